This is an optimization exercise on Yosys and OpenROAD, whose aim is small area, not a production implementation. Function was checked by simulation only, so behaviour that the tests miss may differ from the original. Runs are listed by start time; runs that overlapped did not see each other's results, and the first one shown may already differ from the original design. The series may have gaps, and a smaller design here may also do less where the tests do not look. Power figures rest on the tool's default switching activity, not on a simulated workload.

File: flow/design.v
`default_nettype none
package pipeTypesPkg;
    localparam int wordWidth     = 32;
    localparam int regIndexWidth = 5;
    typedef logic [wordWidth-1:0]     wordT;       
    typedef logic [regIndexWidth-1:0] regIndexT;   
    typedef struct packed {
        logic     writeEnable;   
        regIndexT dest;
        wordT     value;         
    } producerT;
    typedef struct packed {
        logic     writeEnable;
        regIndexT dest;
        wordT     value;         
        logic     isLoad;        
        wordT     loadData;      
    } loadProducerT;
    localparam producerT idleProducer = '0;
endpackage
`default_nettype wire
`default_nettype none
package forwardPkg;
    typedef enum logic [2:0] {
        srcNone      = 3'd0,   
        srcExecute   = 3'd1,   
        srcExeMem    = 3'd2,
        srcMemWb     = 3'd3,
        srcWriteback = 3'd4    
    } forwardSourceE;
    localparam logic [4:0] zeroReg = 5'd0;
    localparam logic [4:0] linkReg = 5'd31;   
endpackage
`default_nettype wire
`timescale 1ns/1ps
`default_nettype none
module producerSelect #(
    parameter bit UseExecute = 1'b1   
) (
    input  pipeTypesPkg::regIndexT     request,
    input  pipeTypesPkg::wordT         fallback,
    input  pipeTypesPkg::producerT     executeProd,
    input  pipeTypesPkg::loadProducerT exeMemProd,
    input  pipeTypesPkg::producerT     memWbProd,
    input  pipeTypesPkg::producerT     writebackProd,
    output pipeTypesPkg::wordT         value,
    output forwardPkg::forwardSourceE  source
);
    logic               requestLive;
    logic               executeHit;
    logic               exeMemHit;
    logic               memWbHit;
    logic               writebackHit;
    pipeTypesPkg::wordT exeMemValue;
    assign requestLive = (request != forwardPkg::zeroReg);   
    assign executeHit = UseExecute && requestLive && executeProd.writeEnable
                        && (executeProd.dest == request);
    assign exeMemHit = requestLive && exeMemProd.writeEnable
                       && (exeMemProd.dest == request);
    assign memWbHit = requestLive && memWbProd.writeEnable
                      && (memWbProd.dest == request);
    assign writebackHit = requestLive && writebackProd.writeEnable
                          && (writebackProd.dest == request);
    assign exeMemValue = exeMemProd.isLoad ? exeMemProd.loadData : exeMemProd.value;
    always_comb begin
        value  = fallback;
        source = forwardPkg::srcNone;
        if (executeHit) begin
            value  = executeProd.value;
            source = forwardPkg::srcExecute;
        end else if (exeMemHit) begin
            value  = exeMemValue;
            source = forwardPkg::srcExeMem;
        end else if (memWbHit) begin
            value  = memWbProd.value;
            source = forwardPkg::srcMemWb;
        end else if (writebackHit) begin
            value  = writebackProd.value;   
            source = forwardPkg::srcWriteback;
        end
    end
endmodule
`default_nettype wire
`timescale 1ns/1ps
`default_nettype none
module aluOperandForward (
    input  logic                       CLOCK,
    input  logic                       RESET,
    input  pipeTypesPkg::regIndexT     regS,
    input  pipeTypesPkg::regIndexT     regT,
    input  pipeTypesPkg::wordT         operandA,
    input  pipeTypesPkg::wordT         operandB,
    input  logic                       immediate,   
    input  logic                       jumpLink,    
    input  pipeTypesPkg::loadProducerT exeMemProd,
    input  pipeTypesPkg::producerT     memWbProd,
    input  pipeTypesPkg::producerT     writebackProd,
    output pipeTypesPkg::wordT         forwardA,
    output pipeTypesPkg::wordT         forwardB,
    output logic                       aluForwarded
);
    pipeTypesPkg::wordT        selectA;
    pipeTypesPkg::wordT        selectB;
    forwardPkg::forwardSourceE sourceA;
    forwardPkg::forwardSourceE sourceB;
    logic                      takeA;
    logic                      takeB;
    producerSelect #(
        .UseExecute(1'b0)
    ) selectA_i (
        .request      (regS),
        .fallback     (operandA),
        .executeProd  (pipeTypesPkg::idleProducer),
        .exeMemProd   (exeMemProd),
        .memWbProd    (memWbProd),
        .writebackProd(writebackProd),
        .value        (selectA),
        .source       (sourceA)
    );
    producerSelect #(
        .UseExecute(1'b0)
    ) selectB_i (
        .request      (regT),
        .fallback     (operandB),
        .executeProd  (pipeTypesPkg::idleProducer),
        .exeMemProd   (exeMemProd),
        .memWbProd    (memWbProd),
        .writebackProd(writebackProd),
        .value        (selectB),
        .source       (sourceB)
    );
    assign takeA = !jumpLink && (sourceA != forwardPkg::srcNone);
    assign takeB = !immediate && (sourceB != forwardPkg::srcNone);
    always_ff @(posedge CLOCK) begin
        if (!RESET) begin
            forwardA     <= '0;
            forwardB     <= '0;
            aluForwarded <= 1'b0;
        end else begin
            forwardA     <= takeA ? selectA : operandA;
            forwardB     <= takeB ? selectB : operandB;   
            aluForwarded <= takeA || takeB;
        end
    end
endmodule
`default_nettype wire
`timescale 1ns/1ps
`default_nettype none
module controlTransferForward (
    input  logic                       CLOCK,
    input  logic                       RESET,
    input  logic                       branchRequest,
    input  pipeTypesPkg::regIndexT     branchRegS,
    input  pipeTypesPkg::regIndexT     branchRegT,
    input  pipeTypesPkg::wordT         branchA,
    input  pipeTypesPkg::wordT         branchB,
    input  logic                       jumpRequest,
    input  pipeTypesPkg::regIndexT     jumpReg,
    input  pipeTypesPkg::wordT         jumpValue,
    input  pipeTypesPkg::producerT     executeProd,
    input  pipeTypesPkg::loadProducerT exeMemProd,
    input  pipeTypesPkg::producerT     memWbProd,
    input  pipeTypesPkg::producerT     writebackProd,
    output pipeTypesPkg::wordT         branchOutA,
    output pipeTypesPkg::wordT         branchOutB,
    output logic                       branchForwarded,
    output pipeTypesPkg::wordT         jumpTarget,
    output logic                       jumpForwarded
);
    pipeTypesPkg::wordT        selectA;
    pipeTypesPkg::wordT        selectB;
    pipeTypesPkg::wordT        selectJump;
    forwardPkg::forwardSourceE sourceA;
    forwardPkg::forwardSourceE sourceB;
    forwardPkg::forwardSourceE sourceJump;
    producerSelect #(
        .UseExecute(1'b1)
    ) branchSelectA_i (
        .request      (branchRegS),
        .fallback     (branchA),
        .executeProd  (executeProd),
        .exeMemProd   (exeMemProd),
        .memWbProd    (memWbProd),
        .writebackProd(writebackProd),
        .value        (selectA),
        .source       (sourceA)
    );
    producerSelect #(
        .UseExecute(1'b1)
    ) branchSelectB_i (
        .request      (branchRegT),
        .fallback     (branchB),
        .executeProd  (executeProd),
        .exeMemProd   (exeMemProd),
        .memWbProd    (memWbProd),
        .writebackProd(writebackProd),
        .value        (selectB),
        .source       (sourceB)
    );
    producerSelect #(
        .UseExecute(1'b1)
    ) jumpSelect_i (
        .request      (jumpReg),
        .fallback     (jumpValue),
        .executeProd  (executeProd),
        .exeMemProd   (exeMemProd),
        .memWbProd    (memWbProd),
        .writebackProd(writebackProd),
        .value        (selectJump),
        .source       (sourceJump)
    );
    always_ff @(posedge CLOCK) begin
        if (!RESET) begin
            branchOutA      <= '0;
            branchOutB      <= '0;
            branchForwarded <= 1'b0;
            jumpTarget      <= '0;
            jumpForwarded   <= 1'b0;
        end else begin
            if (branchRequest) begin   
                branchOutA <= selectA;
                branchOutB <= selectB;
            end
            if (jumpRequest) begin
                jumpTarget <= selectJump;
            end
            branchForwarded <= branchRequest && ((sourceA != forwardPkg::srcNone)
                                                 || (sourceB != forwardPkg::srcNone));
            jumpForwarded   <= jumpRequest && (sourceJump != forwardPkg::srcNone);
        end
    end
endmodule
`default_nettype wire
`timescale 1ns/1ps
`default_nettype none
module forwardUnit (
    input  logic                       CLOCK,
    input  logic                       RESET,
    input  pipeTypesPkg::regIndexT     regS,
    input  pipeTypesPkg::regIndexT     regT,
    input  pipeTypesPkg::wordT         operandA,
    input  pipeTypesPkg::wordT         operandB,
    input  logic                       immediate,
    input  logic                       jumpLink,
    input  logic                       branchRequest,
    input  pipeTypesPkg::regIndexT     branchRegS,
    input  pipeTypesPkg::regIndexT     branchRegT,
    input  pipeTypesPkg::wordT         branchA,
    input  pipeTypesPkg::wordT         branchB,
    input  logic                       jumpRequest,
    input  pipeTypesPkg::regIndexT     jumpReg,
    input  pipeTypesPkg::wordT         jumpValue,
    input  pipeTypesPkg::producerT     executeProd,
    input  pipeTypesPkg::loadProducerT exeMemProd,
    input  pipeTypesPkg::producerT     memWbProd,
    input  pipeTypesPkg::producerT     writebackProd,
    output pipeTypesPkg::wordT         forwardA,
    output pipeTypesPkg::wordT         forwardB,
    output logic                       aluForwarded,
    output pipeTypesPkg::wordT         branchOutA,
    output pipeTypesPkg::wordT         branchOutB,
    output logic                       branchForwarded,
    output pipeTypesPkg::wordT         jumpTarget,
    output logic                       jumpForwarded
);
    aluOperandForward alu_i (
        .CLOCK        (CLOCK),
        .RESET        (RESET),
        .regS         (regS),
        .regT         (regT),
        .operandA     (operandA),
        .operandB     (operandB),
        .immediate    (immediate),
        .jumpLink     (jumpLink),
        .exeMemProd   (exeMemProd),
        .memWbProd    (memWbProd),
        .writebackProd(writebackProd),
        .forwardA     (forwardA),
        .forwardB     (forwardB),
        .aluForwarded (aluForwarded)
    );
    controlTransferForward control_i (
        .CLOCK          (CLOCK),
        .RESET          (RESET),
        .branchRequest  (branchRequest),
        .branchRegS     (branchRegS),
        .branchRegT     (branchRegT),
        .branchA        (branchA),
        .branchB        (branchB),
        .jumpRequest    (jumpRequest),
        .jumpReg        (jumpReg),
        .jumpValue      (jumpValue),
        .executeProd    (executeProd),
        .exeMemProd     (exeMemProd),
        .memWbProd      (memWbProd),
        .writebackProd  (writebackProd),
        .branchOutA     (branchOutA),
        .branchOutB     (branchOutB),
        .branchForwarded(branchForwarded),
        .jumpTarget     (jumpTarget),
        .jumpForwarded  (jumpForwarded)
    );
endmodule
`default_nettype wire
File: flow/run.sh
#!/bin/bash
# synth_recipe.tcl (not shown) runs the flow's synth.tcl, then flattens the netlist and writes it again
# the make line also repeats each setting of config.mk as NAME=value (left out here)
make -C /OpenROAD-flow-scripts/flow DESIGN_CONFIG=/design/flow/config.mk WORK_HOME=/design/flow/orfs CLKGATE_MAP_FILE= SYNTH_SCRIPT=/design/flow/synth_recipe.tcl finish
File: flow/constraint.sdc
create_clock -name core_clock -period 4.0 [get_ports {CLOCK}]
set_input_delay 0.8000 -clock core_clock [delete_from_list [all_inputs] [get_ports {CLOCK}]]
set_output_delay 0.8000 -clock core_clock [all_outputs]
set_load 0.01 [all_outputs]
File: flow/config.mk
export PLATFORM = sky130hd
export DESIGN_NAME = forwardUnit
export DESIGN_NICKNAME = forwardUnit
export VERILOG_FILES = /design/flow/design.v
export SDC_FILE = /design/flow/constraint.sdc
export NUM_CORES = 4
export LEC_CHECK = 0
export CAP_MARGIN = 20
export CORE_MARGIN = 2
export CORE_UTILIZATION = 40
export SLEW_MARGIN = 20
==> flow_results.org, run 1 <==
** Global route
- The first global-routing pass estimated 121,000 µm of wire.
- The initial antenna violation count is 16.
- Summed over all layers, the global routing overflow is 0.
- The via count of the first global-routing pass was 17,900.
- Maximum number of pins on one net before global-route repair :: 79
- GRT Total Usage :: 0.443

** STA
- Setup repair after global routing missed its margin :: false
- The final number of max-transition violations is 0.
- After layout, the minimum clock period comes to 3260 ps.
- For this run, the top clock speed supported by timing is 307 MHz.
- Worst slew margin relative to its limit :: 0.186
- Post-route clock skew :: 0 ps
- In the finished design, the share of the clock period the worst path needs comes to 0.816.
- Setup violations remaining at the end of the flow were counted as 0.
- Worst slew pin tran :: 1220 ps
- For the final routed database, the setup TNS stands at 0 ps.
- The number of hold violations in the final report came to 0.

** Drt
- Dividing the detail-routed wire length by the instance count gives 31.1 µm.
- Total wire length after detailed routing :: 85,400 µm
- Iter 0 DRT Violations :: 2,676
- Final antenna-violating net count :: 0
- First-pass iteration count of the detailed router :: 8
- For this block, the via count after detailed routing is 19,000.
- In the routed layout, each cell is associated on average with a via count of 6.92.
- DRC viols :: 0

** Placement
- After legalization and detailed placement, the total HPWL measured 60,900 µm.
- Inst Count DP :: 2,696
- Buffers placed on the I/O ports in this run total 538.
- Routability-driven placement finished with a final weighted congestion of 0.958.

** Logic synthesis
- Top area cells in the synthesized netlist :: sky130_fd_sc_hd__dfxtp_1 (23%), sky130_fd_sc_hd__nand3_1 (5.6%), sky130_fd_sc_hd__clkbuf_1 (5.4%), sky130_fd_sc_hd__a31oi_1 (4.4%), sky130_fd_sc_hd__o311ai_1 (4.2%)
- Syn_area_per_cell :: 7.60 µm²
- Yosys mapped a number of flops with a built-in enable equal to 0.
- For this run, asynchronously set or reset flops after synthesis account for 0.
- Proportion of netlist area held by the largest area contributor :: 0.228
- The biggest area contributor in the post-synthesis netlist is sky130_fd_sc_hd__dfxtp_1.
- Cell area after synthesis :: 0.0143 mm²
- After synthesis, the netlist uses 50 different library cells.
- Yosys reg bits :: 163
- Sequential-to-total area share from yosys stat :: 0.228
- Count of mapped cells out of synthesis :: 1,879
- Count of synthesis-stage warnings from yosys :: 4
- Most frequently used flop master after synthesis :: sky130_fd_sc_hd__dfxtp_1

** Clock network
- Clock transition at path regs :: 80 ps
- Hold repair after CTS inserted 0 buffers.
- In this run, CTS created clock tree buffers numbering 17.
- Clock tree synthesis found a total of 163 sinks.
- H-Tree Depth :: 4
- Buffer levels on the longest clock path :: 2
- Worst-Skew Late Latency :: 440 ps
- CTS tree :: done
- Post-CTS timing repair inserted 0 buffers for setup.
- Once the clock tree was built, the resizer swapped 0 gates to a different size.
- Root buffer cell :: sky130_fd_sc_hd__clkbuf_16

** Power and ir drop
- In this run the power density over the cells is 263 mW/mm².
- VDD sags by at most 281 µV.
- In this run the static leakage power is 7.25 nW.

** Cells and area
- Most frequent standard cell in the layout excluding fill and tap cells :: sky130_fd_sc_hd__clkdlybuf4s50_1
- Excluding fillers, the count of instances in the completed layout stands at 2,742.
- Share of the core filled with cells :: 0.585
- Post-layout net count :: 2,630
- Share of post-route cells with drive strength above 1 :: 0.0989
- Leaving out fill and tap cells, the most frequent cells in the layout are sky130_fd_sc_hd__clkdlybuf4s50_1 (532), sky130_fd_sc_hd__dfxtp_1 (163), sky130_fd_sc_hd__nand3_1 (160).
- Number of filler instances in the final layout :: 3,282
- Area added between synthesis and finish :: 44.9%

** Floorplan
- Vertical extent of the die :: 193 µm
- Count of standard-cell rows :: 69
- The initial utilization of the core area, before any placement, comes to 0.404.
- The total area inside the core boundary comes to 0.0354 mm².
- The floorplan step defined a die boundary enclosing 0.0372 mm².
- For this design the top-level I/O count stands at 539.
- X dimension of the die :: 193 µm

** Status
- Outcome :: timing/DRC/antenna clean

** Critical path
- Data required time at the worst endpoint :: 4250 ps
- The worst setup path is captured at a register.
- Data on the critical path arrives at its endpoint at 3510 ps.
- The worst setup path is launched from an input port.
- Crit path kind :: input port to register
- Top fanout value on the critical path :: 31

** Run
- Across the run, the number of max-cap violations was 0.

** Min path
- Worst hold-check path type :: register to register
Yosys cell counts (all sizes together) (32+ instances only):
master and count:
nand2 72, mux2 32, xnor2 43, nor2 35, clkbuf 204, a311oi 32
dfxtp 163, a31oi 100, o221ai 32, o21bai 64, inv 70, o31a 32
xor2 47, nand2b 66, o31ai 63, a21boi 65, o21ai 97, a211oi 37
buf 54, and3 64, o311ai 129, nor3 66, a31o 32, nand3 161
routing by layer:
metal	global-route usage	part of all wire
met1	0.546	0.36
met5	0	0.00062
met2	0.688	0.44
met4	0.257	0.067
met3	0.127	0.13
registers in the layout (all words and copies together) (netlist names):
| name | flops |
|---|---|
| alu_i.forwardA | 32 |
| alu_i.forwardB | 32 |
| control_i.branchOutA | 32 |
| control_i.branchOutB | 32 |
| control_i.jumpTarget | 32 |
| alu_i.aluForwarded | 1 |
| control_i.branchForwarded | 1 |
| control_i.jumpForwarded | 1 |
area by class of cell:
| type | count | area (µm²) | share of cell area |
|---|---|---|---|
| Antenna cell | 15 | 37.5 | 0.00181 |
| Sequential cell | 163 | 3260 | 0.158 |
| Inverter | 70 | 263 | 0.0127 |
| Clock buffer | 19 | 443 | 0.0214 |
| Tap cell | 461 | 577 | 0.0279 |
| Multi-Input combinational cell | 1388 | 9870 | 0.477 |
| Timing Repair Buffer | 614 | 6150 | 0.297 |
| Clock inverter | 12 | 100 | 0.00483 |
logic make-up after synthesis:
family | after synthesis | share of synthesized area
flops | 163 | 0.228
mux | 63 | 0.0469
buf+inv | 328 | 0.0973
compound gates | 727 | 0.384
simple gates | 508 | 0.188
xor+xnor | 90 | 0.0552
worst paths after layout:
| check | cells past startpoint | slack, ps | startpoint | to |
|---|---|---|---|---|
| worst max register to register | 3 | 2930 | control_i.branchOutA[14] | control_i.branchOutA[14] |
| worst min-delay path | 2 | 590 | control_i.branchOutB[4] | control_i.branchOutB[4] |
| worst min register to register | 2 | 590 | control_i.branchOutB[4] | control_i.branchOutB[4] |
| worst max-delay path | 7 | 740 | branchRegT[0] | control_i.branchOutB[10] |
worst max-delay path: stages:
cell and delay (ps):
sky130_fd_sc_hd__clkdlybuf4s50_1 580, sky130_fd_sc_hd__nor4_2 330, sky130_fd_sc_hd__buf_4 190, sky130_fd_sc_hd__a211oi_1 130, sky130_fd_sc_hd__a21bo_2 270, sky130_fd_sc_hd__nor2b_4 940
sky130_fd_sc_hd__a221oi_1 260
power by group:
| part | leakage, nW | total, mW | internal, mW | switching [mW] |
|---|---|---|---|---|
| registers | 1.35 | 1.83 | 1.74 | 0.0911 |
| clock network | 0.259 | 1.63 | 0.823 | 0.805 |
| logic | 5.64 | 1.98 | 0.906 | 1.07 |
metrics by stage:
step	hold slack [ps]	area (µm²)	setup WS (ps)	power, mW
4_1_cts	583	20700	856	5.37
6_report	589	20700	738	5.44
5_1_grt	604	20700	661	5.57
3_5_place_dp	564	20100	392	3.77
2_1_floorplan	577	14300	1380	2.66
3_3_place_gp	560	20100	417	3.77
==> run 2: changes to the inputs <==
==> flow/design.v (replaced) <==
`default_nettype none
package pipeTypesPkg;
    localparam int wordWidth     = 32;
    localparam int regIndexWidth = 5;
    typedef logic [wordWidth-1:0]     wordT;       
    typedef logic [regIndexWidth-1:0] regIndexT;   
    typedef struct packed {
        logic     writeEnable;   
        regIndexT dest;
        wordT     value;         
    } producerT;
    typedef struct packed {
        logic     writeEnable;
        regIndexT dest;
        wordT     value;         
        logic     isLoad;        
        wordT     loadData;      
    } loadProducerT;
    localparam producerT idleProducer = '0;
endpackage
`default_nettype wire
`default_nettype none
package forwardPkg;
    typedef enum logic [2:0] {
        srcNone      = 3'd0,   
        srcExecute   = 3'd1,   
        srcExeMem    = 3'd2,
        srcMemWb     = 3'd3,
        srcWriteback = 3'd4    
    } forwardSourceE;
    localparam logic [4:0] zeroReg = 5'd0;
    localparam logic [4:0] linkReg = 5'd31;   
endpackage
`default_nettype wire
`timescale 1ns/1ps
`default_nettype none
module producerSelect #(
    parameter bit UseExecute = 1'b1,   
    parameter bit UseHold    = 1'b0    
) (
    input  pipeTypesPkg::regIndexT request,
    input  logic                   take,        
    input  logic                   keepFall,    
    input  logic                   useFall,     
    input  logic                   holdSel,     
    input  pipeTypesPkg::wordT     fallback,
    input  pipeTypesPkg::wordT     holdValue,
    input  logic                   executeOk,   
    input  pipeTypesPkg::regIndexT executeDest,
    input  pipeTypesPkg::wordT     executeValue,
    input  logic                   exeMemOk,
    input  pipeTypesPkg::regIndexT exeMemDest,
    input  pipeTypesPkg::wordT     exeMemValue,
    input  logic                   memWbOk,
    input  pipeTypesPkg::regIndexT memWbDest,
    input  pipeTypesPkg::wordT     memWbValue,
    input  logic                   writebackOk,
    input  pipeTypesPkg::regIndexT writebackDest,
    input  pipeTypesPkg::wordT     writebackValue,
    output pipeTypesPkg::wordT     value,
    output logic                   hit
);
    logic executeHit, exeMemHit, memWbHit, writebackHit;
    logic selFall, selExecute, selExeMem, selMemWb, selWriteback;
    assign executeHit   = UseExecute && executeOk && (executeDest == request);
    assign exeMemHit    = exeMemOk && (exeMemDest == request);
    assign memWbHit     = memWbOk && (memWbDest == request);
    assign writebackHit = writebackOk && (writebackDest == request);
    assign hit = executeHit || exeMemHit || memWbHit || writebackHit;
    assign selExecute   = take && !keepFall && executeHit;
    assign selExeMem    = take && !keepFall && !executeHit && exeMemHit;
    assign selMemWb     = take && !keepFall && !executeHit && !exeMemHit && memWbHit;
    assign selWriteback = take && !keepFall && !executeHit && !exeMemHit && !memWbHit
                          && writebackHit;
    assign selFall      = useFall && (keepFall || !hit);
    generate
        if (UseExecute && UseHold) begin : g_six
            wordSelect #(.N(6)) mux_i (
                .sel ({selFall, selExecute, selExeMem, selMemWb, selWriteback, holdSel}),
                .data({fallback, executeValue, exeMemValue, memWbValue, writebackValue,
                       holdValue}),
                .value(value)
            );
        end else if (UseExecute) begin : g_five
            wordSelect #(.N(5)) mux_i (
                .sel ({selFall, selExecute, selExeMem, selMemWb, selWriteback}),
                .data({fallback, executeValue, exeMemValue, memWbValue, writebackValue}),
                .value(value)
            );
        end else if (UseHold) begin : g_fiveh
            wordSelect #(.N(5)) mux_i (
                .sel ({selFall, selExeMem, selMemWb, selWriteback, holdSel}),
                .data({fallback, exeMemValue, memWbValue, writebackValue, holdValue}),
                .value(value)
            );
        end else begin : g_four
            wordSelect #(.N(4)) mux_i (
                .sel ({selFall, selExeMem, selMemWb, selWriteback}),
                .data({fallback, exeMemValue, memWbValue, writebackValue}),
                .value(value)
            );
        end
    endgenerate
endmodule
`default_nettype wire
`timescale 1ns/1ps
`default_nettype none
module wordSelect #(
    parameter int N = 4
) (
    input  logic [N-1:0]    sel,
    input  logic [N*32-1:0] data,
    output logic [31:0]     value
);
    localparam int NLow  = (N > 3) ? 3 : N;
    localparam int NHigh = N - NLow;
    logic [31:0] lowN, highN;
    aoiWord #(.K(NLow)) low_i (
        .sel (sel[NLow-1:0]),
        .data(data[NLow*32-1:0]),
        .outN(lowN)
    );
    generate
        if (NHigh > 0) begin : g_high
            aoiWord #(.K(NHigh)) high_i (
                .sel (sel[N-1:NLow]),
                .data(data[N*32-1:NLow*32]),
                .outN(highN)
            );
        end else begin : g_nohigh
            assign highN = '1;
        end
    endgenerate
    nandWord nand_i (
        .a    (lowN),
        .b    (highN),
        .value(value)
    );
endmodule
`default_nettype wire
`timescale 1ns/1ps
`default_nettype none
module aoiWord #(
    parameter int K = 3
) (
    input  logic [K-1:0]    sel,
    input  logic [K*32-1:0] data,
    output logic [31:0]     outN
);
    logic [31:0] acc;
    always_comb begin
        acc = '0;
        for (int k = 0; k < K; k++) begin
            acc = acc | ({32{sel[k]}} & data[k*32 +: 32]);
        end
    end
    assign outN = ~acc;
endmodule
`default_nettype wire
`timescale 1ns/1ps
`default_nettype none
module nandWord (
    input  logic [31:0] a,
    input  logic [31:0] b,
    output logic [31:0] value
);
    assign value = ~(a & b);
endmodule
`default_nettype wire
`timescale 1ns/1ps
`default_nettype none
module aluOperandForward (
    input  logic                   CLOCK,
    input  logic                   RESET,
    input  pipeTypesPkg::regIndexT regS,
    input  pipeTypesPkg::regIndexT regT,
    input  pipeTypesPkg::wordT     operandA,
    input  pipeTypesPkg::wordT     operandB,
    input  logic                   immediate,   
    input  logic                   jumpLink,    
    input  logic                   exeMemOk,
    input  pipeTypesPkg::regIndexT exeMemDest,
    input  pipeTypesPkg::wordT     exeMemValue,
    input  logic                   memWbOk,
    input  pipeTypesPkg::regIndexT memWbDest,
    input  pipeTypesPkg::wordT     memWbValue,
    input  logic                   writebackOk,
    input  pipeTypesPkg::regIndexT writebackDest,
    input  pipeTypesPkg::wordT     writebackValue,
    output pipeTypesPkg::wordT     forwardA,
    output pipeTypesPkg::wordT     forwardB,
    output logic                   aluForwarded
);
    pipeTypesPkg::wordT nextA, nextB;
    logic               hitA, hitB;
    producerSelect #(
        .UseExecute(1'b0),
        .UseHold   (1'b0)
    ) selectA_i (
        .request       (regS),
        .take          (RESET),
        .keepFall      (jumpLink),
        .useFall       (RESET),
        .holdSel       (1'b0),
        .fallback      (operandA),
        .holdValue     ('0),
        .executeOk     (1'b0),
        .executeDest   ('0),
        .executeValue  ('0),
        .exeMemOk      (exeMemOk),
        .exeMemDest    (exeMemDest),
        .exeMemValue   (exeMemValue),
        .memWbOk       (memWbOk),
        .memWbDest     (memWbDest),
        .memWbValue    (memWbValue),
        .writebackOk   (writebackOk),
        .writebackDest (writebackDest),
        .writebackValue(writebackValue),
        .value         (nextA),
        .hit           (hitA)
    );
    producerSelect #(
        .UseExecute(1'b0),
        .UseHold   (1'b0)
    ) selectB_i (
        .request       (regT),
        .take          (RESET),
        .keepFall      (immediate),
        .useFall       (RESET),
        .holdSel       (1'b0),
        .fallback      (operandB),
        .holdValue     ('0),
        .executeOk     (1'b0),
        .executeDest   ('0),
        .executeValue  ('0),
        .exeMemOk      (exeMemOk),
        .exeMemDest    (exeMemDest),
        .exeMemValue   (exeMemValue),
        .memWbOk       (memWbOk),
        .memWbDest     (memWbDest),
        .memWbValue    (memWbValue),
        .writebackOk   (writebackOk),
        .writebackDest (writebackDest),
        .writebackValue(writebackValue),
        .value         (nextB),
        .hit           (hitB)
    );
    always_ff @(posedge CLOCK) begin
        forwardA     <= nextA;
        forwardB     <= nextB;
        aluForwarded <= RESET && ((!jumpLink && hitA) || (!immediate && hitB));
    end
endmodule
`default_nettype wire
`timescale 1ns/1ps
`default_nettype none
module controlTransferForward (
    input  logic                   CLOCK,
    input  logic                   RESET,
    input  logic                   branchRequest,
    input  pipeTypesPkg::regIndexT branchRegS,
    input  pipeTypesPkg::regIndexT branchRegT,
    input  pipeTypesPkg::wordT     branchA,
    input  pipeTypesPkg::wordT     branchB,
    input  logic                   jumpRequest,
    input  pipeTypesPkg::regIndexT jumpReg,
    input  pipeTypesPkg::wordT     jumpValue,
    input  logic                   executeOk,
    input  pipeTypesPkg::regIndexT executeDest,
    input  pipeTypesPkg::wordT     executeValue,
    input  logic                   exeMemOk,
    input  pipeTypesPkg::regIndexT exeMemDest,
    input  pipeTypesPkg::wordT     exeMemValue,
    input  logic                   memWbOk,
    input  pipeTypesPkg::regIndexT memWbDest,
    input  pipeTypesPkg::wordT     memWbValue,
    input  logic                   writebackOk,
    input  pipeTypesPkg::regIndexT writebackDest,
    input  pipeTypesPkg::wordT     writebackValue,
    output pipeTypesPkg::wordT     branchOutA,
    output pipeTypesPkg::wordT     branchOutB,
    output logic                   branchForwarded,
    output pipeTypesPkg::wordT     jumpTarget,
    output logic                   jumpForwarded
);
    pipeTypesPkg::wordT nextA, nextB, nextJump;
    logic               hitA, hitB, hitJump;
    logic               branchTake, branchHold, jumpTake, jumpHold;
    assign branchTake = RESET && branchRequest;
    assign branchHold = RESET && !branchRequest;
    assign jumpTake   = RESET && jumpRequest;
    assign jumpHold   = RESET && !jumpRequest;
    producerSelect #(
        .UseExecute(1'b1),
        .UseHold   (1'b1)
    ) branchSelectA_i (
        .request       (branchRegS),
        .take          (branchTake),
        .keepFall      (1'b0),
        .useFall       (branchTake),
        .holdSel       (branchHold),
        .fallback      (branchA),
        .holdValue     (branchOutA),
        .executeOk     (executeOk),
        .executeDest   (executeDest),
        .executeValue  (executeValue),
        .exeMemOk      (exeMemOk),
        .exeMemDest    (exeMemDest),
        .exeMemValue   (exeMemValue),
        .memWbOk       (memWbOk),
        .memWbDest     (memWbDest),
        .memWbValue    (memWbValue),
        .writebackOk   (writebackOk),
        .writebackDest (writebackDest),
        .writebackValue(writebackValue),
        .value         (nextA),
        .hit           (hitA)
    );
    producerSelect #(
        .UseExecute(1'b1),
        .UseHold   (1'b1)
    ) branchSelectB_i (
        .request       (branchRegT),
        .take          (branchTake),
        .keepFall      (1'b0),
        .useFall       (branchTake),
        .holdSel       (branchHold),
        .fallback      (branchB),
        .holdValue     (branchOutB),
        .executeOk     (executeOk),
        .executeDest   (executeDest),
        .executeValue  (executeValue),
        .exeMemOk      (exeMemOk),
        .exeMemDest    (exeMemDest),
        .exeMemValue   (exeMemValue),
        .memWbOk       (memWbOk),
        .memWbDest     (memWbDest),
        .memWbValue    (memWbValue),
        .writebackOk   (writebackOk),
        .writebackDest (writebackDest),
        .writebackValue(writebackValue),
        .value         (nextB),
        .hit           (hitB)
    );
    producerSelect #(
        .UseExecute(1'b1),
        .UseHold   (1'b1)
    ) jumpSelect_i (
        .request       (jumpReg),
        .take          (jumpTake),
        .keepFall      (1'b0),
        .useFall       (jumpTake),
        .holdSel       (jumpHold),
        .fallback      (jumpValue),
        .holdValue     (jumpTarget),
        .executeOk     (executeOk),
        .executeDest   (executeDest),
        .executeValue  (executeValue),
        .exeMemOk      (exeMemOk),
        .exeMemDest    (exeMemDest),
        .exeMemValue   (exeMemValue),
        .memWbOk       (memWbOk),
        .memWbDest     (memWbDest),
        .memWbValue    (memWbValue),
        .writebackOk   (writebackOk),
        .writebackDest (writebackDest),
        .writebackValue(writebackValue),
        .value         (nextJump),
        .hit           (hitJump)
    );
    always_ff @(posedge CLOCK) begin
        branchOutA      <= nextA;
        branchOutB      <= nextB;
        jumpTarget      <= nextJump;
        branchForwarded <= branchTake && (hitA || hitB);
        jumpForwarded   <= jumpTake && hitJump;
    end
endmodule
`default_nettype wire
`timescale 1ns/1ps
`default_nettype none
module forwardUnit (
    input  logic                       CLOCK,
    input  logic                       RESET,
    input  pipeTypesPkg::regIndexT     regS,
    input  pipeTypesPkg::regIndexT     regT,
    input  pipeTypesPkg::wordT         operandA,
    input  pipeTypesPkg::wordT         operandB,
    input  logic                       immediate,
    input  logic                       jumpLink,
    input  logic                       branchRequest,
    input  pipeTypesPkg::regIndexT     branchRegS,
    input  pipeTypesPkg::regIndexT     branchRegT,
    input  pipeTypesPkg::wordT         branchA,
    input  pipeTypesPkg::wordT         branchB,
    input  logic                       jumpRequest,
    input  pipeTypesPkg::regIndexT     jumpReg,
    input  pipeTypesPkg::wordT         jumpValue,
    input  pipeTypesPkg::producerT     executeProd,
    input  pipeTypesPkg::loadProducerT exeMemProd,
    input  pipeTypesPkg::producerT     memWbProd,
    input  pipeTypesPkg::producerT     writebackProd,
    output pipeTypesPkg::wordT         forwardA,
    output pipeTypesPkg::wordT         forwardB,
    output logic                       aluForwarded,
    output pipeTypesPkg::wordT         branchOutA,
    output pipeTypesPkg::wordT         branchOutB,
    output logic                       branchForwarded,
    output pipeTypesPkg::wordT         jumpTarget,
    output logic                       jumpForwarded
);
    logic               executeOk, exeMemOk, memWbOk, writebackOk;
    pipeTypesPkg::wordT exeMemValue;
    assign executeOk   = executeProd.writeEnable && (executeProd.dest != forwardPkg::zeroReg);
    assign exeMemOk    = exeMemProd.writeEnable && (exeMemProd.dest != forwardPkg::zeroReg);
    assign memWbOk     = memWbProd.writeEnable && (memWbProd.dest != forwardPkg::zeroReg);
    assign writebackOk = writebackProd.writeEnable
                         && (writebackProd.dest != forwardPkg::zeroReg);
    assign exeMemValue = exeMemProd.isLoad ? exeMemProd.loadData : exeMemProd.value;
    aluOperandForward alu_i (
        .CLOCK         (CLOCK),
        .RESET         (RESET),
        .regS          (regS),
        .regT          (regT),
        .operandA      (operandA),
        .operandB      (operandB),
        .immediate     (immediate),
        .jumpLink      (jumpLink),
        .exeMemOk      (exeMemOk),
        .exeMemDest    (exeMemProd.dest),
        .exeMemValue   (exeMemValue),
        .memWbOk       (memWbOk),
        .memWbDest     (memWbProd.dest),
        .memWbValue    (memWbProd.value),
        .writebackOk   (writebackOk),
        .writebackDest (writebackProd.dest),
        .writebackValue(writebackProd.value),
        .forwardA      (forwardA),
        .forwardB      (forwardB),
        .aluForwarded  (aluForwarded)
    );
    controlTransferForward control_i (
        .CLOCK          (CLOCK),
        .RESET          (RESET),
        .branchRequest  (branchRequest),
        .branchRegS     (branchRegS),
        .branchRegT     (branchRegT),
        .branchA        (branchA),
        .branchB        (branchB),
        .jumpRequest    (jumpRequest),
        .jumpReg        (jumpReg),
        .jumpValue      (jumpValue),
        .executeOk      (executeOk),
        .executeDest    (executeProd.dest),
        .executeValue   (executeProd.value),
        .exeMemOk       (exeMemOk),
        .exeMemDest     (exeMemProd.dest),
        .exeMemValue    (exeMemValue),
        .memWbOk        (memWbOk),
        .memWbDest      (memWbProd.dest),
        .memWbValue     (memWbProd.value),
        .writebackOk    (writebackOk),
        .writebackDest  (writebackProd.dest),
        .writebackValue (writebackProd.value),
        .branchOutA     (branchOutA),
        .branchOutB     (branchOutB),
        .branchForwarded(branchForwarded),
        .jumpTarget     (jumpTarget),
        .jumpForwarded  (jumpForwarded)
    );
endmodule
`default_nettype wire
--- a/flow/config.mk
+++ b/flow/config.mk
@@ -9,3 +9,5 @@
 export CORE_MARGIN = 2
 export CORE_UTILIZATION = 40
 export SLEW_MARGIN = 20
+export SYNTH_HIERARCHICAL = 1
+export SYNTH_MINIMUM_KEEP_SIZE = 0
==> run 2 against run 1 <==
Net effect:
- worst setup slack worse by 110 ps
- combinational power fell by 37%
- power shrank 13%
- clock skew unchanged
- sequential power hardly changed
- die area decreased by 34%
==> flow_results.org, run 2 <==
** Status
- Outcome :: timing/DRC/antenna clean

** Critical path
- Crit path cell chain :: clkdlybuf4s50_1 -> or4_1 -> o21a_1 -> and3_1 -> or4_4 -> a21boi_4 -> buf_12 -> a222oi_1 -> nand2_1
- The largest individual stage delay along the critical path comes from the cell sky130_fd_sc_hd__clkdlybuf4s50_1.
- Kind of end point of the critical path :: register
- The length in cells of the worst reg-to-reg path is 2 (-1).
- The buffers plus inverters on the worst setup path was 2 (unchanged).
- The critical path is of the input port to register type.
- Longest individual stage delay on the worst path :: 590 ps (-350 ps)
- CP arrival :: 3750 ps (+240 ps)
- Largest delay share family, worst path :: simple AND/OR/NAND/NOR gates
- Top fanout value on the critical path :: 19 (-39%)
- The required time reported for the critical path endpoint is 4380 ps (+130 ps).
- The worst setup path is launched from an input port.
- Stages on the worst setup path :: 9 (+2)

** STA
- Worst slew pin tran :: 1080 ps (-139 ps)
- Setup TNS after final layout :: 0 ps (unchanged)
- Setup repair after global routing left no endpoint under its margin.
- The final worst clock skew was 0 ps (unchanged).
- The fmax was 296 MHz (-3.3%).
- Final Slew Violations :: 0 (unchanged)
- The number of hold violations in the final report came to 0 (unchanged).
- The total of endpoints with negative setup slack in the final report was 0 (unchanged).
- Worst slew margin relative to its limit :: 0.280 (+0.0941)
- Part of the cycle the worst path needs :: 0.844 (+0.0280)
- The final period demand of the worst path was 3370 ps (+112 ps).

** Power and ir drop
- Net Switching :: 1.38 mW (-30%)
- Peak supply drop :: 279 µV (-0.91%)
- The leakage power is 6.29 nW (-13%).
- Proportion of total power due to net switching :: 0.292 (-0.0691)
- The cell internal power dissipation was 3.34 mW (-3.8%).
- The portion of total power attributed to sequential cells came to 0.381 (+0.044).
- The share of power burned in combinational logic came to 0.263 (-0.100).
- Clk pwr share :: 0.357 (+0.058)
- The total power divided by cell area came to 306 mW/mm² (+17%).

** Cells and area
- Post-layout net count :: 1,845 (-30%)
- The top cell types in the final layout, fill and taps aside, are sky130_fd_sc_hd__clkdlybuf4s50_1 (537), sky130_fd_sc_hd__a222oi_1 (256), sky130_fd_sc_hd__nand2_1 (226).
- Number of filler instances in the final layout :: 1,865 (-43%)
- Leaving out fill and tap cells, the most frequent cell in the layout is sky130_fd_sc_hd__clkdlybuf4s50_1.
- The final instance area came to 0.0154 mm² (-26%).
- The share of final-layout standard cells stronger than drive strength 1 is 0.0951 (-0.00371).
- Final instance count without filler cells :: 1,781 (-35%)
- Share of the core filled with cells :: 0.679 (+0.0942)
- The area growth from synthesis to layout is 66.1%.

** Clock network
- The H-tree depth reported by CTS came to 4 (unchanged).
- TritonCTS built the clock tree.
- The quantity of gates resized following cts was 0 (unchanged).
- Clock transition at path regs :: 80 ps (about the same)
- Cts bufs inserted :: 17 (unchanged)
- Hold-fix buffer count after cts :: 0 (unchanged)
- Root buffer cell :: sky130_fd_sc_hd__clkbuf_16
- Buffer levels on the longest clock path :: 2 (unchanged)
- Setup Buffers After CTS :: 0 (unchanged)
- The insertion delay to the later sink of the worst-skew pair came to 430 ps (about the same).
- The CTS sink count was 163 (unchanged).

** Floorplan
- Vertical extent of the die :: 156 µm (-19%)
- The die extent in x is 156 µm (-19%).
- Standard cell core area :: 0.0227 mm² (-36%)
- Effective utilization at floorplan :: 0.409 (+0.00526)
- The number of rows created at floorplan was 55 (-20%).
- The boundary pin count came to 539 (unchanged).
- Overall die area :: 0.0244 mm² (-34%)

** Drt
- The number of iterations in the first detailed-routing pass was 14 (+6).
- Final antenna-violating net count :: 0 (unchanged)
- Total wire length after detailed routing :: 52,700 µm (-38%)
- The count of routing violations after the opening detailed-route iteration came to 2,568 (-4.0%).
- The total number of vias is 11,700 (-38%).
- The routed wire length per instance is 29.6 µm (-5.0%).
- Detail-routed via count per cell :: 6.59 (-4.8%)
- The post-route DRC violation count was 0 (unchanged).

** Min path
- Worst hold-check path type :: register to register
- The number of cells traversed by the worst hold path came to 2 (unchanged).

** Placement
- The number of port buffers is 538 (unchanged).
- The half-perimeter wire length after placement is 38,200 µm (-37%).
- The cell area after placement is 0.0148 mm² (-26%).
- Global placement routability congestion :: 0.946 (-1.3%)
- Inst Count DP :: 1,735 (-36%)

** Global route
- Via count of the first global-routing pass :: 11,400 (-37%)
- The overall global routing resource usage is 0.411 (-0.0311).
- Global-route wire length before repair :: 75,300 µm (-38%)
- The initial antenna violation count came to 12 (-4).
- Maximum number of pins on one net before global-route repair :: 40 (-49%)
- Aggregate global routing overflow :: 0 (unchanged)

** Run
- The number of violations of the max-capacitance limit is 0 (unchanged).

** Logic synthesis
- Cell area after synthesis :: 0.00929 mm² (-35%)
- Syn_area_per_cell :: 9.85 µm² (+30%)
- Count of synthesis-stage warnings from yosys :: 10 (+6)
- The count of mapped cells out of synthesis came to 943 (-50%).
==> run 2: changes by cell type in the layout (fill, tap and decap cells not counted), sizes merged, moves of 48 or more <==
| cell | before | now |
|---|---|---|
| nor3 | 66 | 2 |
| inv | 75 | 10 |
| a222oi | 0 | 256 |
| a21boi | 65 | 4 |
| o311ai | 129 | 0 |
| nand2b | 66 | 4 |
| nand2 | 72 | 226 |
| o21ai | 97 | 0 |
| a31oi | 100 | 0 |
| nand3 | 161 | 6 |
| and3 | 64 | 16 |
| o21bai | 64 | 0 |
| o31ai | 63 | 0 |
==> run 2: metal layers <==
metal / track usage / up-vias / routed length (µm)
met4: 0.174 / 0 / 2350
met5: 0 / - / 0
met1: 0.479 / 5548 / 17800
met3: 0.107 / 150 / 7110
met2: 0.714 / 1033 / 25400
li1: - / 5008 / -
==> run 2: cell type report <==
cell class | count | area [µm²] | share of cell area
well taps | 285 | 357 | 0.0231
diodes | 14 | 35.0 | 0.00227
clock inverters | 13 | 143 | 0.00925
clock buffers | 19 | 443 | 0.0287
inverters | 3 | 11.3 | 0.000730
multi-input cells | 703 | 5370 | 0.348
flip-flops and latches | 163 | 3260 | 0.212
repair buffers | 581 | 5800 | 0.376
==> run 2: worst reg2reg max path: cells and delay by family (launching register included) <==
kind	cells	cell delay [ps]
flops	1	340
compound gates	1	370
simple gates	1	80
==> run 2: worst paths after layout <==
check,from,slack [ps],endpoint
worst max-delay path,exeMemProd[67],630,control_i.jumpTarget[24]
worst max register to register,control_i.branchOutB[28],3090,control_i.branchOutB[28]
worst min-delay path,control_i.branchOutB[31],510,control_i.branchOutB[31]
worst min register to register,control_i.branchOutB[31],510,control_i.branchOutB[31]
==> run 2: through the flow <==
| step | power, mW | hold WS [ps] | setup slack, ps |
|---|---|---|---|
| 2_1_floorplan | 2.21 | 543 | 1220 |
| 3_3_place_gp | 3.04 | 486 | 323 |
| 3_5_place_dp | 3.05 | 493 | 255 |
| 4_1_cts | 4.71 | 509 | 708 |
| 5_1_grt | 4.86 | 524 | 545 |
| 6_report | 4.72 | 509 | 626 |
==> run 2: power groups by stage <==
stage | combinational [mW] | sequential, mW | clock, mW
3_5_place_dp | 1.22 | 1.83 | 0
2_1_floorplan | 0.327 | 1.89 | 0
3_3_place_gp | 1.21 | 1.83 | 0
6_report | 1.24 | 1.80 | 1.68
4_1_cts | 1.22 | 1.79 | 1.69
5_1_grt | 1.30 | 1.80 | 1.75
==> run 3: changes to the inputs <==
==> flow/flow/run.sh (new file) <==
#!/bin/bash
# The standard layout, with the port buffers made from the smallest buffer cell
set -euo pipefail
bash standard.sh 'BUFFER_PORTS_ARGS=-buffer_cell sky130_fd_sc_hd__buf_1' finish > standard_flow.log 2>&1
==> flow/standard.sh (new file) <==
#!/bin/bash
# synth_recipe.tcl (not shown) runs the flow's synth.tcl, then flattens the netlist and writes it again
# the make line also repeats each setting of config.mk as NAME=value (left out here)
make -C /OpenROAD-flow-scripts/flow DESIGN_CONFIG=/design/flow/config.mk WORK_HOME=/design/flow/orfs CLKGATE_MAP_FILE= SYNTH_SCRIPT=/design/flow/synth_recipe.tcl "${@:-finish}"
removed: flow/run.sh
==> run 3 against run 2 <==
Net effect:
- largest cell class is now multi-input gates
- area after synthesis did not move
- critical path type unchanged
- register-to-register slack got worse by 20 ps
- largest power group unchanged
- critical endpoint is now control_i.branchOutB[0]
- first-iteration DRC count shrank 6.0%
- clock power about the same
- via count decreased by 0.34%
- highest routed layer unchanged
- non-clock buffer count shrank 14
==> flow_results.org, run 3 <==
** Critical path
- The reg2reg setup slack came to 3070 ps (-20 ps).
- Number of cells on the worst reg-to-reg path :: 2 (unchanged)
- The worst setup path is captured at a register.
- Broken down by cell family, the worst path's largest delay share belongs to simple AND/OR/NAND/NOR gates.
- The slowest stage of the critical path is the sky130_fd_sc_hd__and3b_2 cell.
- Critical R2R Capture :: control_i.jumpTarget[11]
- STA classifies the critical path startpoint as an input port.
- Buffers plus inverters on the worst setup path :: 2 (unchanged)
- The longest individual stage delay on the worst path is 570 ps (-20 ps).
- Stages on the worst setup path :: 9 (unchanged)
- CP arrival :: 3470 ps (-280 ps)
- Crit path cell chain :: buf_1 -> or4_1 -> o21a_1 -> and3_1 -> nor4b_1 -> and3b_2 -> buf_4 -> a222oi_1 -> nand2_1
- The required time reported for the critical path endpoint was 4360 ps (-20 ps).
- Crit path kind :: input port to register
- Top fanout value on the critical path :: 15 (-4)
- The most critical setup path has its startpoint at exeMemProd[65].
- Launch instance of the worst register-to-register path :: control_i.jumpTarget[11]
- Endpoint of the worst setup timing path :: control_i.branchOutB[0]

** Floorplan
- X dimension of the die :: 156 µm (unchanged)
- The die span in y came to 156 µm (unchanged).
- Standard cell core area :: 0.0227 mm² (unchanged)
- The effective utilization at floorplan is 0.409 (unchanged).
- Count of standard-cell rows :: 55 (unchanged)
- The die footprint is 0.0244 mm² (unchanged).
- The boundary pin count is 539 (unchanged).

** Drt
- Iter 0 DRT Violations :: 2,413 (-6.0%)
- The routed wire length per instance came to 27.7 µm (-6.4%).
- The post-detailed-route via-to-cell ratio came to 6.64 (+0.79%).
- Total wire length after detailed routing :: 48,800 µm (-7.5%)
- Total via count in the routed design :: 11,700 (-0.34%)
- Final antenna-violating net count :: 0 (unchanged)
- First-pass iteration count of the detailed router :: 15 (+1)
- The post-route DRC violation count came to 0 (unchanged).

** Clock network
- Clock Sink Count :: 163 (unchanged)
- Setup Buffers After CTS :: 0 (unchanged)
- Buffer levels on the longest clock path :: 2 (unchanged)
- Cts bufs inserted :: 17 (unchanged)
- CTS tree :: done
- Hold-fix buffer count after cts :: 0 (unchanged)
- Clock transition at path regs :: 70 ps (about the same)
- Root buffer cell :: sky130_fd_sc_hd__clkbuf_16
- The quantity of gates resized following cts came to 0 (unchanged).
- H-Tree Depth :: 4 (unchanged)
- The insertion delay to the later sink of the worst-skew pair came to 420 ps (about the same).

** Global route
- The initial antenna violation count came to 5 (-7).
- GRT Total Usage :: 0.379 (-0.0323)
- The global-route wire length before repair was 69,500 µm (-7.6%).
- The maximum number of pins on one net before global-route repair is 33 (-18%).
- Aggregate global routing overflow :: 0 (unchanged)
- Via count of the first global-routing pass :: 11,300 (-0.91%)

** Power and ir drop
- The total power divided by cell area came to 361 mW/mm² (+18%).
- Peak supply drop :: 248 µV (-11%)
- Leakage power total :: 4.81 nW (-24%)

** Cells and area
- Most frequent standard cell in the layout excluding fill and tap cells :: sky130_fd_sc_hd__buf_1
- The fraction of the core area covered by cells at the end of the flow is 0.526 (-0.153).
- Area added between synthesis and finish :: 28.6%
- Post-layout net count :: 1,831 (-0.76%)
- Leaving out fill and tap cells, the most frequent cells in the layout are sky130_fd_sc_hd__buf_1 (537), sky130_fd_sc_hd__a222oi_1 (256), sky130_fd_sc_hd__nand2_1 (226).
- Number of filler instances in the final layout :: 2,280 (+22%)
- Share of post-route cells with drive strength above 1 :: 0.0872 (-0.00795)

** Placement
- The number of port buffers came to 538 (unchanged).
- DPL Wire Length :: 35,100 µm (-8.2%)
- The final weighted congestion in routability-driven placement is 0.944 (-0.24%).

** STA
- The worst-case headroom to the max-slew limit is 0.261 (-0.0197).
- Worst slew pin tran :: 1110 ps (+29.6 ps)
- The fmax was 322 MHz (+8.7%).
- Setup repair after global routing missed its margin :: false
- Number of setup violations in the final report :: 0 (unchanged)
- The setup TNS was 0 ps (unchanged).
- Clock period minus worst slack :: 3100 ps (-270 ps)
- Post-route clock skew :: 0 ps (unchanged)
- The ratio of final minimum period to clock period was 0.776 (-0.0676).
- The final number of max-transition violations was 0 (unchanged).
- The number of hold violations in the final report came to 0 (unchanged).

** Logic synthesis
- Count of synthesis-stage warnings from yosys :: 10 (unchanged)
- Syn_area_per_cell :: 9.85 µm² (unchanged)
- Cell area after synthesis :: 0.00929 mm² (unchanged)
- Count of mapped cells out of synthesis :: 943 (unchanged)

** Status
- The flow ran to the end and the layout has no timing, DRC or antenna violations.

** Run
- The number of violations of the max-capacitance limit was 0 (unchanged).

** Min path
- Worst hold-check path type :: register to register
-- run 3: cell type report --
| type | count | area (µm²) | share of cell area |
|---|---|---|---|
| multi-input cells | 703 | 5370 | 0.449 |
| clock buffers | 19 | 453 | 0.0379 |
| inverters | 3 | 11.3 | 0.000943 |
| clock inverters | 13 | 134 | 0.0112 |
| flip-flops and latches | 163 | 3260 | 0.273 |
| diodes | 8 | 20.0 | 0.00168 |
| repair buffers | 567 | 2340 | 0.196 |
| well taps | 285 | 357 | 0.0299 |
-- run 3: worst min-delay path by stage --
stage	from	endpoint	slack (ps)	cells past startpoint
after floorplan	control_i.branchOutA[30]	control_i.branchOutA[30]	540	2
after global placement	control_i.branchOutA[17]	control_i.branchOutA[17]	490	2
after detailed placement	control_i.branchOutA[19]	control_i.branchOutA[19]	490	2
after CTS	control_i.branchOutA[19]	control_i.branchOutA[19]	510	2
after global routing	control_i.branchOutA[20]	control_i.branchOutA[20]	520	2
final	control_i.branchOutA[19]	control_i.branchOutA[19]	510	2
-- run 3: worst register-to-register path, delay by kind of cell (launching register included) --
family / cells / cell delay, ps
compound gates: 1 / 380
flops: 1 / 350
simple gates: 1 / 90
-- run 3: per-stage QoR --
stage | power [mW] | hold slack (ps) | cell area [µm²] | setup WS [ps] | std cells
after global routing | 4.45 | 524 | 11900 | 757 | 1757
after floorplan | 2.21 | 543 | 9320 | 1220 | 951
after global placement | 2.65 | 486 | 11300 | 725 | 1721
after detailed placement | 2.65 | 494 | 11300 | 651 | 1721
final | 4.32 | 509 | 11900 | 896 | 1761
after CTS | 4.29 | 512 | 11900 | 965 | 1753
-- run 3: layer usage --
metal / vias to the layer above / track usage / share of wire
li1: 4973 / - / -
met1: 5465 / 0.463 / 0.35
met2: 1090 / 0.621 / 0.47
met3: 171 / 0.0991 / 0.13
met4: 0 / 0.181 / 0.045
met5: - / 0 / 0
-- run 3: power by group --
part | switching (mW) | total (mW) | internal [mW]
Clock | 0.810 | 1.68 | 0.867
Combinational | 0.533 | 0.838 | 0.305
Sequential | 0.0570 | 1.80 | 1.74
Total | 1.40 | 4.32 | 2.91
==> run 4: changes to the inputs <==
==> flow/flow/run.sh (replaced) <==
#!/bin/bash
# The standard layout, with the port buffers made from the smallest buffer cell
# and a clock tree built without dummy loads
set -euo pipefail
bash standard.sh 'BUFFER_PORTS_ARGS=-buffer_cell sky130_fd_sc_hd__buf_1' \
  'CTS_ARGS=-sink_clustering_enable -repair_clock_nets -buf_list sky130_fd_sc_hd__clkbuf_8 -dont_use_dummy_load' \
  finish > standard_flow.log 2>&1
--- a/flow/config.mk
+++ b/flow/config.mk
@@ -7,7 +7,9 @@
 export LEC_CHECK = 0
 export CAP_MARGIN = 20
 export CORE_MARGIN = 2
-export CORE_UTILIZATION = 40
+export CORE_UTILIZATION = 25
+export CTS_BUF_LIST = sky130_fd_sc_hd__clkbuf_8
+export PLACE_DENSITY = 0.45
 export SLEW_MARGIN = 20
 export SYNTH_HIERARCHICAL = 1
 export SYNTH_MINIMUM_KEEP_SIZE = 0
==> run 4 against run 3 <==
Net effect:
- cell area down 1.0%
- critical path depth unchanged
- first-iteration DRC count decreased by 14%
- combinational power up 0.6%
- worst setup slack better by 160 ps
- register-to-register slack better by 30 ps
- synthesized cell count did not move
- worst hold slack got worse by 26 ps
- clock power shrank 41%
- sequential power is essentially flat
- final cell count grew 9.7%
- sequential share of layout area up 0.27 points
- critical endpoint is now control_i.jumpTarget[28]
==> flow_results.org, run 4 <==
** Placement
- Post-placement cell area :: 0.0116 mm² (+2.1%)
- Setup slack at placement :: 579 ps (-71.6 ps)
- Inst Count DP :: 1,909 (+11%)
- The half-perimeter wire length after placement is 38,200 µm (+8.9%).
- Global placement routability congestion :: 0.866 (-8.2%)
- The number of port buffers came to 538 (unchanged).

** Global route
- Maximum number of pins on one net before global-route repair :: 35 (+6.1%)
- The initial antenna violation count was 6 (+1).
- Via count of the first global-routing pass :: 11,400 (+0.91%)
- Aggregate global routing overflow :: 0 (unchanged)
- Global-route wire length before repair :: 74,800 µm (+7.6%)
- The overall global routing resource usage was 0.261 (-0.118).

** Drt
- The wire length on met3 is 5770 µm (-9.9%).
- First-pass iteration count of the detailed router :: 11 (-4)
- Total via count in the routed design :: 11,300 (-3.0%)
- Met2 wire length :: 24,700 µm (+7.5%)
- The post-route DRC violation count came to 0 (unchanged).
- Top layer used by detailed routing :: met4
- Avg WL per Cell :: 27.3 µm (-1.4%)
- Final antenna-violating net count :: 0 (unchanged)
- The wire length the detailed router placed on met1 came to 20,300 µm (+18%).
- Total wire length after detailed routing :: 52,700 µm (+8.2%)
- The post-detailed-route via-to-cell ratio was 5.88 (-12%).
- The count of routing violations after the opening detailed-route iteration is 2,073 (-14%).

** Critical path
- STA classifies the critical path startpoint as an input port.
- The highest net fanout along the worst path came to 18 (+3).
- The critical path data arrival time was 3360 ps (-110 ps).
- Crit path cell chain :: buf_1 -> or4_1 -> o21a_1 -> and3_1 -> or4_4 -> a21boi_4 -> buf_4 -> a222oi_1 -> nand2_1
- The required time reported for the critical path endpoint was 4410 ps (+50 ps).
- Cell type of the slowest stage on the worst timing path :: sky130_fd_sc_hd__or4_1
- Kind of end point of the critical path :: register
- Crit path kind :: input port to register
- The longest individual stage delay on the worst path is 570 ps (about the same).

** Floorplan
- The placeable core region was 0.0366 mm² (+61%).
- Count of standard-cell rows :: 70 (+27%)
- Effective utilization at floorplan :: 0.254 (-0.155)
- The die extent in x was 197 µm (+26%).
- Overall die area :: 0.0387 mm² (+58%)
- The boundary pin count was 539 (unchanged).
- The die span in y was 197 µm (+26%).

** Clock network
- Cts bufs inserted :: 17 (unchanged)
- Resized Gates After CTS :: 0 (unchanged)
- Buffer levels on the longest clock path :: 2 (unchanged)
- The CTS sink count was 163 (unchanged).
- Clock transition at path regs :: 100 ps (+30 ps)
- The post-CTS setup-driven buffer insertion count was 0 (unchanged).
- Worst-Skew Late Latency :: 470 ps (+50 ps)
- CTS tree :: done
- Root buffer cell :: sky130_fd_sc_hd__clkbuf_8
- The H-tree depth reported by CTS is 4 (unchanged).
- The total of hold buffers inserted after clock tree synthesis is 0 (unchanged).

** STA
- Number of setup violations in the final report :: 0 (unchanged)
- Part of the cycle the worst path needs :: 0.737 (-0.0389)
- Final hold violation count :: 0 (unchanged)
- PnR worst setup slack :: 1050 ps (+156 ps)
- Setup TNS after final layout :: 0 ps (unchanged)
- Setup repair after global routing left no endpoint under its margin.
- Final Slew Violations :: 0 (unchanged)
- Clock period minus worst slack :: 2950 ps (-156 ps)
- Timing-limited maximum frequency :: 339 MHz (+5.3%)
- Worst slew margin relative to its limit :: 0.236 (-0.0243)
- The worst-margin pin slew is 1150 ps (+36.4 ps).
- Hold Slack :: 483 ps (-26.0 ps)
- Post-route clock skew :: 0 ps (unchanged)

** Logic synthesis
- The mean area per synthesized cell is 9.85 µm² (unchanged).
- The count of mapped cells out of synthesis came to 943 (unchanged).
- The area of the mapped netlist was 0.00929 mm² (unchanged).
- Count of synthesis-stage warnings from yosys :: 10 (unchanged)

** Min path
- In this run the worst hold path is classified as input port to register.

** Cells and area
- The fraction of the core area covered by cells at the end of the flow came to 0.323 (-0.203).
- The number of cells in the finished layout apart from fillers was 1,931 (+9.7%).
- Number of filler instances in the final layout :: 4,059 (+78%)
- From synthesis to final layout, the design area changed by 27.4%.
- Final design instance area without fill :: 0.0118 mm² (-1.0%)
- Post-layout net count :: 1,836 (+0.27%)
- Share of post-route cells with drive strength above 1 :: 0.0809 (-0.00626)
- Commonest cells after routing, fill and taps aside :: sky130_fd_sc_hd__buf_1 (537), sky130_fd_sc_hd__a222oi_1 (256), sky130_fd_sc_hd__nand2_1 (226)
- Leaving out fill and tap cells, the most frequent cell in the layout is sky130_fd_sc_hd__buf_1.

** Power and ir drop
- The leakage power is 4.66 nW (-3.1%).
- Pwr Density :: 307 mW/mm² (-15%)
- The power consumption was 3.63 mW (-16%).
- The maximum VDD drop came to 194 µV (-22%).

** Status
- Outcome :: timing/DRC/antenna clean

** Run
- Max-cap viol count :: 0 (unchanged)
run 4: final cells by class:
type | instances | area, µm² | area share
flip-flops and latches | 163 | 3260 | 0.276
multi-input cells | 703 | 5370 | 0.454
inverters | 3 | 11.3 | 0.000952
diodes | 5 | 12.5 | 0.00106
clock buffers | 17 | 234 | 0.0198
well taps | 468 | 586 | 0.0495
repair buffers | 572 | 2350 | 0.199
run 4: power by group:
group | internal, mW | switching (mW) | leakage, nW | total [mW]
Sequential | 1.74 | 0.0555 | 1.35 | 1.80
Clock | 0.376 | 0.611 | 0.122 | 0.987
Combinational | 0.303 | 0.539 | 3.18 | 0.843
Total | 2.42 | 1.21 | 4.66 | 3.63
run 4: worst max-delay path: cells and delay by family:
family / cells / cell delay [ps]
AND/OR/NAND/NOR: 4 / 1390
AO/OA/AOI/OAI: 3 / 590
buffers and inverters: 2 / 540
run 4: final timing paths:
path	startpoint	endpoint	slack, ps	depth (start not counted)
min	operandA[6]	alu_i.forwardA[6]	480	3
max	memWbProd[32]	control_i.jumpTarget[28]	1050	9
min reg2reg	control_i.branchOutA[12]	control_i.branchOutA[12]	510	2
max reg2reg	control_i.branchOutA[6]	control_i.branchOutA[6]	3100	2
run 4: layer usage:
layer	GRT usage	vias up
met2	0.439	899
met5	0	-
met4	0.108	0
li1	-	4947
met1	0.321	5391
met3	0.0580	111
==> run 5: changes to the inputs <==
--- a/flow/design.v
+++ b/flow/design.v
@@ -36,7 +36,8 @@
 `default_nettype none
 module producerSelect #(
     parameter bit UseExecute = 1'b1,   
-    parameter bit UseHold    = 1'b0    
+    parameter bit UseHold    = 1'b0,   
+    parameter bit UseKeep    = 1'b0    
 ) (
     input  pipeTypesPkg::regIndexT request,
     input  logic                   take,        
@@ -62,17 +63,18 @@
 );
     logic executeHit, exeMemHit, memWbHit, writebackHit;
     logic selFall, selExecute, selExeMem, selMemWb, selWriteback;
+    logic pass;
     assign executeHit   = UseExecute && executeOk && (executeDest == request);
     assign exeMemHit    = exeMemOk && (exeMemDest == request);
     assign memWbHit     = memWbOk && (memWbDest == request);
     assign writebackHit = writebackOk && (writebackDest == request);
     assign hit = executeHit || exeMemHit || memWbHit || writebackHit;
-    assign selExecute   = take && !keepFall && executeHit;
-    assign selExeMem    = take && !keepFall && !executeHit && exeMemHit;
-    assign selMemWb     = take && !keepFall && !executeHit && !exeMemHit && memWbHit;
-    assign selWriteback = take && !keepFall && !executeHit && !exeMemHit && !memWbHit
-                          && writebackHit;
-    assign selFall      = useFall && (keepFall || !hit);
+    assign pass         = take && !(UseKeep && keepFall);
+    assign selExecute   = pass && executeHit;
+    assign selExeMem    = pass && !executeHit && exeMemHit;
+    assign selMemWb     = pass && !executeHit && !exeMemHit && memWbHit;
+    assign selWriteback = pass && !executeHit && !exeMemHit && !memWbHit && writebackHit;
+    assign selFall      = useFall && ((UseKeep && keepFall) || !hit);
     generate
         if (UseExecute && UseHold) begin : g_six
             wordSelect #(.N(6)) mux_i (
@@ -195,7 +197,8 @@
     logic               hitA, hitB;
     producerSelect #(
         .UseExecute(1'b0),
-        .UseHold   (1'b0)
+        .UseHold   (1'b0),
+        .UseKeep   (1'b1)
     ) selectA_i (
         .request       (regS),
         .take          (RESET),
@@ -221,7 +224,8 @@
     );
     producerSelect #(
         .UseExecute(1'b0),
-        .UseHold   (1'b0)
+        .UseHold   (1'b0),
+        .UseKeep   (1'b1)
     ) selectB_i (
         .request       (regT),
         .take          (RESET),
--- a/flow/config.mk
+++ b/flow/config.mk
@@ -6,6 +6,8 @@
 export NUM_CORES = 4
 export LEC_CHECK = 0
 export CAP_MARGIN = 20
+export CELL_PAD_IN_SITES_DETAIL_PLACEMENT = 1
+export CELL_PAD_IN_SITES_GLOBAL_PLACEMENT = 2
 export CORE_MARGIN = 2
 export CORE_UTILIZATION = 25
 export CTS_BUF_LIST = sky130_fd_sc_hd__clkbuf_8
==> run 5 against run 4 <==
Net effect:
- still clean on timing, DRC and antenna
- first-iteration DRC count shrank 20%
- register-to-register slack lost 30 ps
- global-route usage grew 3.5 points
- sequential cell count is the same
- non-clock buffer count grew 6
- cell area grew 0.31%
- fmax grew 0.14%
- via count shrank 1.9%
- clock power grew 1%
- highest routed layer is now met5
==> flow_results.org, run 5 <==
** Drt
- DRC viols :: 0 (unchanged)
- The sum of routed wire length over all layers came to 58,800 µm (+11%).
- The routed wire length per instance came to 30.4 µm (+11%).
- The number of iterations in the first detailed-routing pass was 10 (-1).
- The count of nets left with antenna violations after detail routing was 0 (unchanged).
- Iter 0 DRT Violations :: 1,652 (-20%)
- Total via count in the routed design :: 11,100 (-1.9%)
- The post-detailed-route via-to-cell ratio is 5.76 (-2.0%).

** Clock network
- The total of hold buffers inserted after clock tree synthesis came to 0 (unchanged).
- The CTS sink count is 163 (unchanged).
- The insertion delay to the later sink of the worst-skew pair came to 490 ps (+20 ps).
- Cts bufs inserted :: 17 (unchanged)
- TritonCTS built the clock tree.
- The H-tree depth reported by CTS is 4 (unchanged).
- The maximum root-to-sink buffer count is 2 (unchanged).
- In this run the clock root is driven by a sky130_fd_sc_hd__clkbuf_8.
- Resized Gates After CTS :: 0 (unchanged)
- The post-CTS setup-driven buffer insertion count is 0 (unchanged).
- Clock transition at path regs :: 100 ps (about the same)

** Power and ir drop
- Cell-internal power :: 2.44 mW (+0.93%)
- Net Switching :: 1.27 mW (+5.1%)
- Pwr Density :: 313 mW/mm² (+2.0%)
- The share of power burned in combinational logic is 0.243 (+0.011).
- The power consumption came to 3.71 mW (+2.3%).
- Clk pwr share :: 0.269 (-0.003)
- Reg power frac :: 0.488 (-0.008)
- Leakage power total :: 4.67 nW (+0.32%)
- Peak supply drop :: 198 µV (+2.3%)
- Proportion of total power due to net switching :: 0.341 (+0.00901)

** Floorplan
- The number of rows created at floorplan was 70 (unchanged).
- The die footprint is 0.0385 mm² (-0.44%).
- The effective utilization at floorplan came to 0.253 (-0.000522).
- Standard cell core area :: 0.0365 mm² (-0.24%)
- The die span in y came to 196 µm (-0.22%).
- The die extent in x is 196 µm (-0.22%).
- The boundary pin count came to 539 (unchanged).

** Cells and area
- Share of the core filled with cells :: 0.325 (+0.00177)
- Commonest cells after routing, fill and taps aside :: sky130_fd_sc_hd__buf_1 (537), sky130_fd_sc_hd__a222oi_1 (256), sky130_fd_sc_hd__nand2_1 (229)
- Final instance count without filler cells :: 1,933 (+0.10%)
- Final design instance area without fill :: 0.0119 mm² (+0.31%)
- Share of post-route cells with drive strength above 1 :: 0.0828 (+0.00189)
- Area added between synthesis and finish :: 28.3%
- The post-layout net count is 1,839 (+0.16%).
- Most frequent standard cell in the layout excluding fill and tap cells :: sky130_fd_sc_hd__buf_1

** STA
- Setup repair after global routing missed its margin :: false
- The worst-margin pin slew is 1100 ps (-48.4 ps).
- The fmax came to 340 MHz (+0.14%).
- Post-route clock skew :: 0 ps (unchanged)
- Part of the cycle the worst path needs :: 0.736 (-0.00104)
- Clock period minus worst slack :: 2940 ps (-4.15 ps)
- Setup TNS after final layout :: 0 ps (unchanged)
- Final hold violation count :: 0 (unchanged)
- The final number of max-transition violations was 0 (unchanged).
- The total of endpoints with negative setup slack in the final report was 0 (unchanged).
- Worst slew margin relative to its limit :: 0.269 (+0.0323)

** Critical path
- Crit start category :: input port
- The required time reported for the critical path endpoint is 4420 ps (about the same).
- The critical path data arrival time came to 3360 ps (about the same).
- The highest net fanout along the worst path came to 26 (+8).
- The length in cells of the worst reg-to-reg path was 2 (unchanged).
- Kind of end point of the critical path :: register
- Crit path kind :: input port to register

** Logic synthesis
- Syn_area_per_cell :: 9.75 µm² (-0.97%)
- The area of the mapped netlist was 0.00924 mm² (-0.44%).
- The count of synthesis-stage warnings from yosys was 10 (unchanged).
- The count of mapped cells out of synthesis is 948 (+0.53%).

** Placement
- DPL Wire Length :: 42,600 µm (+11%)
- Inst Count DP :: 1,912 (+0.16%)
- Post-placement cell area :: 0.0116 mm² (+0.34%)
- Global placement routability congestion :: 0.803 (-7.3%)
- The number of port buffers is 538 (unchanged).

** Min path
- The number of cells traversed by the worst hold path is 3 (unchanged).
- Worst hold-check path type :: input port to register

** Global route
- Initial antenna violation count :: 5 (-1)
- The via count of the first global-routing pass was 11,600 (+2.2%).
- The maximum number of pins on one net before global-route repair came to 33 (-5.7%).
- The global-route wire length before repair is 83,300 µm (+11%).
- The final global-route overflow total is 0 (unchanged).
- The overall global routing resource usage is 0.296 (+0.0353).

** Status
- Outcome :: timing/DRC/antenna clean

** Run
- Max-cap viol count :: 0 (unchanged)
## run 5: metal layers
layer | part of all wire | vias up | track usage
met5 | 0.00022 | - | 0
met4 | 0.018 | 2 | 0.0828
met3 | 0.080 | 48 | 0.0724
met2 | 0.50 | 550 | 0.525
met1 | 0.40 | 5577 | 0.354
li1 | - | 4958 | -
## run 5: power groups by stage
stage	registers [mW]	logic (mW)	clock network, mW
after floorplan	1.90	0.339	0
after global placement	1.85	0.903	0
after detailed placement	1.85	0.902	0
after CTS	1.81	0.906	1.04
after global routing	1.82	0.982	1.09
final	1.81	0.902	0.999
## run 5: final cells by class
cell class	instances	area, µm²
timing repair buffer	578	2450
tap	468	586
sequential	163	3260
fill	4494	24700
multi-input combinational	700	5310
clock buffer	17	234
inverter	3	11.3
antenna	4	10.0
## run 5: metrics by stage
step,setup WS [ps],hold slack (ps)
after floorplan,1250,543
after global placement,605,488
after detailed placement,576,493
after CTS,1100,453
after global routing,914,468
final,1060,489
## run 5: worst paths after layout
kind | from | to | slack, ps
worst max-delay path | exeMemProd[65] | alu_i.forwardA[14] | 1060
worst min-delay path | operandB[20] | alu_i.forwardB[20] | 490
worst max register to register | control_i.branchOutB[27] | control_i.branchOutB[27] | 3070
worst min register to register | control_i.branchOutB[7] | control_i.branchOutB[7] | 510
## run 5: worst max-delay path: stages
cell and delay, ps:
sky130_fd_sc_hd__buf_1 80, sky130_fd_sc_hd__or4_1 560, sky130_fd_sc_hd__o21a_1 240, sky130_fd_sc_hd__and2_1 160, sky130_fd_sc_hd__and2_1 200, sky130_fd_sc_hd__nor4b_4 480
sky130_fd_sc_hd__buf_4 510, sky130_fd_sc_hd__a222oi_1 200, sky130_fd_sc_hd__nand2_1 100
==> run 6: changes to the inputs <==
--- a/flow/design.v
+++ b/flow/design.v
@@ -43,7 +43,8 @@
     input  logic                   take,        
     input  logic                   keepFall,    
     input  logic                   useFall,     
-    input  logic                   holdSel,     
+    input  logic                   holdTake,    
+    input  logic                   holdOk,      
     input  pipeTypesPkg::wordT     fallback,
     input  pipeTypesPkg::wordT     holdValue,
     input  logic                   executeOk,   
@@ -62,19 +63,37 @@
     output logic                   hit
 );
     logic executeHit, exeMemHit, memWbHit, writebackHit;
-    logic selFall, selExecute, selExeMem, selMemWb, selWriteback;
-    logic pass;
+    logic selFall, selExecute, selExeMem, selMemWb, selWriteback, holdSel;
     assign executeHit   = UseExecute && executeOk && (executeDest == request);
     assign exeMemHit    = exeMemOk && (exeMemDest == request);
     assign memWbHit     = memWbOk && (memWbDest == request);
     assign writebackHit = writebackOk && (writebackDest == request);
     assign hit = executeHit || exeMemHit || memWbHit || writebackHit;
-    assign pass         = take && !(UseKeep && keepFall);
-    assign selExecute   = pass && executeHit;
-    assign selExeMem    = pass && !executeHit && exeMemHit;
-    assign selMemWb     = pass && !executeHit && !exeMemHit && memWbHit;
-    assign selWriteback = pass && !executeHit && !exeMemHit && !memWbHit && writebackHit;
-    assign selFall      = useFall && ((UseKeep && keepFall) || !hit);
+    logic pass;
+    logic firstExecute, firstExeMem, firstMemWb, firstWriteback, fallOk;
+    assign pass           = take && !(UseKeep && keepFall);
+    assign firstExecute   = executeHit;
+    assign firstExeMem    = !executeHit && exeMemHit;
+    assign firstMemWb     = !executeHit && !exeMemHit && memWbHit;
+    assign firstWriteback = !executeHit && !exeMemHit && !memWbHit && writebackHit;
+    assign fallOk         = (UseKeep && keepFall) || !hit;
+    generate
+        if (UseExecute && UseHold) begin : g_drive6
+            andDrive #(.N(6)) drive_i (
+                .a({useFall, pass, pass, pass, pass, holdTake}),
+                .b({fallOk, firstExecute, firstExeMem, firstMemWb, firstWriteback, holdOk}),
+                .y({selFall, selExecute, selExeMem, selMemWb, selWriteback, holdSel})
+            );
+        end else begin : g_drive4
+            andDrive #(.N(4)) drive_i (
+                .a({useFall, pass, pass, pass}),
+                .b({fallOk, firstExeMem, firstMemWb, firstWriteback}),
+                .y({selFall, selExeMem, selMemWb, selWriteback})
+            );
+            assign selExecute = 1'b0;
+            assign holdSel    = 1'b0;
+        end
+    endgenerate
     generate
         if (UseExecute && UseHold) begin : g_six
             wordSelect #(.N(6)) mux_i (
@@ -171,6 +190,18 @@
 `default_nettype wire
 `timescale 1ns/1ps
 `default_nettype none
+module andDrive #(
+    parameter int N = 1
+) (
+    input  logic [N-1:0] a,
+    input  logic [N-1:0] b,
+    output logic [N-1:0] y
+);
+    assign y = a & b;
+endmodule
+`default_nettype wire
+`timescale 1ns/1ps
+`default_nettype none
 module aluOperandForward (
     input  logic                   CLOCK,
     input  logic                   RESET,
@@ -204,7 +235,8 @@
         .take          (RESET),
         .keepFall      (jumpLink),
         .useFall       (RESET),
-        .holdSel       (1'b0),
+        .holdTake      (1'b0),
+        .holdOk        (1'b0),
         .fallback      (operandA),
         .holdValue     ('0),
         .executeOk     (1'b0),
@@ -231,7 +263,8 @@
         .take          (RESET),
         .keepFall      (immediate),
         .useFall       (RESET),
-        .holdSel       (1'b0),
+        .holdTake      (1'b0),
+        .holdOk        (1'b0),
         .fallback      (operandB),
         .holdValue     ('0),
         .executeOk     (1'b0),
@@ -289,11 +322,9 @@
 );
     pipeTypesPkg::wordT nextA, nextB, nextJump;
     logic               hitA, hitB, hitJump;
-    logic               branchTake, branchHold, jumpTake, jumpHold;
+    logic               branchTake, jumpTake;
     assign branchTake = RESET && branchRequest;
-    assign branchHold = RESET && !branchRequest;
     assign jumpTake   = RESET && jumpRequest;
-    assign jumpHold   = RESET && !jumpRequest;
     producerSelect #(
         .UseExecute(1'b1),
         .UseHold   (1'b1)
@@ -302,7 +333,8 @@
         .take          (branchTake),
         .keepFall      (1'b0),
         .useFall       (branchTake),
-        .holdSel       (branchHold),
+        .holdTake      (RESET),
+        .holdOk        (!branchRequest),
         .fallback      (branchA),
         .holdValue     (branchOutA),
         .executeOk     (executeOk),
@@ -328,7 +360,8 @@
         .take          (branchTake),
         .keepFall      (1'b0),
         .useFall       (branchTake),
-        .holdSel       (branchHold),
+        .holdTake      (RESET),
+        .holdOk        (!branchRequest),
         .fallback      (branchB),
         .holdValue     (branchOutB),
         .executeOk     (executeOk),
@@ -354,7 +387,8 @@
         .take          (jumpTake),
         .keepFall      (1'b0),
         .useFall       (jumpTake),
-        .holdSel       (jumpHold),
+        .holdTake      (RESET),
+        .holdOk        (!jumpRequest),
         .fallback      (jumpValue),
         .holdValue     (jumpTarget),
         .executeOk     (executeOk),
--- a/flow/config.mk
+++ b/flow/config.mk
@@ -6,8 +6,6 @@
 export NUM_CORES = 4
 export LEC_CHECK = 0
 export CAP_MARGIN = 20
-export CELL_PAD_IN_SITES_DETAIL_PLACEMENT = 1
-export CELL_PAD_IN_SITES_GLOBAL_PLACEMENT = 2
 export CORE_MARGIN = 2
 export CORE_UTILIZATION = 25
 export CTS_BUF_LIST = sky130_fd_sc_hd__clkbuf_8
==> run 6 against run 5 <==
Net effect:
- critical path depth stayed put
- worst setup slack got worse by 120 ps
- cell area shrank 1.9%
==> flow_results.org, run 6 <==
** Status
- The run finished with no timing, DRC or antenna violations.

** Critical path
- Endpoint of the worst setup timing path :: alu_i.forwardA[16]
- Top fanout value on the critical path :: 32 (+23%)
- The endpoint identified for the worst register-to-register timing path is control_i.branchOutB[0].
- Kind of end point of the critical path :: register
- Number of cells on the worst reg-to-reg path :: 2 (unchanged)
- The required time reported for the critical path endpoint came to 4440 ps (+20 ps).
- Worst setup startpoint :: exeMemProd[65]
- Crit path kind :: input port to register
- The worst register-to-register path begins at control_i.branchOutB[0].
- The worst setup path is launched from an input port.
- The reg2reg setup slack is 3100 ps (+30 ps).
- CP arrival :: 3500 ps (+140 ps)

** Clock network
- The insertion delay to the later sink of the worst-skew pair is 470 ps (-20 ps).
- Clock Sink Count :: 163 (unchanged)
- The number of buffers created by CTS came to 17 (unchanged).
- H-Tree Depth :: 4 (unchanged)
- The clock transition at the registers of the reported paths came to 110 ps (about the same).
- CTS placed an instance of sky130_fd_sc_hd__clkbuf_8 at the clock tree root.
- The post-CTS setup-driven buffer insertion count came to 0 (unchanged).
- Resized Gates After CTS :: 0 (unchanged)
- TritonCTS built the clock tree.
- Hold-fix buffer count after cts :: 0 (unchanged)
- The maximum root-to-sink buffer count came to 2 (unchanged).

** Floorplan
- The die extent in x is 197 µm (+0.60%).
- Count of standard-cell rows :: 70 (unchanged)
- The placeable core region came to 0.0367 mm² (+0.48%).
- The effective utilization at floorplan came to 0.255 (+0.00189).
- The die span in y was 197 µm (+0.60%).
- Overall die area :: 0.0390 mm² (+1.2%)
- The boundary pin count is 539 (unchanged).

** Drt
- The count of routing violations after the opening detailed-route iteration was 2,127 (+29%).
- First-pass iteration count of the detailed router :: 12 (+2)
- The routed wire length per instance came to 27.8 µm (-8.7%).
- Total via count in the routed design :: 11,500 (+3.2%)
- The post-route DRC violation count was 0 (unchanged).
- The sum of routed wire length over all layers came to 53,300 µm (-9.4%).
- Detail-routed via count per cell :: 5.99 (+4.0%)
- The count of nets left with antenna violations after detail routing is 0 (unchanged).

** STA
- Worst slew margin relative to its limit :: 0.251 (-0.0178)
- The final period demand of the worst path is 3060 ps (+115 ps).
- Number of setup violations in the final report :: 0 (unchanged)
- Part of the cycle the worst path needs :: 0.765 (+0.0288)
- Final Slew Violations :: 0 (unchanged)
- Post-route clock skew :: 0 ps (unchanged)
- The number of hold violations in the final report is 0 (unchanged).
- The worst-margin pin slew came to 1120 ps (+26.7 ps).
- Setup repair after global routing missed its margin :: false
- The fmax was 327 MHz (-3.8%).
- The setup TNS was 0 ps (unchanged).

** Power and ir drop
- The total power divided by cell area was 311 mW/mm² (-0.61%).
- Peak supply drop :: 190 µV (-4.3%)
- Leakage power total :: 4.57 nW (-2.1%)
- Total Power Consumption :: 3.62 mW (-2.5%)

** Placement
- Global placement routability congestion :: 0.887 (+10%)
- Inst Count DP :: 1,901 (-0.58%)
- The half-perimeter wire length after placement was 37,500 µm (-12%).
- The cell area after placement came to 0.0114 mm² (-1.8%).
- Number of port buffers :: 538 (unchanged)

** Run
- The number of violations of the max-capacitance limit is 0 (unchanged).

** Logic synthesis
- The area of the mapped netlist is 0.00936 mm² (+1.2%).
- The mean area per synthesized cell was 9.74 µm² (-0.14%).
- The count of mapped cells out of synthesis was 961 (+1.4%).
- The count of synthesis-stage warnings from yosys was 10 (unchanged).

** Cells and area
- Most frequent standard cell in the layout excluding fill and tap cells :: sky130_fd_sc_hd__buf_1
- The fraction of the core area covered by cells at the end of the flow is 0.317 (-0.00758).
- The storage element area is 0.00326 mm² (unchanged).
- Footprint of the multi-input gates :: 0.00532 mm² (+0.21%)
- The top cell types in the final layout, fill and taps aside, are sky130_fd_sc_hd__buf_1 (537), sky130_fd_sc_hd__a222oi_1 (256), sky130_fd_sc_hd__nand2_1 (224).
- Share of post-route cells with drive strength above 1 :: 0.0752 (-0.00765)
- Compared with the post-synthesis result, the final layout area differs by 24.4%.
- The number of cells in the finished layout apart from fillers came to 1,919 (-0.72%).
- The final instance area is 0.0116 mm² (-1.9%).
- The count of filler cells inserted in the layout is 4,085 (-9.1%).
- The post-layout net count was 1,828 (-0.60%).

** Global route
- The global-route wire length before repair was 74,600 µm (-10%).
- Aggregate global routing overflow :: 0 (unchanged)
- The initial antenna violation count came to 1 (-4).
- GRT Total Usage :: 0.260 (-0.0360)
- Maximum number of pins on one net before global-route repair :: 33 (unchanged)
- Via count of the first global-routing pass :: 11,300 (-2.6%)

** Min path
- Worst hold-check path type :: input port to register
## run 6: worst min path at each step
| stage | endpoint | slack, ps | cells after the start | startpoint |
|---|---|---|---|---|
| 2_1_floorplan | control_i.branchOutA[30] | 540 | 2 | control_i.branchOutA[30] |
| 3_3_place_gp | control_i.branchOutA[29] | 490 | 2 | control_i.branchOutA[29] |
| 3_5_place_dp | control_i.branchOutB[24] | 490 | 2 | control_i.branchOutB[24] |
| 4_1_cts | alu_i.forwardA[24] | 430 | 3 | operandA[24] |
| 5_1_grt | alu_i.forwardA[20] | 460 | 3 | operandA[20] |
| 6_report | alu_i.forwardB[16] | 490 | 3 | operandB[16] |
## run 6: metrics by stage
step                      setup WS, ps  hold slack [ps]
after floorplan                   1380              543
after CTS                         1030              434
after global routing               809              459
after global placement             494              488
after detailed placement           496              491
final                              941              489
## run 6: worst max-delay path, cell delays in order
cell,delay (ps)
sky130_fd_sc_hd__buf_1,180
sky130_fd_sc_hd__or4_1,550
sky130_fd_sc_hd__o21a_1,260
sky130_fd_sc_hd__and3_1,230
sky130_fd_sc_hd__nor3b_1,190
sky130_fd_sc_hd__and2_2,780
sky130_fd_sc_hd__a222oi_1,250
sky130_fd_sc_hd__buf_4,200
sky130_fd_sc_hd__nand2_1,50
## run 6: where the power goes
group          switching (mW)  leakage (nW)  internal (mW)  total, mW
Sequential             0.0612          1.35           1.74       1.80
Clock                   0.590         0.122          0.376      0.966
Combinational           0.554          3.10          0.298      0.852
## run 6: area by class of cell
class,count,area share
Sequential cell,163,0.280
Clock buffer,17,0.0201
Antenna cell,1,0.000215
Tap cell,468,0.0503
Inverter,7,0.00226
Multi-Input combinational cell,707,0.457
Timing Repair Buffer,556,0.190
## run 6: routing by layer
metal / up-vias / share of wire / track usage
met4: 0 / 0.035 / 0.116
met3: 120 / 0.11 / 0.0598
li1: 4956 / - / -
met2: 858 / 0.48 / 0.433
met1: 5558 / 0.38 / 0.319
met5: - / 0 / 0
==> run 7: changes to the inputs <==
--- a/flow/config.mk
+++ b/flow/config.mk
@@ -7,9 +7,9 @@
 export LEC_CHECK = 0
 export CAP_MARGIN = 20
 export CORE_MARGIN = 2
-export CORE_UTILIZATION = 25
+export CORE_UTILIZATION = 40
 export CTS_BUF_LIST = sky130_fd_sc_hd__clkbuf_8
-export PLACE_DENSITY = 0.45
+export PLACE_DENSITY = 0.7
 export SLEW_MARGIN = 20
 export SYNTH_HIERARCHICAL = 1
 export SYNTH_MINIMUM_KEEP_SIZE = 0
==> run 7 against run 6 <==
Net effect:
- highest routed layer is now met5
- synthesized cell count stayed put
- clock skew stayed put
- largest cell class unchanged
- global-route usage is 11 points higher
- largest power group unchanged
==> flow_results.org, run 7 <==
** Critical path
- STA classifies the critical path endpoint as a register.
- The length in cells of the worst reg-to-reg path came to 2 (unchanged).
- The highest net fanout along the worst path was 32 (unchanged).
- Data required time at the worst endpoint :: 4390 ps (-50 ps)
- Crit path kind :: input port to register
- Crit start category :: input port
- The critical path data arrival time is 3420 ps (-80 ps).

** STA
- Worst slew pin tran :: 998 ps (-126 ps)
- Setup TNS after final layout :: 0 ps (unchanged)
- Setup repair after global routing left no endpoint under its margin.
- The worst-case headroom to the max-slew limit came to 0.334 (+0.0837).
- Final hold violation count :: 0 (unchanged)
- The fmax came to 330 MHz (+1.0%).
- Number of setup violations in the final report :: 0 (unchanged)
- Final Slew Violations :: 0 (unchanged)
- Post-route clock skew :: 0 ps (unchanged)
- The ratio of final minimum period to clock period came to 0.757 (-0.00757).
- Clock period minus worst slack :: 3030 ps (-30.3 ps)

** Placement
- The final weighted congestion in routability-driven placement was 1.01 (+14%).
- The cell area after placement came to 0.0112 mm² (-1.9%).
- The number of port buffers was 538 (unchanged).
- The total placed cells including tap cells came to 1,742 (-8.4%).
- The half-perimeter wire length after placement was 33,900 µm (-9.7%).

** Drt
- The count of routing violations after the opening detailed-route iteration is 2,645 (+24%).
- Final antenna-violating net count :: 0 (unchanged)
- Avg WL per Cell :: 27.4 µm (-1.3%)
- Total wire length after detailed routing :: 48,500 µm (-9.0%)
- The number of iterations in the first detailed-routing pass was 14 (+2).
- DRC viols :: 0 (unchanged)
- Detail-routed via count per cell :: 6.64 (+11%)
- Total via count in the routed design :: 11,700 (+2.2%)

** Clock network
- Clock Sink Count :: 163 (unchanged)
- The root buffer cell chosen for the clock tree is sky130_fd_sc_hd__clkbuf_8.
- The total of hold buffers inserted after clock tree synthesis came to 0 (unchanged).
- H-Tree Depth :: 4 (unchanged)
- Clock transition at path regs :: 80 ps (-30 ps)
- Worst-Skew Late Latency :: 430 ps (-40 ps)
- The quantity of gates resized following cts was 0 (unchanged).
- Cts bufs inserted :: 17 (unchanged)
- CTS tree :: done
- Setup Buffers After CTS :: 0 (unchanged)
- The maximum root-to-sink buffer count was 2 (unchanged).

** Min path
- The number of cells traversed by the worst hold path was 2 (-1).
- The tightest min-delay check is of the register to register type.

** Global route
- The via count of the first global-routing pass came to 11,100 (-2.3%).
- Initial antenna violation count :: 9 (+8)
- Global-route wire length before repair :: 68,300 µm (-8.4%)
- Maximum number of pins on one net before global-route repair :: 33 (unchanged)
- Aggregate global routing overflow :: 0 (unchanged)
- GRT Total Usage :: 0.372 (+0.112)

** Floorplan
- IO Count :: 539 (unchanged)
- The placeable core region was 0.0228 mm² (-38%).
- Overall die area :: 0.0246 mm² (-37%)
- The number of rows created at floorplan came to 55 (-21%).
- X dimension of the die :: 157 µm (-21%)
- The effective utilization at floorplan came to 0.411 (+0.156).
- The die span in y is 157 µm (-21%).

** Logic synthesis
- The area of the mapped netlist came to 0.00936 mm² (unchanged).
- Count of mapped cells out of synthesis :: 961 (unchanged)
- Count of synthesis-stage warnings from yosys :: 10 (unchanged)
- Syn_area_per_cell :: 9.74 µm² (unchanged)

** Power and ir drop
- Peak supply drop :: 188 µV (-1.2%)
- Pwr Density :: 313 mW/mm² (+0.73%)
- The leakage power was 4.55 nW (-0.46%).

** Cells and area
- Post-layout net count :: 1,824 (-0.22%)
- Most frequent standard cell in the layout excluding fill and tap cells :: sky130_fd_sc_hd__buf_1
- Area added between synthesis and finish :: 22.4%
- Final design instance area without fill :: 0.0114 mm² (-1.6%)
- Commonest cells after routing, fill and taps aside :: sky130_fd_sc_hd__buf_1 (537), sky130_fd_sc_hd__a222oi_1 (256), sky130_fd_sc_hd__nand2_1 (224)
- The number of cells in the finished layout apart from fillers was 1,769 (-7.8%).
- Share of post-route cells with drive strength above 1 :: 0.0719 (-0.00325)

** Run
- The number of violations of the max-capacitance limit came to 0 (unchanged).

** Status
- Outcome :: timing/DRC/antenna clean
[run 7: final cells by class]
| type | instances | area, µm² |
|---|---|---|
| clock buffer | 17 | 234 |
| timing repair buffer | 552 | 2190 |
| tap | 313 | 392 |
| sequential | 163 | 3260 |
| multi-input combinational | 707 | 5320 |
| fill | 2313 | 11300 |
| antenna | 10 | 25.0 |
| inverter | 7 | 26.3 |
[run 7: worst max-delay path, stage by stage]
cell and delay (ps):
sky130_fd_sc_hd__buf_1 200, sky130_fd_sc_hd__or4_1 570, sky130_fd_sc_hd__o21a_1 260, sky130_fd_sc_hd__and3_1 220
sky130_fd_sc_hd__nor3b_1 180, sky130_fd_sc_hd__and2_2 750, sky130_fd_sc_hd__a222oi_1 260, sky130_fd_sc_hd__nand2_1 120
[run 7: final timing paths]
| path | startpoint | slack [ps] | endpoint |
|---|---|---|---|
| max | exeMemProd[65] | 970 | alu_i.forwardA[2] |
| min | control_i.jumpTarget[26] | 500 | control_i.jumpTarget[26] |
| max reg2reg | control_i.jumpTarget[22] | 3100 | control_i.jumpTarget[22] |
| min reg2reg | control_i.jumpTarget[26] | 500 | control_i.jumpTarget[26] |
[run 7: report_power, final]
| part | total, mW | internal (mW) | switching (mW) |
|---|---|---|---|
| Sequential | 1.81 | 1.74 | 0.0634 |
| Clock | 0.946 | 0.377 | 0.569 |
| Combinational | 0.836 | 0.297 | 0.539 |
[run 7: layer usage]
metal / share of wire / vias to the layer above / track usage / wire [µm]
met5: 0.00058 / - / 0 / 28
met4: 0.049 / 4 / 0.211 / 2380
met3: 0.13 / 180 / 0.115 / 6490
met2: 0.46 / 1119 / 0.586 / 22400
met1: 0.35 / 5494 / 0.450 / 17200
li1: - / 4949 / - / -
[run 7: per-stage QoR]
| stage | setup WS [ps] | total power, mW | util | hold slack [ps] |
|---|---|---|---|---|
| 6_report | 971 | 3.59 | 0.503 | 501 |
| 2_1_floorplan | 1380 | 2.22 | - | 543 |
| 3_5_place_dp | 613 | 2.65 | 0.491 | 487 |
| 3_3_place_gp | 659 | 2.64 | 0.491 | 486 |
| 4_1_cts | 1060 | 3.56 | 0.502 | 491 |
| 5_1_grt | 928 | 3.72 | 0.502 | 493 |
==> run 8: changes to the inputs <==
--- a/flow/design.v
+++ b/flow/design.v
@@ -69,26 +69,37 @@
     assign memWbHit     = memWbOk && (memWbDest == request);
     assign writebackHit = writebackOk && (writebackDest == request);
     assign hit = executeHit || exeMemHit || memWbHit || writebackHit;
-    logic pass;
-    logic firstExecute, firstExeMem, firstMemWb, firstWriteback, fallOk;
-    assign pass           = take && !(UseKeep && keepFall);
-    assign firstExecute   = executeHit;
-    assign firstExeMem    = !executeHit && exeMemHit;
-    assign firstMemWb     = !executeHit && !exeMemHit && memWbHit;
-    assign firstWriteback = !executeHit && !exeMemHit && !memWbHit && writebackHit;
-    assign fallOk         = (UseKeep && keepFall) || !hit;
+    logic pass, fallOk;
+    logic missExecute, missToExeMem, missToMemWb;
+    assign pass         = take && !(UseKeep && keepFall);
+    assign fallOk       = (UseKeep && keepFall) || !hit;
+    assign missExecute  = !executeHit;
+    assign missToExeMem = !executeHit && !exeMemHit;
+    assign missToMemWb  = !executeHit && !exeMemHit && !memWbHit;
     generate
         if (UseExecute && UseHold) begin : g_drive6
-            andDrive #(.N(6)) drive_i (
-                .a({useFall, pass, pass, pass, pass, holdTake}),
-                .b({fallOk, firstExecute, firstExeMem, firstMemWb, firstWriteback, holdOk}),
-                .y({selFall, selExecute, selExeMem, selMemWb, selWriteback, holdSel})
+            andDrive2 #(.N(3)) drive2_i (
+                .a({useFall, pass, holdTake}),
+                .b({fallOk, executeHit, holdOk}),
+                .y({selFall, selExecute, holdSel})
+            );
+            andDrive3 #(.N(3)) drive3_i (
+                .a({pass, pass, pass}),
+                .b({missExecute, missToExeMem, missToMemWb}),
+                .c({exeMemHit, memWbHit, writebackHit}),
+                .y({selExeMem, selMemWb, selWriteback})
             );
         end else begin : g_drive4
-            andDrive #(.N(4)) drive_i (
-                .a({useFall, pass, pass, pass}),
-                .b({fallOk, firstExeMem, firstMemWb, firstWriteback}),
-                .y({selFall, selExeMem, selMemWb, selWriteback})
+            andDrive2 #(.N(2)) drive2_i (
+                .a({useFall, pass}),
+                .b({fallOk, exeMemHit}),
+                .y({selFall, selExeMem})
+            );
+            andDrive3 #(.N(2)) drive3_i (
+                .a({pass, pass}),
+                .b({missToExeMem, missToMemWb}),
+                .c({memWbHit, writebackHit}),
+                .y({selMemWb, selWriteback})
             );
             assign selExecute = 1'b0;
             assign holdSel    = 1'b0;
@@ -190,7 +201,7 @@
 `default_nettype wire
 `timescale 1ns/1ps
 `default_nettype none
-module andDrive #(
+module andDrive2 #(
     parameter int N = 1
 ) (
     input  logic [N-1:0] a,
@@ -201,6 +212,19 @@
 endmodule
 `default_nettype wire
 `timescale 1ns/1ps
+`default_nettype none
+module andDrive3 #(
+    parameter int N = 1
+) (
+    input  logic [N-1:0] a,
+    input  logic [N-1:0] b,
+    input  logic [N-1:0] c,
+    output logic [N-1:0] y
+);
+    assign y = a & b & c;
+endmodule
+`default_nettype wire
+`timescale 1ns/1ps
 `default_nettype none
 module aluOperandForward (
     input  logic                   CLOCK,
==> flow/flow/run.sh (replaced) <==
#!/bin/bash
# The standard layout with three changes after the (unchanged) standard synthesis:
# - the port buffers are made from the smallest buffer cell
# - the clock tree is built from clkbuf_8 without dummy loads
# - the large buffers and delay cells join the don't-use list, so that the placement's
#   buffering uses the small buffers
set -euo pipefail

bash standard.sh synth > synth.log 2>&1

base=$(make -s -C "$FLOW_HOME" DESIGN_CONFIG="$FLOW_CONFIG" WORK_HOME="$PWD/orfs" \
         print-DONT_USE_CELLS 2> print_dont_use.log | sed -n 's/^DONT_USE_CELLS: //p')
if [[ -z "$base" ]]; then
  echo "could not read the platform's DONT_USE_CELLS" >&2
  exit 1
fi
extra=""
for c in buf_6 buf_8 buf_12 buf_16 bufbuf_8 bufbuf_16 clkbuf_16 \
         clkdlybuf4s15_1 clkdlybuf4s15_2 clkdlybuf4s18_1 clkdlybuf4s18_2 \
         clkdlybuf4s25_1 clkdlybuf4s25_2 clkdlybuf4s50_1 clkdlybuf4s50_2 \
         dlygate4sd1_1 dlygate4sd2_1 dlygate4sd3_1 \
         dlymetal6s2s_1 dlymetal6s4s_1 dlymetal6s6s_1; do
  extra="$extra sky130_fd_sc_hd__$c"
done

bash standard.sh "DONT_USE_CELLS=$base$extra" \
  'BUFFER_PORTS_ARGS=-buffer_cell sky130_fd_sc_hd__buf_1' \
  'CTS_ARGS=-sink_clustering_enable -repair_clock_nets -buf_list sky130_fd_sc_hd__clkbuf_8 -dont_use_dummy_load' \
  finish > layout.log 2>&1
--- a/flow/config.mk
+++ b/flow/config.mk
@@ -7,9 +7,9 @@
 export LEC_CHECK = 0
 export CAP_MARGIN = 20
 export CORE_MARGIN = 2
-export CORE_UTILIZATION = 40
+export CORE_UTILIZATION = 25
 export CTS_BUF_LIST = sky130_fd_sc_hd__clkbuf_8
-export PLACE_DENSITY = 0.7
+export PLACE_DENSITY = 0.45
 export SLEW_MARGIN = 20
 export SYNTH_HIERARCHICAL = 1
 export SYNTH_MINIMUM_KEEP_SIZE = 0
==> run 8 against run 7 <==
Net effect:
- still clean on timing, DRC and antenna
- synthesized cell count unchanged
- die area increased by 57%
- sequential power about the same
- power increased by 1.0%
- critical path type unchanged
==> flow_results.org, run 8 <==
** Status
- The run finished with no timing, DRC or antenna violations.

** STA
- The final worst clock skew came to 0 ps (unchanged).
- Setup repair after global routing missed its margin :: false
- Timing-limited maximum frequency :: 329 MHz (-0.24%)
- Clock period minus worst slack :: 3040 ps (+7.23 ps)
- The ratio of final minimum period to clock period came to 0.759 (+0.00181).
- Worst slew margin relative to its limit :: 0.228 (-0.106)
- The total of endpoints with negative setup slack in the final report was 0 (unchanged).
- Final hold violation count :: 0 (unchanged)
- Worst slew pin tran :: 1160 ps (+159 ps)
- Hold Slack :: 486 ps (-15.7 ps)
- Setup TNS after final layout :: 0 ps (unchanged)
- Final Slew Violations :: 0 (unchanged)

** Logic synthesis
- The area of the mapped netlist was 0.00929 mm² (-0.76%).
- The count of synthesis-stage warnings from yosys is 10 (unchanged).
- Syn_area_per_cell :: 9.66 µm² (-0.76%)
- The count of mapped cells out of synthesis came to 961 (unchanged).

** Floorplan
- The die extent in x came to 197 µm (+25%).
- The placeable core region came to 0.0366 mm² (+61%).
- The boundary pin count was 539 (unchanged).
- The number of rows created at floorplan was 70 (+27%).
- The die span in y came to 197 µm (+25%).
- The effective utilization at floorplan was 0.254 (-0.157).
- The die footprint came to 0.0387 mm² (+57%).

** Power and ir drop
- The leakage power was 4.64 nW (+2.0%).
- Total Power Consumption :: 3.62 mW (+1.0%)
- Pwr Density :: 314 mW/mm² (+0.21%)
- The maximum VDD drop is 195 µV (+3.7%).

** Clock network
- H-Tree Depth :: 4 (unchanged)
- The number of buffers created by CTS is 17 (unchanged).
- TritonCTS built the clock tree.
- Setup Buffers After CTS :: 0 (unchanged)
- The insertion delay to the later sink of the worst-skew pair was 470 ps (+40 ps).
- Resized Gates After CTS :: 0 (unchanged)
- Buffer levels on the longest clock path :: 2 (unchanged)
- The clock transition at the registers of the reported paths came to 100 ps (+20 ps).
- Clock Sink Count :: 163 (unchanged)
- The total of hold buffers inserted after clock tree synthesis was 0 (unchanged).
- Root buffer cell :: sky130_fd_sc_hd__clkbuf_8

** Drt
- The sum of routed wire length over all layers was 53,600 µm (+11%).
- The count of nets left with antenna violations after detail routing is 0 (unchanged).
- First-pass iteration count of the detailed router :: 12 (-2)
- Avg WL per Cell :: 27.7 µm (+1.2%)
- Detail-routed via count per cell :: 5.94 (-10%)
- The post-route DRC violation count came to 0 (unchanged).
- Total via count in the routed design :: 11,500 (-2.2%)
- The count of routing violations after the opening detailed-route iteration was 2,085 (-21%).

** Global route
- The overall global routing resource usage is 0.263 (-0.109).
- The global-route wire length before repair was 75,100 µm (+9.9%).
- Initial antenna violation count :: 0 (-9)
- Maximum number of pins on one net before global-route repair :: 33 (unchanged)
- Via count of the first global-routing pass :: 11,500 (+3.9%)
- The final global-route overflow total is 0 (unchanged).

** Critical path
- Crit start category :: input port
- Register-to-register setup slack :: 3100 ps (about the same)
- The length in cells of the worst reg-to-reg path was 2 (unchanged).
- The worst setup path is captured at a register.
- Top fanout value on the critical path :: 17 (-47%)
- In this run the critical register-to-register path is captured at control_i.branchOutA[9].
- The worst register-to-register path begins at control_i.branchOutA[9].
- CP arrival :: 3470 ps (+50 ps)
- Crit path kind :: input port to register
- Data required time at the worst endpoint :: 4430 ps (+40 ps)

** Placement
- DPL Wire Length :: 38,600 µm (+14%)
- The total placed cells including tap cells is 1,915 (+9.9%).
- Global placement routability congestion :: 0.852 (-16%)
- Number of port buffers :: 538 (unchanged)

** Cells and area
- Final instance count without filler cells :: 1,933 (+9.3%)
- Commonest cells after routing, fill and taps aside :: sky130_fd_sc_hd__buf_1 (548), sky130_fd_sc_hd__a222oi_1 (256), sky130_fd_sc_hd__nand2_1 (224)
- The post-layout net count is 1,842 (+0.99%).
- The share of final-layout standard cells stronger than drive strength 1 is 0.0724 (+0.000482).
- Leaving out fill and tap cells, the most frequent cell in the layout is sky130_fd_sc_hd__buf_1.
- The count of filler cells inserted in the layout was 4,066 (+76%).
- Area added between synthesis and finish :: 24.3%

** Min path
- The worst hold path belongs to the class input port to register.
- Capture endpoint of the worst hold path :: alu_i.forwardA[21]
- The number of cells traversed by the worst hold path came to 3 (+1).
- In this run the most critical hold path is launched from operandA[21].

** Run
- The number of violations of the max-capacitance limit is 0 (unchanged).
==> run 8: area by class of cell <==
cell class	count	area, µm²	area share
tap	468	586	0.0507
timing repair buffer	576	2210	0.191
sequential	163	3260	0.283
antenna	1	2.50	0.000217
multi-input combinational	699	5220	0.452
clock buffer	17	234	0.0203
inverter	9	33.8	0.00293
==> run 8: where the power goes <==
group          switching [mW]  internal, mW  total, mW  leakage, nW
Combinational           0.543         0.297      0.840         3.17
Sequential             0.0591          1.74       1.80         1.35
Clock                   0.607         0.376      0.984        0.122
Total                    1.21          2.41       3.62         4.64
==> run 8: worst max-delay path by stage <==
stage                        start                        to  slack [ps]  cells past startpoint
floorplan           exeMemProd[65]   control_i.branchOutA[3]        1370                      8
global placement     memWbProd[34]  control_i.branchOutB[30]         570                      8
detailed placement  exeMemProd[67]  control_i.branchOutA[12]         540                      9
CTS                 exeMemProd[67]   control_i.branchOutA[1]        1080                      9
global route        exeMemProd[67]   control_i.branchOutA[1]         860                      9
finish              exeMemProd[67]  control_i.branchOutA[12]         960                      9
==> run 8: metrics by stage <==
step	setup slack (ps)	area, µm²	util
5_1_grt	861	11500	0.315
2_1_floorplan	1370	9290	-
4_1_cts	1080	11500	0.315
6_report	964	11500	0.315
3_3_place_gp	573	11300	0.309
3_5_place_dp	543	11300	0.309
==> run 8: metal layers <==
| layer | global-route usage | share of wire |
|---|---|---|
| met1 | 0.313 | 0.37 |
| met2 | 0.458 | 0.49 |
| met3 | 0.0611 | 0.11 |
| met4 | 0.103 | 0.026 |
| met5 | 0 | 0 |
==> run 8: worst max-delay path, stage by stage <==
cell and delay [ps]:
sky130_fd_sc_hd__buf_1 190, sky130_fd_sc_hd__or4_1 510, sky130_fd_sc_hd__o21a_1 230, sky130_fd_sc_hd__and3_1 210, sky130_fd_sc_hd__nor3_1 160, sky130_fd_sc_hd__and3_2 200, sky130_fd_sc_hd__buf_1 800, sky130_fd_sc_hd__a222oi_1 230
sky130_fd_sc_hd__nand2_1 120
==> run 9: changes to the inputs <==
--- a/flow/config.mk
+++ b/flow/config.mk
@@ -7,9 +7,9 @@
 export LEC_CHECK = 0
 export CAP_MARGIN = 20
 export CORE_MARGIN = 2
-export CORE_UTILIZATION = 25
+export CORE_UTILIZATION = 40
 export CTS_BUF_LIST = sky130_fd_sc_hd__clkbuf_8
-export PLACE_DENSITY = 0.45
+export PLACE_DENSITY = 0.7
 export SLEW_MARGIN = 20
 export SYNTH_HIERARCHICAL = 1
 export SYNTH_MINIMUM_KEEP_SIZE = 0
==> run 9 against run 8 <==
Net effect:
- still clean
- sequential share of layout area rose by 0.75 points
- routed wire length shrank 10%
- critical path depth unchanged
- final cell count decreased by 10%
- non-clock buffer count down 21
- sequential cell count unchanged
- combinational power is 1% lower
- worst setup slack gained 44 ps
- die area down 37%
- worst hold slack improved by 28 ps
- cell area down 2.6%
- fmax up 1.5%
- critical path type unchanged
- critical endpoint is now control_i.branchOutA[31]
- highest routed layer unchanged
==> flow_results.org, run 9 <==
** Cells and area
- Number of filler instances in the final layout :: 2,326 (-43%)
- Commonest cells after routing, fill and taps aside :: sky130_fd_sc_hd__buf_1 (541), sky130_fd_sc_hd__a222oi_1 (256), sky130_fd_sc_hd__nand2_1 (224)
- Leaving out fill and tap cells, the most frequent cell in the layout is sky130_fd_sc_hd__buf_1.
- Share of post-route cells with drive strength above 1 :: 0.0638 (-0.00865)
- Post-layout net count :: 1,821 (-1.1%)
- Area added between synthesis and finish :: 21.1%

** Floorplan
- Overall die area :: 0.0245 mm² (-37%)
- The die span in y is 156 µm (-21%).
- The effective utilization at floorplan is 0.409 (+0.155).
- X dimension of the die :: 156 µm (-21%)
- Count of standard-cell rows :: 55 (-21%)
- Standard cell core area :: 0.0227 mm² (-38%)
- The boundary pin count came to 539 (unchanged).

** Global route
- Initial antenna violation count :: 11 (+11)
- The maximum number of pins on one net before global-route repair is 33 (unchanged).
- Aggregate global routing overflow :: 0 (unchanged)
- The via count of the first global-routing pass is 11,200 (-2.8%).
- The global-route wire length before repair came to 67,200 µm (-10%).
- GRT Total Usage :: 0.368 (+0.105)

** Critical path
- Walking the worst path, the cells encountered are buf_1 -> or4_1 -> o21a_1 -> and3_1 -> nor3_1 -> and3_2 -> buf_4 -> a222oi_1 -> nand2_1.
- CP arrival :: 3340 ps (-130 ps)
- Crit start category :: input port
- Crit path kind :: input port to register
- Top fanout value on the critical path :: 16 (-1)
- For this design, the slowest cell found on the critical path is sky130_fd_sc_hd__or4_1.
- The required time reported for the critical path endpoint is 4350 ps (-80 ps).
- The length in cells of the worst reg-to-reg path came to 2 (unchanged).
- Kind of end point of the critical path :: register
- The longest individual stage delay on the worst path was 560 ps (-240 ps).

** STA
- The ratio of final minimum period to clock period was 0.748 (-0.0110).
- Setup repair after global routing missed its margin :: false
- The final critical-path setup slack was 1010 ps (+44.2 ps).
- The final period demand of the worst path is 2990 ps (-44.2 ps).
- Post-route clock skew :: 0 ps (unchanged)
- The setup TNS is 0 ps (unchanged).
- The total of endpoints with negative setup slack in the final report was 0 (unchanged).
- Timing-limited maximum frequency :: 334 MHz (+1.5%)
- Final hold violation count :: 0 (unchanged)
- The worst-case headroom to the max-slew limit came to 0.358 (+0.130).
- Final Slew Violations :: 0 (unchanged)
- The worst-margin pin slew is 963 ps (-195 ps).

** Run
- Max-cap viol count :: 0 (unchanged)

** Drt
- Iter 0 DRT Violations :: 2,864 (+37%)
- The count of nets left with antenna violations after detail routing is 0 (unchanged).
- The routed wire length per instance was 27.6 µm (-0.38%).
- The total number of vias is 11,800 (+2.4%).
- The number of iterations in the first detailed-routing pass is 14 (+2).
- The post-detailed-route via-to-cell ratio is 6.76 (+14%).
- The sum of routed wire length over all layers was 48,000 µm (-10%).
- The post-route DRC violation count is 0 (unchanged).

** Clock network
- Resized Gates After CTS :: 0 (unchanged)
- CTS tree :: done
- The H-tree depth reported by CTS is 4 (unchanged).
- Hold-fix buffer count after cts :: 0 (unchanged)
- Worst-Skew Late Latency :: 430 ps (-40 ps)
- The root buffer cell chosen for the clock tree is sky130_fd_sc_hd__clkbuf_8.
- The post-CTS setup-driven buffer insertion count is 0 (unchanged).
- Clock Sink Count :: 163 (unchanged)
- Buffer levels on the longest clock path :: 2 (unchanged)
- Cts bufs inserted :: 17 (unchanged)
- The clock transition at the registers of the reported paths was 80 ps (-20 ps).

** Placement
- The pre-CTS setup slack came to 646 ps (+103 ps).
- DPL Wire Length :: 33,600 µm (-13%)
- Number of port buffers :: 538 (unchanged)
- The final weighted congestion in routability-driven placement came to 0.979 (+15%).

** Status
- The flow ran to the end and the layout has no timing, DRC or antenna violations.

** Power and ir drop
- The leakage power is 4.56 nW (-1.8%).
- Pwr Density :: 319 mW/mm² (+1.5%)
- Peak supply drop :: 180 µV (-7.5%)

** Logic synthesis
- The area of the mapped netlist came to 0.00929 mm² (unchanged).
- Syn_area_per_cell :: 9.66 µm² (unchanged)
- The count of synthesis-stage warnings from yosys came to 10 (unchanged).
- Count of mapped cells out of synthesis :: 961 (unchanged)

** Min path
- The number of cells traversed by the worst hold path is 2 (-1).
- Worst hold-check path type :: register to register
==> run 9: metal layers <==
metal | share of wire | global-route usage
met5 | 0 | 0
met4 | 0.060 | 0.240
met3 | 0.15 | 0.114
met1 | 0.34 | 0.436
met2 | 0.45 | 0.574
==> run 9: cell type report <==
class	instances	area, µm²	share of cell area
sequential	163	3260	0.290
clock buffer	17	234	0.0208
multi-input combinational	699	5220	0.464
tap	285	357	0.0317
antenna	11	27.5	0.00245
inverter	9	33.8	0.00300
timing repair buffer	555	2110	0.188
==> run 9: path summary, 6_finish.rpt <==
kind                                          startpoint                  endpoint  slack [ps]
worst max-delay path                      exeMemProd[65]  control_i.branchOutA[31]        1010
worst min-delay path             control_i.jumpTarget[0]   control_i.jumpTarget[0]         510
worst max register to register  control_i.branchOutA[31]  control_i.branchOutA[31]        3080
worst min register to register   control_i.jumpTarget[0]   control_i.jumpTarget[0]         510
==> run 9: metrics by stage <==
stage	std cells	total power [mW]	utilization	hold WS [ps]	instance area, µm²
after floorplan	961	2.21	-	543	9290
after global placement	1711	2.63	0.484	486	11000
after detailed placement	1711	2.64	0.484	492	11000
after CTS	1728	3.56	0.494	486	11200
after global routing	1739	3.71	0.495	511	11200
final	1739	3.58	0.495	513	11200
==> run 9: critical path: cells and delay by family <==
kind            cells  cell delay [ps]
compound gates      2              370
buf+inv             2              560
simple gates        5             1580
==> run 9: power breakdown <==
group / switching, mW / internal (mW) / total, mW
combinational: 0.537 / 0.295 / 0.832
sequential: 0.0623 / 1.74 / 1.80
clock: 0.570 / 0.378 / 0.947

[port drivers added, routing unchanged]
In the flow no input, the clock included, has a driving cell. The finished layouts below were timed again as built, in two steps. Step 1 assumes that a clkbuf_16 drives the clock port and a buf_2 every other input. Step 2 times the ports against the registers' clock, not the clock port: input delays grow and output delays shrink by t, the midpoint of the rising clock arrivals with the driver on. a / b / c = ideal / step 1 / step 2; a / b = the first two.
run | t (ns) | slack for setup (ns) | worst data-port slew with drivers (ns) | cell pins on the clock port's net
run 1 | 0.494 | 0.738 / 0.771 / 0.277 | 0.14 | 1
run 2 | 0.488 | 0.626 / 0.647 / 0.159 | 0.11 | 1
run 3 | 0.481 | 0.896 / 0.921 / 0.439 | 0.10 | 1
run 4 | 0.530 | 1.052 / 1.074 / 0.544 | 0.10 | 1
run 5 | 0.530 | 1.056 / 1.086 / 0.556 | 0.09 | 1
run 6 | 0.515 | 0.941 / 0.953 / 0.438 | 0.09 | 1
run 7 | 0.484 | 0.971 / 0.985 / 0.501 | 0.16 | 1
run 8 | 0.526 | 0.964 / 0.989 / 0.464 | 0.08 | 1
run 9 | 0.470 | 1.008 / 1.024 / 0.554 | 0.12 | 1
After both steps setup and hold are still met in every run listed. For run 4, which loses most, drivers alone change the setup slack by +0.022 ns; drivers and shift together by -0.508 ns.
